Background: an optimization exercise with open tools, aiming at small area. Do not read the settings as production practice. RTL that was checked went through simulation tests only; none was proved equivalent to the original. The runs stand in the order in which they began. Some may have run side by side, so a run need not build on the results above it, and the first need not be the original design. The series may have gaps, and a smaller design here may also do less where the tests do not look. For runs 3 and 5 to 7, only the layout was checked, not whether the RTL still works. Power figures rest on the tool's default switching activity, not on a simulated workload.

<file path="design/flow/config.mk">
export PLATFORM = sky130hd
export DESIGN_NAME = id_regfile_scoreboard
export DESIGN_NICKNAME = id_regfile_scoreboard
export VERILOG_FILES = /design/flow/design.v
export SDC_FILE = /design/flow/constraint.sdc
export NUM_CORES = 4
export LEC_CHECK = 0
export CAP_MARGIN = 20
export CORE_MARGIN = 2
export CORE_UTILIZATION = 40
export SLEW_MARGIN = 20
</file>
<file path="design/flow/run.sh">
#!/bin/bash
# synth_recipe.tcl (not shown) runs the flow's synth.tcl, then flattens the netlist and writes it again
# the make line also repeats each setting of config.mk as NAME=value (left out here)
make -C /OpenROAD-flow-scripts/flow DESIGN_CONFIG=/design/flow/config.mk WORK_HOME=/design/flow/orfs CLKGATE_MAP_FILE= SYNTH_SCRIPT=/design/flow/synth_recipe.tcl finish
</file>
<file path="design/flow/design.v">
module id_regfile_scoreboard #(
  parameter int XLEN  = 32,
  parameter int NREGS = 32,
  parameter int NRD   = 2,
  parameter int LAT_W = 3,
  localparam int AW   = $clog2(NREGS)
) (
  input  logic                clk,
  input  logic                reset,
  input  logic                id_valid,
  input  logic                flush,
  input  logic [NRD*AW-1:0]   rs_addr,
  input  logic [NRD-1:0]      rs_used,
  input  logic                rd_we,
  input  logic [AW-1:0]       rd_addr,
  input  logic [LAT_W-1:0]    rd_lat,
  input  logic                wb_we,
  input  logic [AW-1:0]       wb_addr,
  input  logic [XLEN-1:0]     wb_data,
  output logic [NRD*XLEN-1:0] rs_data,
  output logic                stall,
  output logic                issue,
  output logic [NREGS-1:0]    pending
);
  logic [XLEN-1:0]  r_regs [NREGS];
  logic [LAT_W-1:0] r_cnt  [NREGS];
  logic [AW-1:0] w_ra [NRD];
  logic          w_wb_en;
  logic          w_raw;
  logic          w_waw;
  logic          w_set;
  always_comb begin
    for (int unsigned i = 0; i < NRD; i++) begin
      w_ra[i] = rs_addr[i*AW +: AW];
    end
  end
  assign w_wb_en = wb_we && (wb_addr != '0);
  always_comb begin
    rs_data = '0;
    w_raw   = 1'b0;
    for (int unsigned i = 0; i < NRD; i++) begin
      if (w_ra[i] == '0) begin
        rs_data[i*XLEN +: XLEN] = '0;
      end else if (w_wb_en && (wb_addr == w_ra[i])) begin
        rs_data[i*XLEN +: XLEN] = wb_data;
      end else begin
        rs_data[i*XLEN +: XLEN] = r_regs[w_ra[i]];
      end
      if (rs_used[i] && (w_ra[i] != '0) && (r_cnt[w_ra[i]] != '0)) begin
        w_raw = 1'b1;
      end
    end
  end
  assign w_waw = rd_we && (rd_addr != '0) && (r_cnt[rd_addr] > rd_lat);
  assign stall = id_valid && !flush && (w_raw || w_waw);
  assign issue = id_valid && !flush && !stall;
  assign w_set = issue && rd_we;
  always_comb begin
    for (int unsigned r = 0; r < NREGS; r++) begin
      pending[r] = (r_cnt[r] != '0);
    end
  end
  always_ff @(posedge clk) begin
    if (reset) begin
      for (int unsigned r = 0; r < NREGS; r++) begin
        r_cnt[r] <= '0;
      end
    end else begin
      r_cnt[0] <= '0;
      for (int unsigned r = 1; r < NREGS; r++) begin
        if (w_set && (rd_addr == AW'(r))) begin
          r_cnt[r] <= rd_lat;
        end else if (r_cnt[r] != '0) begin
          r_cnt[r] <= r_cnt[r] - 1'b1;
        end
      end
    end
  end
  always_ff @(posedge clk) begin
    if (reset) begin
      for (int unsigned r = 0; r < NREGS; r++) begin
        r_regs[r] <= '0;
      end
    end else if (w_wb_en) begin
      r_regs[wb_addr] <= wb_data;
    end
  end
endmodule
</file>
<file path="design/flow/constraint.sdc">
create_clock -name core_clock -period 6.0 [get_ports {clk}]
set_input_delay 1.2000 -clock core_clock [delete_from_list [all_inputs] [get_ports {clk}]]
set_output_delay 1.2000 -clock core_clock [all_outputs]
set_load 0.01 [all_outputs]
</file>
==> results.json, run 1 <==
{
  "outcome": "timing/DRC/antenna clean",
  "yosys.area_share.simple": 0.1488,
  "rrSetupSlack_ns": 1.53,
  "arrival_ns": 4.60,
  "dp_hpwl_um": 140600,
  "cts-buffers-inserted": 131,
  "viasPerCell": 6.197,
  "post-route-min-period_ns": 5.798,
  "num_io_pins": 161,
  "place_ws_ns": -0.6500,
  "power.density_nw_per_um2": 315.5,
  "ys_ff_latch": 1117,
  "p_sw_mw": 7.106,
  "routedWlPerCell_um": 33.73,
  "synthXorXnorAreaFrac": 0.005586,
  "dieArea_sq_um": 163900,
  "most-common-layout-cells": "edfxtp_1, and2_1, mux4_2",
  "yosysWarningCount": 3,
  "power_frac_comb": 0.235,
  "synth_mux_area_frac": 0.2620,
  "synthTopCellsByArea": "edfxtp_1, mux4_2, and2_1, dfxtp_1, clkbuf_1",
  "ir_drop_mv": 0.2328,
  "rsz0062_at_grt": "no",
  "clkTransAtPathRegs_ns": 0.05,
  "htreeDepth": 4,
  "clockBufferDepth": 3,
  "fmax_mhz": 172.5,
  "final_common_cell": "edfxtp_1",
  "fp.coreArea_sq_um": 160000,
  "seqCellArea_sq_um": 32610,
  "fill_cells": 13882,
  "synthAdderAreaFrac": 0.01265,
  "synth-compound-area-share": 0.02921,
  "drt_iter0_drc": 5418,
  "p_leak_nw": 26.00,
  "io_buffers": 159,
  "post-route-period-util": 0.9664,
  "min_path_type": "reg -> reg",
  "start_util": 0.4018,
  "synth_ff_type": "edfxtp_1",
  "multi_input_area_sq_um": 30000,
  "fin_nets": 4753,
  "slew_headroom": 0.2716,
  "drive_above_1_share": 0.2835,
  "path_class": "in -> out",
  "synth_top_area_frac": 0.4783,
  "final_util": 0.4626,
  "cp_max_fo": 18,
  "drv_slew": 0,
  "clock_latency_ns": 0.76,
  "grt_start_max_net_pins": 71,
  "switching_share": 0.3043,
  "tightest_slew_ns": 1.093,
  "postRouteAntennaNets": 0,
  "start_kind": "input pin",
  "clock_sinks": 1117,
  "wl_um": 230000,
  "setup_viol": 0,
  "fin_skew_ns": 0.01085,
  "grt_pass1_vias": 42109,
  "synth_comb_area_leader": "multiplexers",
  "seqPwrFrac": 0.429,
  "yosysSeqAreaShare": 0.5073,
  "worstPathRequired_ns": 4.80,
  "setup_ws_ns": 0.2018,
  "hold_violations": 0,
  "die_h_um": 404.9,
  "grt_use_total": 0.2810,
  "gr-total-overflow": 0,
  "synth_edf_count": 1024,
  "syn_inst": 4450,
  "die_width_um": 404.9,
  "first_pass_iters": 6,
  "async_flop_share": 0,
  "cts-root-buf": "clkbuf_16",
  "syn_to_final_growth_pct": 15.14,
  "fp-row-count": 147,
  "hold_ws_ns": 0.7051,
  "cts_tree": "built",
  "post-route-drc-count": 0,
  "p_clk_frac": 0.336,
  "place_congestion": 0.9603,
  "grt_first_pass_wirelength_um": 323100,
  "p_int_mw": 16.25,
  "avgSynthCellArea_sq_um": 14.45,
  "critPathCaptureType": "primary output",
  "synth.distinct_cells": 92,
  "vias": 42242,
  "cap_viol_max_count": 0,
  "synth_area_sq_um": 64290,
  "antenna_found_initial": 17,
  "yosys.area.top_type": "edfxtp_1"
}
[layout make-up]
cell class | instances | area share
Sequential cell | 1117 | 0.4406
Multi-Input combinational cell | 2827 | 0.4052
Timing Repair Buffer | 452 | 0.05732
Clock buffer | 168 | 0.04714
Tap cell | 2086 | 0.03526
Clock inverter | 67 | 0.009365
Inverter | 96 | 0.004953
Antenna cell | 4 | 0.0001352
[cell families (layout without fill, tap and decap cells)]
family,Yosys count,after routing
other cells,1,37
buf+inv,538,783
simple gates,1585,1585
compound gates,256,256
fa+ha+maj,65,65
mux,847,847
xor+xnor,41,41
flops,1117,1117
[worst paths after layout]
path / to / from / depth (start not counted)
min: r_cnt[19][0] / r_cnt[19][0] / 3
max reg2reg: r_cnt[26][1] / r_cnt[6][1] / 19
min reg2reg: r_cnt[19][0] / r_cnt[19][0] / 3
max: rs_data[4] / wb_addr[0] / 8
[power by group through the flow]
stage	logic, mW	clock network, mW	registers, mW
after detailed placement	5.43	0	10.1
after global placement	5.38	0	10.1
after floorplan	3.51	0	9.63
final	5.48	7.85	10.0
after global routing	5.89	8.27	10.0
after CTS	5.49	7.95	9.96
[metrics by stage]
stage               area (sq um)  power [mW]  TNS (ns)  std cells
finish                     74020       23.35         0       6817
global route               74020       24.20         0       6816
CTS                        73980       23.39         0       6813
detailed placement         69650       15.53    -1.116       6574
global placement           69650       15.48    -1.347       6574
floorplan                  64410       13.14         0       4482
[repair_timing]
| item | 4_1_cts | 5_1_grt |
|---|---|---|
| hold buffers | 0 | 0 |
| setup buffers | 3 | 0 |
| gates cloned | 1 | 0 |
| gates resized for setup | 27 | 22 |
| pin swaps | 7 | 6 |
| setup endpoints to repair | 2 | 2 |
[synthesized netlist by cell type, drive strengths merged (4+ instances only)]
master,number
a22oi,17
a21oi,38
nor4,15
and3,9
a2111oi,5
nor2b,52
o21ai,27
nand2b,30
edfxtp,1024
ha,65
a211oi,68
a22o,11
nor3b,6
xnor2,35
buf,130
nor3,39
o31ai,5
nand4b,4
nor4b,4
nor2,272
xor2,6
dfxtp,93
mux4,642
nand2,38
nand3,25
a31oi,6
a211o,8
mux2,94
or3,4
o211ai,7
a221oi,9
and2,999
o221ai,4
clkbuf,312
nand4,37
inv,96
o22ai,6
a32o,5
a32oi,8
or2,38
mux2i,111
[state kept, by name, indices dropped and copies added, names as in the netlist]
register  cells
r_regs     1024
r_cnt        93
[critical path, stage by stage]
cell             delay, ns
clkdlybuf4s50_1       0.67
or2_2                 0.36
o21ai_0               0.19
nor4_1                0.54
nand3_4               0.16
buf_4                 0.25
a211oi_1              0.55
clkdlybuf4s50_1       0.66
[routing by layer]
layer  vias up  GRT usage  routed length, um
met5         -          0                 13
met4         2     0.1127              10100
met3       549    0.05191              21340
met2      2539     0.4600             111200
met1     21856     0.3698              87320
li1      17296          -                  -
==> run 2, diff against run 1 <==
==> design/flow/design.v (replaced) <==
module id_regfile_scoreboard #(
  parameter int XLEN  = 32,
  parameter int NREGS = 32,
  parameter int NRD   = 2,
  parameter int LAT_W = 3,
  localparam int AW   = $clog2(NREGS)
) (
  input  logic                clk,
  input  logic                reset,
  input  logic                id_valid,
  input  logic                flush,
  input  logic [NRD*AW-1:0]   rs_addr,
  input  logic [NRD-1:0]      rs_used,
  input  logic                rd_we,
  input  logic [AW-1:0]       rd_addr,
  input  logic [LAT_W-1:0]    rd_lat,
  input  logic                wb_we,
  input  logic [AW-1:0]       wb_addr,
  input  logic [XLEN-1:0]     wb_data,
  output logic [NRD*XLEN-1:0] rs_data,
  output logic                stall,
  output logic                issue,
  output logic [NREGS-1:0]    pending
);
  logic [XLEN-1:0]  r_regs [1:NREGS-1];
  logic [LAT_W-1:0] r_cnt  [1:NREGS-1];
  logic             w_wb_en;
  logic [XLEN-1:0]  w_wdat;
  logic [LAT_W-1:0] w_ldat;
  logic [NREGS-1:0] w_wb_dec;
  logic [NREGS-1:0] w_rd_dec;
  logic [NREGS-1:0] w_rs_dec [NRD];
  logic [NRD-1:0]   w_hit;
  logic             w_raw;
  logic             w_waw;
  logic             w_set;
  logic [LAT_W-1:0] w_rd_cnt;
  assign w_wb_en = wb_we && (wb_addr != '0);
  always_comb begin
    for (int unsigned r = 0; r < NREGS; r++) begin
      w_wb_dec[r] = (wb_addr == AW'(r));
      w_rd_dec[r] = (rd_addr == AW'(r));
      for (int unsigned p = 0; p < NRD; p++) begin
        w_rs_dec[p][r] = (rs_addr[p*AW +: AW] == AW'(r));
      end
    end
  end
  always_comb begin
    for (int unsigned p = 0; p < NRD; p++) begin
      w_hit[p] = w_wb_en && (wb_addr == rs_addr[p*AW +: AW]);
      rs_data[p*XLEN +: XLEN] = wb_data & {XLEN{w_hit[p]}};
      for (int unsigned r = 1; r < NREGS; r++) begin
        rs_data[p*XLEN +: XLEN] = rs_data[p*XLEN +: XLEN]
          | (r_regs[r] & {XLEN{w_rs_dec[p][r] & !w_hit[p]}});
      end
    end
  end
  always_comb begin
    pending[0] = 1'b0;
    for (int unsigned r = 1; r < NREGS; r++) begin
      pending[r] = (r_cnt[r] != '0);
    end
  end
  always_comb begin
    w_raw    = 1'b0;
    w_rd_cnt = '0;
    for (int unsigned r = 1; r < NREGS; r++) begin
      for (int unsigned p = 0; p < NRD; p++) begin
        w_raw = w_raw | (rs_used[p] & w_rs_dec[p][r] & pending[r]);
      end
      w_rd_cnt = w_rd_cnt | (r_cnt[r] & {LAT_W{w_rd_dec[r]}});
    end
  end
  assign w_waw = rd_we && (w_rd_cnt > rd_lat);
  assign stall = id_valid && !flush && (w_raw || w_waw);
  assign issue = id_valid && !flush && !stall;
  assign w_set = issue && rd_we;
  assign w_wdat = wb_data & {XLEN{!reset}};
  assign w_ldat = rd_lat  & {LAT_W{!reset}};
  for (genvar r = 1; r < NREGS; r++) begin : g_reg
    always_ff @(posedge clk) begin
      if (reset || (w_wb_en && w_wb_dec[r])) begin
        r_regs[r] <= w_wdat;
      end
    end
    always_ff @(posedge clk) begin
      if (reset || (w_set && w_rd_dec[r])) begin
        r_cnt[r] <= w_ldat;
      end else begin
        r_cnt[r] <= r_cnt[r] - LAT_W'(r_cnt[r] != '0);
      end
    end
  end
endmodule
==> run 2 against run 1 <==
Against the previous run: the layout now fails its checks (negative setup slack); critical path depth increased by 4; critical path type unchanged; via count is 1.9% higher; clock skew grew 0.021 ns.
==> results.json, run 2 <==
{
  "critPathCaptureType": "primary output",
  "final_cells": 5881,
  "synth_ff_type": "edfxtp_1",
  "postRouteAntennaNets": 0,
  "seqCellArea_sq_um": 31650,
  "most-common-layout-cells": "edfxtp_1, buf_4, a22oi_1",
  "reg_top3": "r_regs: 992 flops, r_cnt: 93 flops",
  "clock_sinks": 1085,
  "wl_um": 245200,
  "htreeDepth": 3,
  "dp.cells": 5615,
  "grt_pass1_vias": 40299,
  "ys_ff_latch": 1085,
  "rrSetupSlack_ns": 1.98,
  "tightest_slew_ns": 1.207,
  "synth_area_sq_um": 49290,
  "holdPathStages": 3,
  "vias": 43044,
  "slowest_delay_ns": 0.59,
  "yosys.area.top_type": "edfxtp_1",
  "synthTopCellsByCount": "edfxtp_1, a22oi_1, a221oi_1",
  "hold_buffers": 0,
  "cts_tree": "built",
  "r2r-end": "r_cnt[31][1]",
  "dp_hpwl_um": 155100,
  "fin_skew_ns": 0.03148,
  "clockBufferDepth": 3,
  "avgSynthCellArea_sq_um": 13.84,
  "outcome": "failed layout checks",
  "syn_inst": 3561,
  "gr-total-overflow": 0,
  "critical_path.top_delay_family": "buffers and inverters",
  "drt_iter0_drc": 10188,
  "fmax_mhz": 166.4,
  "num_io_pins": 161,
  "start_kind": "input pin",
  "drive_above_1_share": 0.2177,
  "setup_viol": 1,
  "min_from": "r_cnt[15][2]",
  "grt_use_total": 0.3768,
  "largest_register_ffs": 992,
  "rr_worst_depth": 13,
  "so_faults": "negative setup slack",
  "syn_to_final_growth_pct": 27.59,
  "antenna_found_initial": 8,
  "post-route-min-period_ns": 6.010,
  "final_util": 0.5153,
  "grt_first_pass_wirelength_um": 329300,
  "dieArea_sq_um": 126000,
  "cp_max_fo": 9,
  "worstPathRequired_ns": 4.80,
  "place_congestion": 0.9785,
  "grt_start_max_net_pins": 109,
  "hold_violations": 0,
  "cts-buffers-inserted": 114,
  "fill_cells": 10265,
  "path_cells": "clkdlybuf4s50_1 -> xnor2_1 -> buf_4 -> nand3_1 -> o2111a_2 -> buf_12 -> buf_12 -> a22oi_1 -> nand4_1 -> a2111oi_1 -> nand4_1 -> clkdlybuf4s50_1",
  "p_leak_nw": 22.32,
  "first_pass_iters": 9,
  "arrival_ns": 4.81,
  "crit_path_top_delay_cell": "clkdlybuf4s50_1",
  "slew_headroom": 0.1954,
  "die_width_um": 355.0,
  "start_util": 0.4039,
  "cts-root-buf": "clkbuf_16",
  "routedWlPerCell_um": 41.69,
  "async_flop_share": 0,
  "viasPerCell": 7.319,
  "min_path_type": "reg -> reg",
  "post-route-drc-count": 0,
  "path_class": "in -> out",
  "setup_ws_ns": -0.01037,
  "fp-row-count": 128,
  "largest_register": "r_regs",
  "drv_slew": 0,
  "multi_input_area_sq_um": 17370,
  "clock_latency_ns": 0.71,
  "die_h_um": 355.0,
  "fp.coreArea_sq_um": 122000,
  "synth_edf_count": 992,
  "synth.distinct_cells": 63,
  "clkTransAtPathRegs_ns": 0.06,
  "post-route-period-util": 1.002,
  "io_buffers": 159,
  "cap_viol_max_count": 0,
  "final_common_cell": "edfxtp_1",
  "power.density_nw_per_um2": 329.1,
  "yosysWarningCount": 4,
  "synthTopCellsByArea": "edfxtp_1, a22oi_1, a221oi_1, a22o_1, dfxtp_1",
  "ir_drop_mv": 0.2973,
  "worst-path-buf-inv": 5,
  "synth.most_common_cell": "edfxtp_1",
  "worst_hold_path.endpoint": "r_cnt[15][2]",
  "fin_nets": 4276,
  "yosysSeqAreaShare": 0.6422,
  "worstReg2RegStart": "r_cnt[10][1]",
  "synth_top_area_frac": 0.6044
}
[run 2: changes by cell type after synthesis, moves of 127 or more]
| cell | before | now |
|---|---|---|
| a221oi_1 | 9 | 314 |
| a22o_1 | 11 | 310 |
| a22oi_1 | 16 | 367 |
| and2_1 | 999 | 3 |
| mux4_2 | 642 | 0 |
| nand4_1 | 13 | 140 |
[run 2: worst min-delay path, cell delays in order, from the launching register on]
cell,delay (ns)
dfxtp_1,0.37
xor2_1,0.08
nand2b_1,0.06
mux2i_1,0.06
[run 2: area by class of cell]
| class | count | share of cell area |
|---|---|---|
| clock inverter | 76 | 0.01096 |
| tap | 1625 | 0.03233 |
| inverter | 70 | 0.004178 |
| antenna | 11 | 0.0004377 |
| clock buffer | 137 | 0.04724 |
| sequential | 1085 | 0.5033 |
| multi-input combinational | 2127 | 0.2762 |
| timing repair buffer | 750 | 0.1254 |
[run 2: cells by family after synthesis]
group                    synth area share
multiplexers                      0.02046
AO/OA/AOI/OAI                      0.1980
flip-flops                         0.6422
other                          0.00007609
XOR/XNOR                         0.007286
AND/OR/NAND/NOR                   0.08720
adder cells (fa/ha/maj)           0.01650
buffers and inverters             0.02831
[run 2: per-stage QoR]
step                instance area [sq um]  setup slack [ns]  power (mW)  hold slack (ns)  setup TNS [ns]
floorplan                           49290            0.4160       11.56           0.5583               0
global placement                    58580           -0.3870       13.58           0.5891          -6.003
detailed placement                  58620           -0.3286       13.63           0.6050          -6.312
CTS                                 62630          0.004936       20.55           0.6157               0
global route                        62860          -0.01289       21.26           0.6501        -0.01289
finish                              62880          -0.01037       20.69           0.6183        -0.01037
[run 2: per-layer routing]
metal | part of all wire | GRT usage
met3 | 0.17 | 0.1564
met2 | 0.41 | 0.5329
met1 | 0.35 | 0.4909
met4 | 0.070 | 0.2009
met5 | 0.00032 | 0
[run 2: report_power, final]
part / switching [mW] / internal, mW / total (mW)
registers: 0.678 / 9.18 / 9.86
logic: 2.28 / 1.52 / 3.79
clock network: 3.16 / 3.88 / 7.05
[run 2: how the worst max path moves through the flow]
stage,from,depth (start not counted),slack [ns],end
4_1_cts,wb_addr[0],13,0.005,rs_data[43]
2_1_floorplan,rd_addr[1],17,0.42,issue
6_report,rs_addr[9],12,-0.01,rs_data[44]
3_5_place_dp,rd_addr[4],17,-0.33,issue
5_1_grt,rs_addr[9],12,-0.01,rs_data[44]
3_3_place_gp,rd_addr[4],17,-0.39,issue
[run 2: what timing repair did]
item                       in CTS  in global routing
gates cloned                    0                  1
pin swaps                      17                  9
setup endpoints to repair      66                 61
setup buffers                  30                 11
resized for setup              28                 28
==> run 3, diff against run 2 <==
==> design/flow/design.v (replaced) <==
module id_rf_aoi222 (
  input  logic a0, b0, a1, b1, a2, b2,
  output logic y
);
  assign y = !((a0 & b0) | (a1 & b1) | (a2 & b2));
endmodule
module id_rf_or31 (
  input  logic [30:0] sel,
  input  logic [30:0] dat,
  output logic [10:0] n
);
  for (genvar g = 0; g < 10; g++) begin : g_aoi
    id_rf_aoi222 u_aoi (
      .a0(sel[3*g]),   .b0(dat[3*g]),
      .a1(sel[3*g+1]), .b1(dat[3*g+1]),
      .a2(sel[3*g+2]), .b2(dat[3*g+2]),
      .y(n[g])
    );
  end
  id_rf_nand2 u_last (.a(sel[30]), .b(dat[30]), .y(n[10]));
endmodule
module id_rf_nand2 (
  input  logic a, b,
  output logic y
);
  assign y = !(a & b);
endmodule
module id_rf_rdbit (
  input  logic [30:0] sel,
  input  logic [30:0] dat,
  input  logic        hit,
  input  logic        wbd,
  output logic        y
);
  logic [11:0] n;
  id_rf_or31 u_or31 (.sel(sel), .dat(dat), .n(n[10:0]));
  id_rf_nand2 u_byp (.a(hit), .b(wbd), .y(n[11]));
  id_rf_or3nand4 u_or (.n(n), .y(y));
endmodule
module id_rf_sel31 (
  input  logic [30:0] sel,
  input  logic [30:0] dat,
  output logic        y
);
  logic [10:0] n;
  id_rf_or31 u_or31 (.sel(sel), .dat(dat), .n(n));
  id_rf_or3nand u_or (.n(n), .y(y));
endmodule
module id_rf_or3nand4 (
  input  logic [11:0] n,
  output logic        y
);
  assign y = !(&n[3:0]) | !(&n[7:4]) | !(&n[11:8]);
endmodule
module id_sb_next (
  input  logic [2:0] s,
  input  logic       ld,
  input  logic [2:0] l,
  output logic [2:0] d,
  output logic       pend
);
  logic [2:0] c;
  logic       f;
  assign c    = s ^ 3'b101;
  assign f    = c[2] ? (!c[1] && c[0]) : c[1];
  assign d    = ld ? l : ({c[1:0], f} ^ 3'b101);
  assign pend = (c != 3'b000);
endmodule
module id_rf_or3nand (
  input  logic [10:0] n,
  output logic        y
);
  assign y = !(&n[3:0]) | !(&n[7:4]) | !(&n[10:8]);
endmodule
module id_regfile_scoreboard #(
  parameter int XLEN  = 32,
  parameter int NREGS = 32,
  parameter int NRD   = 2,
  parameter int LAT_W = 3,
  localparam int AW   = $clog2(NREGS)
) (
  input  logic                clk,
  input  logic                reset,
  input  logic                id_valid,
  input  logic                flush,
  input  logic [NRD*AW-1:0]   rs_addr,
  input  logic [NRD-1:0]      rs_used,
  input  logic                rd_we,
  input  logic [AW-1:0]       rd_addr,
  input  logic [LAT_W-1:0]    rd_lat,
  input  logic                wb_we,
  input  logic [AW-1:0]       wb_addr,
  input  logic [XLEN-1:0]     wb_data,
  output logic [NRD*XLEN-1:0] rs_data,
  output logic                stall,
  output logic                issue,
  output logic [NREGS-1:0]    pending
);
  logic [XLEN-1:0]  r_regs [1:NREGS-1];
  logic [LAT_W-1:0] r_cnt  [1:NREGS-1];    
  logic             w_wb_en;
  logic [XLEN-1:0]  w_wdat;
  logic [LAT_W-1:0] w_ldat;
  logic [NREGS-1:0] w_wb_dec;
  logic [NREGS-1:0] w_wb_sel;
  logic [NREGS-1:0] w_rd_dec;
  logic [NREGS-1:0] w_rs_dec [NRD];
  logic [NREGS-2:0] w_rs_sel [NRD];
  logic [NREGS-2:0] w_rs_pnd [NRD];
  logic [NREGS-2:0] w_rd_sel;
  logic [NREGS-2:0] w_cnt_col [LAT_W];
  logic [NRD-1:0]   w_pnd;
  logic [NRD-1:0]   w_hit;
  logic             w_raw;
  logic             w_waw;
  logic             w_set;
  logic [LAT_W-1:0] w_rd_cnt;
  function automatic logic [2:0] f_enc(input logic [2:0] v);
    case (v)
      3'd0:    f_enc = 3'b101;
      3'd1:    f_enc = 3'b001;
      3'd2:    f_enc = 3'b011;
      3'd3:    f_enc = 3'b010;
      3'd4:    f_enc = 3'b110;
      3'd5:    f_enc = 3'b000;
      3'd6:    f_enc = 3'b111;
      default: f_enc = 3'b100;
    endcase
  endfunction
  function automatic logic [2:0] f_dec(input logic [2:0] c);
    case (c)
      3'b101:  f_dec = 3'd0;
      3'b001:  f_dec = 3'd1;
      3'b011:  f_dec = 3'd2;
      3'b010:  f_dec = 3'd3;
      3'b110:  f_dec = 3'd4;
      3'b000:  f_dec = 3'd5;
      3'b111:  f_dec = 3'd6;
      default: f_dec = 3'd7;
    endcase
  endfunction
  assign w_wb_en = wb_we && (wb_addr != '0);
  always_comb begin
    for (int unsigned r = 0; r < NREGS; r++) begin
      w_wb_dec[r] = (wb_addr == AW'(r));
      w_wb_sel[r] = w_wb_en && w_wb_dec[r];
      w_rd_dec[r] = (rd_addr == AW'(r));
      for (int unsigned p = 0; p < NRD; p++) begin
        w_rs_dec[p][r] = (rs_addr[p*AW +: AW] == AW'(r));
      end
    end
  end
  always_comb begin
    for (int unsigned p = 0; p < NRD; p++) begin
      w_hit[p] = w_wb_en && (wb_addr == rs_addr[p*AW +: AW]);
      for (int unsigned r = 1; r < NREGS; r++) begin
        w_rs_sel[p][r-1] = w_rs_dec[p][r] && !w_wb_sel[r];
        w_rs_pnd[p][r-1] = w_rs_dec[p][r];
      end
    end
    for (int unsigned r = 1; r < NREGS; r++) begin
      w_rd_sel[r-1] = w_rd_dec[r];
    end
  end
  for (genvar p = 0; p < NRD; p++) begin : g_port
    for (genvar b = 0; b < XLEN; b++) begin : g_bit
      logic [NREGS-2:0] w_col;
      for (genvar r = 1; r < NREGS; r++) begin : g_col
        assign w_col[r-1] = r_regs[r][b];
      end
      id_rf_rdbit u_rd (.sel(w_rs_sel[p]), .dat(w_col), .hit(w_hit[p]), .wbd(wb_data[b]),
                        .y(rs_data[p*XLEN+b]));
    end
  end
  assign pending[0] = 1'b0;
  for (genvar p = 0; p < NRD; p++) begin : g_raw
    id_rf_sel31 u_pnd (.sel(w_rs_pnd[p]), .dat(pending[NREGS-1:1]), .y(w_pnd[p]));
  end
  assign w_raw = |(rs_used & w_pnd);
  for (genvar k = 0; k < LAT_W; k++) begin : g_waw
    for (genvar r = 1; r < NREGS; r++) begin : g_col
      assign w_cnt_col[k][r-1] = r_cnt[r][k];
    end
    id_rf_sel31 u_cnt (.sel(w_rd_sel), .dat(w_cnt_col[k]), .y(w_rd_cnt[k]));
  end
  assign w_waw = rd_we && (rd_addr != '0) && (f_dec(w_rd_cnt) > rd_lat);
  assign stall = id_valid && !flush && (w_raw || w_waw);
  assign issue = id_valid && !flush && !stall;
  assign w_set = issue && rd_we;
  assign w_wdat = wb_data & {XLEN{!reset}};
  assign w_ldat = reset ? f_enc('0) : f_enc(rd_lat);
  for (genvar r = 1; r < NREGS; r++) begin : g_reg
    always_ff @(posedge clk) begin
      if (reset || w_wb_sel[r]) begin
        r_regs[r] <= w_wdat;
      end
    end
    logic [LAT_W-1:0] w_next;
    id_sb_next u_next (.s(r_cnt[r]), .ld(reset || (w_set && w_rd_dec[r])), .l(w_ldat), .d(w_next),
                       .pend(pending[r]));
    always_ff @(posedge clk) begin
      r_cnt[r] <= w_next;
    end
  end
endmodule
==> design/flow/flow/run.sh (new file) <==
#!/bin/bash
# Standard layout with smaller port buffers and a clock tree of large
# buffers without dummy loads.
export BUFFER_PORTS_ARGS="-buffer_cell sky130_fd_sc_hd__buf_2"
export CTS_ARGS="-sink_clustering_enable -repair_clock_nets -dont_use_dummy_load -buf_list {sky130_fd_sc_hd__clkbuf_16} -root_buf sky130_fd_sc_hd__clkbuf_16 -sink_clustering_size 24 -sink_clustering_max_diameter 60"
bash standard.sh > standard.log 2>&1
==> design/flow/standard.sh (new file) <==
#!/bin/bash
# synth_recipe.tcl (not shown) runs the flow's synth.tcl, then flattens the netlist and writes it again
# the make line also repeats each setting of config.mk as NAME=value (left out here)
make -C /OpenROAD-flow-scripts/flow DESIGN_CONFIG=/design/flow/config.mk WORK_HOME=/design/flow/orfs CLKGATE_MAP_FILE= SYNTH_SCRIPT=/design/flow/synth_recipe.tcl "${@:-finish}"
--- a/design/flow/config.mk
+++ b/design/flow/config.mk
@@ -7,5 +7,8 @@
 export LEC_CHECK = 0
-export CAP_MARGIN = 20
+export CAP_MARGIN = 15
 export CORE_MARGIN = 2
-export CORE_UTILIZATION = 40
-export SLEW_MARGIN = 20
+export CORE_UTILIZATION = 55
+export SETUP_SLACK_MARGIN = 0.1
+export SLEW_MARGIN = 15
+export SYNTH_HIERARCHICAL = 1
+export SYNTH_MINIMUM_KEEP_SIZE = 0
removed: design/flow/run.sh
==> run 3 against run 2 <==
Against the previous run: the run now finishes clean; sequential share of layout area is 13 points higher; routed wire length is 24% lower; cell count is 27% lower; non-clock buffer count is 406 lower; cell area is 20% lower; flip-flop and latch count stayed put; critical path depth is 1 higher; fmax is 4.6% higher; first-iteration DRC count is 10% lower; sequential power is 5.1% lower; synthesized area is 9.5% lower; largest power group unchanged.
==> results.json, run 3 <==
{
  "outcome": "timing/DRC/antenna clean",
  "die_h_um": 288.8,
  "avgSynthCellArea_sq_um": 15.48,
  "fmax_mhz": 174.0,
  "synthTopCellsByCount": "edfxtp_1, a222oi_1, nand2_1",
  "post-route-drc-count": 0,
  "place_ws_ns": 0.1545,
  "viasPerCell": 8.462,
  "yosysWarningCount": 19,
  "synth.distinct_cells": 46,
  "power.density_nw_per_um2": 309.6,
  "post-route-period-util": 0.9577,
  "start_util": 0.5547,
  "hold_violations": 0,
  "routedWlPerCell_um": 43.05,
  "syn_inst": 2881,
  "rr_worst_depth": 12,
  "fp.coreArea_sq_um": 80420,
  "post-route-min-period_ns": 5.746,
  "most-common-layout-cells": "edfxtp_1, a222oi_1, nand2_1",
  "cts_tree": "built",
  "p_leak_nw": 16.47,
  "vias": 36461,
  "final_common_cell": "edfxtp_1",
  "path_class": "in -> out",
  "clkTransAtPathRegs_ns": 0.07,
  "cts-buffers-inserted": 71,
  "num_io_pins": 161,
  "synth_top_area_frac": 0.6678,
  "dr_wl_met3_um": 34120,
  "gr-total-overflow": 0,
  "htreeDepth": 3,
  "wl_met2_um": 78120,
  "yosysSeqAreaShare": 0.7096,
  "synth.most_common_cell": "edfxtp_1",
  "min_path_type": "reg -> reg",
  "worstPathRequired_ns": 4.80,
  "postCtsSetupBuffers": 0,
  "clock_latency_ns": 0.63,
  "synth_edf_count": 992,
  "clockBufferDepth": 3,
  "dieArea_sq_um": 83390,
  "antenna_found_initial": 10,
  "cts-root-buf": "clkbuf_16",
  "cap_viol_max_count": 0,
  "first_pass_iters": 11,
  "hold_buffers": 0,
  "ys_ff_latch": 1085,
  "ir_drop_mv": 0.2604,
  "tightest_slew_ns": 1.352,
  "largest_register": "r_regs",
  "slew_headroom": 0.09374,
  "rsz0062_at_grt": "no",
  "synthTopCellsByArea": "edfxtp_1, a222oi_1, dfxtp_1, nand4_1, nand2_1",
  "setup_ws_ns": 0.2536,
  "wl_um": 185500,
  "reg_top3": "r_regs: 992 flops, r_cnt: 93 flops",
  "drive_above_1_share": 0.1661,
  "m1WireLength_um": 61320,
  "drv_slew": 0,
  "grt_start_max_net_pins": 54,
  "setup_tns_ns": 0,
  "largest_register_ffs": 992,
  "async_flop_share": 0,
  "grt_first_pass_wirelength_um": 252900,
  "topRoutingLayerUsed": "met5",
  "yosys.area.top_type": "edfxtp_1",
  "holdPathStages": 1,
  "synth_area_sq_um": 44610,
  "syn_to_final_growth_pct": 12.32,
  "drt_iter0_drc": 9159,
  "fin_skew_ns": 0.05152,
  "fp-row-count": 104,
  "dp_hpwl_um": 112500,
  "die_width_um": 288.8,
  "final_util": 0.6230,
  "start_kind": "input pin",
  "grt_pass1_vias": 34803,
  "arrival_ns": 4.55,
  "grt_use_total": 0.4352,
  "clock_sinks": 1085,
  "place_congestion": 0.9373,
  "critPathCaptureType": "primary output",
  "io_buffers": 159,
  "synth_ff_type": "edfxtp_1",
  "setup_viol": 0,
  "postRouteAntennaNets": 0,
  "cp_max_fo": 10,
  "fin_nets": 3313
}
run 3: cell families (layout without fill, tap and decap cells):
logic type | count (synthesis) | count (layout) | share of synthesized area
other | 1 | 5 | 0.00008407
multiplexers | 2 | 2 | 0.0004488
XOR/XNOR | 11 | 11 | 0.002160
adder cells (fa/ha/maj) | 4 | 4 | 0.001066
buffers and inverters | 57 | 421 | 0.005694
flip-flops | 1085 | 1085 | 0.7096
AND/OR/NAND/NOR | 865 | 865 | 0.1019
AO/OA/AOI/OAI | 856 | 856 | 0.1791
run 3: layout make-up:
| cell class | instances | area (sq um) |
|---|---|---|
| Antenna cell | 4 | 10.01 |
| Clock buffer | 71 | 1777 |
| Sequential cell | 1085 | 31650 |
| Fill cell | 5998 | 30320 |
| Inverter | 6 | 22.52 |
| Multi-Input combinational cell | 1739 | 13120 |
| Timing Repair Buffer | 344 | 2200 |
| Tap cell | 1060 | 1326 |
run 3: where the power goes:
part	total [mW]	switching, mW	internal, mW	leakage, nW
registers	9.36	0.381	8.98	10.4
logic	1.66	1.19	0.475	5.22
clock network	4.49	2.39	2.10	0.875
total	15.5	3.96	11.6	16.5
run 3: final timing paths:
check          startpoint  slack, ns      endpoint
max reg2reg  r_cnt[24][1]       2.21   r_cnt[7][0]
max            rd_addr[2]       0.25         stall
min          r_cnt[11][0]       0.51  r_cnt[11][1]
min reg2reg  r_cnt[11][0]       0.51  r_cnt[11][1]
run 3: critical path, stage by stage:
cell and delay, ns:
buf_2 0.17, nand2b_1 0.32, nor3_1 0.15, a222oi_1 0.38, nand4_1 0.18, or3_1 0.46
maj3_1 0.39, ha_1 0.28, nand3_1 0.08, o211ai_1 0.17, or3_4 0.45, a21boi_1 0.17
buf_2 0.15
run 3: per-module statistics from Yosys (local to each module, per instance), a selection:
module                 area, sq um  flops+latches  copies in the design  cells inside
id_regfile_scoreboard        34080           1085                     1          1534
id_sb_next                   45.04              0                    31             8
id_rf_or3nand4               25.02              0                    64             4
id_rf_or3nand                23.77              0                     5             4
id_rf_aoi222                 10.01              0                   690             1
id_rf_nand2                  3.754              0                   133             1
run 3: layer usage:
layer | vias to the layer above | global-route usage
met5 | - | 0.006818
met4 | 12 | 0.2397
met3 | 745 | 0.1777
met2 | 3814 | 0.6221
met1 | 17873 | 0.5660
li1 | 14017 | -
run 3: through the flow:
stage               cell area (sq um)  hold slack (ns)  power (mW)  cells
detailed placement              48250           0.4978       11.08   4234
CTS                             50030           0.5163       15.40   4305
floorplan                       44610           0.4624       10.17   2881
global route                    50090           0.5270       15.85   4305
global placement                48240           0.4807       11.01   4233
finish                          50100           0.5112       15.51   4309
run 3: timing repair:
| action | 4_1_cts | 5_1_grt |
|---|---|---|
| endpoints found under the setup margin | 0 | 2 |
| hold endpoints to repair | 0 | 0 |
| resized for setup | 0 | 7 |
==> run 4, diff against run 3 <==
--- a/design/flow/design.v
+++ b/design/flow/design.v
@@ -55,14 +55,10 @@
 module id_sb_next (
-  input  logic [2:0] s,
+  input  logic [2:0] c,
   input  logic       ld,
   input  logic [2:0] l,
-  output logic [2:0] d,
-  output logic       pend
+  output logic [2:0] d
 );
-  logic [2:0] c;
-  logic       f;
-  assign c    = s ^ 3'b101;
-  assign f    = c[2] ? (!c[1] && c[0]) : c[1];
-  assign d    = ld ? l : ({c[1:0], f} ^ 3'b101);
-  assign pend = (c != 3'b000);
+  assign d[0] = ld ? l[0] : (!c[0] && (c[1] || c[2]));
+  assign d[1] = ld ? l[1] : (c[0] ? c[1] : (!c[1] && c[2]));
+  assign d[2] = ld ? l[2] : (c[2] && (c[1] || c[0]));
 endmodule
@@ -99,3 +95,3 @@
   logic [XLEN-1:0]  r_regs [1:NREGS-1];
-  logic [LAT_W-1:0] r_cnt  [1:NREGS-1];    
+  logic [LAT_W-1:0] r_cnt  [1:NREGS-1];
   logic             w_wb_en;
@@ -117,26 +113,2 @@
   logic [LAT_W-1:0] w_rd_cnt;
-  function automatic logic [2:0] f_enc(input logic [2:0] v);
-    case (v)
-      3'd0:    f_enc = 3'b101;
-      3'd1:    f_enc = 3'b001;
-      3'd2:    f_enc = 3'b011;
-      3'd3:    f_enc = 3'b010;
-      3'd4:    f_enc = 3'b110;
-      3'd5:    f_enc = 3'b000;
-      3'd6:    f_enc = 3'b111;
-      default: f_enc = 3'b100;
-    endcase
-  endfunction
-  function automatic logic [2:0] f_dec(input logic [2:0] c);
-    case (c)
-      3'b101:  f_dec = 3'd0;
-      3'b001:  f_dec = 3'd1;
-      3'b011:  f_dec = 3'd2;
-      3'b010:  f_dec = 3'd3;
-      3'b110:  f_dec = 3'd4;
-      3'b000:  f_dec = 3'd5;
-      3'b111:  f_dec = 3'd6;
-      default: f_dec = 3'd7;
-    endcase
-  endfunction
   assign w_wb_en = wb_we && (wb_addr != '0);
@@ -174,3 +146,8 @@
   end
-  assign pending[0] = 1'b0;
+  always_comb begin
+    pending[0] = 1'b0;
+    for (int unsigned r = 1; r < NREGS; r++) begin
+      pending[r] = (r_cnt[r] != '0);
+    end
+  end
   for (genvar p = 0; p < NRD; p++) begin : g_raw
@@ -185,3 +162,3 @@
   end
-  assign w_waw = rd_we && (rd_addr != '0) && (f_dec(w_rd_cnt) > rd_lat);
+  assign w_waw = rd_we && (w_rd_cnt > rd_lat);
   assign stall = id_valid && !flush && (w_raw || w_waw);
@@ -190,3 +167,3 @@
   assign w_wdat = wb_data & {XLEN{!reset}};
-  assign w_ldat = reset ? f_enc('0) : f_enc(rd_lat);
+  assign w_ldat = rd_lat  & {LAT_W{!reset}};
   for (genvar r = 1; r < NREGS; r++) begin : g_reg
@@ -198,4 +175,3 @@
     logic [LAT_W-1:0] w_next;
-    id_sb_next u_next (.s(r_cnt[r]), .ld(reset || (w_set && w_rd_dec[r])), .l(w_ldat), .d(w_next),
-                       .pend(pending[r]));
+    id_sb_next u_next (.c(r_cnt[r]), .ld(reset || (w_set && w_rd_dec[r])), .l(w_ldat), .d(w_next));
     always_ff @(posedge clk) begin
==> design/flow/flow/run.sh (replaced) <==
#!/bin/bash
# Standard layout with smaller port buffers and a clock tree of small
# buffers without dummy loads.
export BUFFER_PORTS_ARGS="-buffer_cell sky130_fd_sc_hd__buf_2"
export CTS_ARGS="-sink_clustering_enable -repair_clock_nets -dont_use_dummy_load -buf_list {sky130_fd_sc_hd__clkbuf_4} -root_buf sky130_fd_sc_hd__clkbuf_4 -sink_clustering_size 10 -sink_clustering_max_diameter 40"
bash standard.sh > standard.log 2>&1
==> run 4 against run 3 <==
Against the previous run: cell area decreased by 1.1%; non-clock buffer count is 71 lower; synthesized area increased by 1.2%; sequential power hardly changed; cell count up 2.7%; synthesized cell count rose by 3.0%; fmax increased by 2.5%; register-to-register slack got worse by 0.33 ns; clock power decreased by 21%; clock skew up 0.093 ns; clock-buffer cell count is 82 higher; power down 6.3%.
==> results.json, run 4 <==
{
  "outcome": "timing/DRC/antenna clean",
  "cts-buffers-inserted": 153,
  "largest_register": "r_regs",
  "synth_area_sq_um": 45120,
  "cts_tree": "built",
  "post-route-min-period_ns": 5.606,
  "yosysSeqAreaShare": 0.7014,
  "fin_skew_ns": 0.1441,
  "arrival_ns": 4.41,
  "syn_inst": 2968,
  "antenna_found_initial": 8,
  "clkTransAtPathRegs_ns": 0.09,
  "wl_um": 173100,
  "fin_nets": 3411,
  "clockBufferDepth": 3,
  "io_buffers": 159,
  "ir_drop_mv": 0.2158,
  "cap_viol_max_count": 0,
  "gr-total-overflow": 0,
  "hold_buffers": 0,
  "fmax_mhz": 178.4,
  "async_flop_share": 0,
  "hold_violations": 0,
  "ctsResizeCount": 0,
  "synth.distinct_cells": 42,
  "switching_share": 0.2709,
  "post-route-period-util": 0.9343,
  "seqPwrFrac": 0.644,
  "avgSynthCellArea_sq_um": 15.20,
  "p_sw_mw": 3.937,
  "setup_viol": 0,
  "routedWlPerCell_um": 39.12,
  "fp-row-count": 105,
  "clock_latency_ns": 1.15,
  "yosys.area.top_type": "edfxtp_1",
  "die_h_um": 290.4,
  "postCtsSetupBuffers": 0,
  "synth_top_area_frac": 0.6602,
  "worstPathRequired_ns": 4.80,
  "dp.cells": 4259,
  "start_kind": "input pin",
  "htreeDepth": 4,
  "largest_register_ffs": 992,
  "post-route-drc-count": 0,
  "ys_ff_latch": 1085,
  "first_pass_iters": 13,
  "cts-root-buf": "clkbuf_4",
  "viasPerCell": 8.163,
  "grt_start_max_net_pins": 80,
  "num_io_pins": 161,
  "final_common_cell": "edfxtp_1",
  "cp_max_fo": 10,
  "vias": 36123,
  "tightest_slew_ns": 1.253,
  "power_frac_comb": 0.111,
  "fp.coreArea_sq_um": 81720,
  "drive_above_1_share": 0.1777,
  "critPathCaptureType": "primary output",
  "slew_headroom": 0.1648,
  "final_cells": 4425,
  "synthTopCellsByArea": "edfxtp_1, a222oi_1, dfxtp_1, nand4_1, nand2_1",
  "die_width_um": 290.4,
  "place_congestion": 0.9377,
  "grt_pass1_vias": 35553,
  "most-common-layout-cells": "edfxtp_1, a222oi_1, nand2_1",
  "setup_tns_ns": 0,
  "synth_ff_type": "edfxtp_1",
  "clock_sinks": 1085,
  "synth_edf_count": 992,
  "p_leak_nw": 16.09,
  "drv_slew": 0,
  "dp_hpwl_um": 101000,
  "dieArea_sq_um": 84350,
  "start_util": 0.5522,
  "p_clk_frac": 0.245,
  "min_path_type": "reg -> reg",
  "grt_use_total": 0.4003,
  "synthTopCellsByCount": "edfxtp_1, a222oi_1, nand2_1",
  "yosysWarningCount": 19,
  "power.density_nw_per_um2": 293.2,
  "grt_first_pass_wirelength_um": 242000,
  "path_class": "in -> out",
  "drt_iter0_drc": 8006,
  "syn_to_final_growth_pct": 9.827,
  "synth.most_common_cell": "edfxtp_1",
  "postRouteAntennaNets": 0,
  "reg_top3": "r_regs: 992 flops, r_cnt: 93 flops",
  "p_int_mw": 10.59,
  "rsz0062_at_grt": "no"
}
## run 4: changes by cell type after synthesis, sizes merged, moves of 31 or more
cell   change
a21oi     +31
nor2      +39
nor2b     +31
o31ai     +32
## run 4: layout make-up
| class | count | area [sq um] |
|---|---|---|
| Antenna cell | 12 | 30.03 |
| Clock buffer | 153 | 1149 |
| Multi-Input combinational cell | 1828 | 13720 |
| Sequential cell | 1085 | 31650 |
| Fill cell | 6305 | 32160 |
| Tap cell | 1070 | 1339 |
| Inverter | 4 | 15.01 |
| Timing Repair Buffer | 273 | 1658 |
## run 4: metrics by stage
| step | power, mW | setup WS, ns | cell area, sq um | utilization | hold WS (ns) |
|---|---|---|---|---|---|
| after global placement | 10.97 | 0.4811 | 48300 | 0.5910 | 0.5003 |
| after global routing | 14.94 | 0.1725 | 49540 | 0.6062 | 0.5138 |
| after detailed placement | 11.06 | 0.4369 | 48300 | 0.5910 | 0.5178 |
| after CTS | 14.46 | 0.4141 | 49450 | 0.6051 | 0.4960 |
| after floorplan | 10.18 | 0.4156 | 45120 | - | 0.4777 |
| final | 14.53 | 0.3940 | 49560 | 0.6065 | 0.5231 |
## run 4: power by group through the flow
stage	clock network, mW	logic [mW]	registers (mW)
after floorplan	0	0.793	9.38
after global placement	0	1.52	9.45
after detailed placement	0	1.55	9.51
after CTS	3.57	1.55	9.34
after global routing	3.87	1.65	9.43
final	3.56	1.62	9.36
## run 4: routing by layer
metal	vias to the layer above	GRT usage	share of wire
met5	-	0	0.00040
met4	6	0.2630	0.072
met3	676	0.1215	0.16
met2	3460	0.5919	0.44
met1	17590	0.5150	0.33
li1	14391	-	-
## run 4: cells by family after synthesis
logic type / count (synthesis) / share of synthesized area
flops: 1085 / 0.7014
simple gates: 928 / 0.1084
compound gates: 886 / 0.1821
buf+inv: 55 / 0.005185
xor+xnor: 10 / 0.001941
fa+ha+maj: 3 / 0.0008319
other cells: 1 / 0.00008311
## run 4: path summary, 6_finish.rpt
path	cells after the start	from	slack, ns	endpoint
max	11	rd_addr[1]	0.39	issue
min	2	r_cnt[24][2]	0.52	r_cnt[24][1]
max reg2reg	9	r_cnt[1][0]	1.88	r_cnt[29][1]
min reg2reg	2	r_cnt[24][2]	0.52	r_cnt[24][1]
## run 4: worst max-delay path, cell delays in order
cell and delay [ns]:
buf_2 0.14, nand2b_1 0.44, nor4_1 0.15, a222oi_1 0.50, nand4_1 0.18, or3_1 0.41, ha_1 0.30, o21ai_0 0.39
or2_1 0.19, nor3b_1 0.30, buf_2 0.20
## run 4: Yosys stat by module (local to each module, per instance), a selection
module                 copies in the design  flip-flops and latches  cell area (sq um)  cells inside
id_regfile_scoreboard                     1                    1085              34210          1559
id_sb_next                               31                       0              57.56            10
id_rf_or3nand4                           64                       0              25.02             4
id_rf_or3nand                             5                       0              23.77             4
id_rf_aoi222                            690                       0              10.01             1
id_rf_nand2                             133                       0              3.754             1
==> run 5, diff against run 4 <==
==> design/flow/design.v: back to that of run 3 <==
==> design/flow/flow/run.sh (replaced) <==
#!/bin/bash
# Standard layout with smaller port buffers and a clock tree of small
# buffers without dummy loads.
export BUFFER_PORTS_ARGS="-buffer_cell sky130_fd_sc_hd__buf_1"
export CTS_ARGS="-sink_clustering_enable -repair_clock_nets -dont_use_dummy_load -buf_list {sky130_fd_sc_hd__clkbuf_8} -root_buf sky130_fd_sc_hd__clkbuf_8 -sink_clustering_size 20 -sink_clustering_max_diameter 50"
bash standard.sh > standard.log 2>&1
==> run 5 against run 4 <==
Against the previous run: routed wire length grew 7.1%; still clean; flip-flop and latch count is the same; synthesized area shrank 1.1%; largest cell class unchanged; clock-buffer cell count shrank 44; clock skew shrank 0.063 ns.
==> results.json, run 5 <==
{
  "synthTopCellsByCount": "edfxtp_1, a222oi_1, nand2_1",
  "first_pass_iters": 14,
  "slew_headroom": 0.1345,
  "clock_latency_ns": 0.74,
  "avgSynthCellArea_sq_um": 15.48,
  "largest_register_ffs": 992,
  "dieArea_sq_um": 83390,
  "p_int_mw": 11.02,
  "drive_above_1_share": 0.1280,
  "setup_tns_ns": 0,
  "r2r-end": "r_cnt[5][0]",
  "reg_top3": "r_regs: 992 flops, r_cnt: 93 flops",
  "power_frac_comb": 0.109,
  "yosys.area.top_type": "edfxtp_1",
  "holdPathStages": 1,
  "critPathCaptureType": "primary output",
  "clkTransAtPathRegs_ns": 0.09,
  "cap_viol_max_count": 0,
  "syn_inst": 2881,
  "p_leak_nw": 15.94,
  "endpoint": "rs_data[2]",
  "place_congestion": 0.9721,
  "setup_viol": 0,
  "ys_ff_latch": 1085,
  "setup_ws_ns": 0.2282,
  "fp.coreArea_sq_um": 80420,
  "worstReg2RegStart": "r_cnt[4][1]",
  "grt_first_pass_wirelength_um": 251800,
  "critical_path.top_delay_family": "simple AND/OR/NAND/NOR gates",
  "min_path_type": "reg -> reg",
  "cp_common_cell": "buf_1",
  "switching_share": 0.2644,
  "io_buffers": 159,
  "arrival_ns": 4.57,
  "p_clk_frac": 0.266,
  "hold_ws_ns": 0.4668,
  "synth.distinct_cells": 46,
  "synth_area_sq_um": 44610,
  "final_cells": 4346,
  "num_io_pins": 161,
  "rsz0062_at_grt": "no",
  "synth.most_common_cell": "edfxtp_1",
  "synth_edf_count": 992,
  "cp_max_fo": 16,
  "seqPwrFrac": 0.625,
  "async_flop_share": 0,
  "rrSetupSlack_ns": 2.20,
  "yosysWarningCount": 19,
  "wl_um": 185400,
  "die_width_um": 288.8,
  "antenna_found_initial": 9,
  "grt_start_max_net_pins": 53,
  "syn_to_final_growth_pct": 11.32,
  "start_kind": "input pin",
  "rr_worst_depth": 10,
  "vias": 36585,
  "clock_sinks": 1085,
  "slowest_delay_ns": 1.00,
  "start_util": 0.5547,
  "synthTopCellsByArea": "edfxtp_1, a222oi_1, dfxtp_1, nand4_1, nand2_1",
  "fmax_mhz": 173.3,
  "dp.cells": 4231,
  "clockBufferDepth": 3,
  "postRouteAntennaNets": 0,
  "fin_skew_ns": 0.08088,
  "routedWlPerCell_um": 42.66,
  "worstPathRequired_ns": 4.80,
  "fin_nets": 3348,
  "p_total_mw": 14.99,
  "placed_area_sq_um": 48080,
  "post-route-min-period_ns": 5.772,
  "post-route-period-util": 0.9620,
  "cp-startpoint": "wb_addr[1]",
  "outcome": "timing/DRC/antenna clean",
  "path_cells": "buf_1 -> nand2b_1 -> nor2_1 -> nor3_2 -> buf_4 -> a222oi_1 -> nand4_1 -> or3_1 -> buf_1",
  "p_sw_mw": 3.962,
  "drt_iter0_drc": 9769,
  "grt_use_total": 0.4334,
  "grt_pass1_vias": 34944,
  "gr-total-overflow": 0,
  "yosysSeqAreaShare": 0.7096,
  "place_ws_ns": 0.08598,
  "dp_hpwl_um": 111700,
  "ir_drop_mv": 0.2162,
  "drv_slew": 0,
  "cts-buffers-inserted": 109,
  "synth_top_area_frac": 0.6678,
  "crit_path_top_delay_cell": "nor3_2",
  "postCtsSetupBuffers": 0,
  "tightest_slew_ns": 1.291,
  "worst-path-stages": 9,
  "fp-row-count": 104,
  "die_h_um": 288.8,
  "post-route-drc-count": 0,
  "viasPerCell": 8.418,
  "final_common_cell": "edfxtp_1",
  "synth_ff_type": "edfxtp_1",
  "power.density_nw_per_um2": 301.8,
  "cts-root-buf": "clkbuf_8",
  "hold_buffers": 0,
  "htreeDepth": 3,
  "final_util": 0.6174,
  "most-common-layout-cells": "edfxtp_1, a222oi_1, nand2_1",
  "cts_tree": "built",
  "largest_register": "r_regs",
  "final_area_sq_um": 49650,
  "hold_violations": 0,
  "path_class": "in -> out",
  "worst-path-buf-inv": 3
}
## run 5: how the worst min path moves through the flow
stage | slack, ns | end | start
3_3_place_gp | 0.49 | r_cnt[30][1] | r_cnt[30][0]
4_1_cts | 0.46 | r_cnt[3][1] | r_cnt[3][0]
6_report | 0.47 | r_cnt[3][1] | r_cnt[3][0]
2_1_floorplan | 0.46 | r_cnt[16][1] | r_cnt[16][0]
3_5_place_dp | 0.50 | r_cnt[1][1] | r_cnt[1][0]
5_1_grt | 0.49 | r_cnt[3][1] | r_cnt[3][0]
## run 5: kinds of logic after synthesis
kind of cell	Yosys count	synth area share
fa+ha+maj	4	0.001066
simple gates	865	0.1019
mux	2	0.0004488
xor+xnor	11	0.002160
flops	1085	0.7096
other cells	1	0.00008407
buf+inv	57	0.005694
compound gates	856	0.1791
## run 5: area by class of cell
class	instances	area, sq um
flip-flops and latches	1085	31650
clock buffers	109	1500
well taps	1060	1326
multi-input cells	1739	13140
diodes	6	15.01
fillers	6095	30760
repair buffers	341	1997
inverters	6	22.52
## run 5: timing repair
item,CTS,global route
setup endpoints to repair,1,2
pin swaps,0,1
resized for setup,1,6
## run 5: power groups by stage
stage / clock network [mW] / logic, mW / registers, mW
global placement: 0 / 1.52 / 9.46
finish: 3.99 / 1.63 / 9.37
floorplan: 0 / 0.788 / 9.38
detailed placement: 0 / 1.54 / 9.51
global route: 4.23 / 1.66 / 9.43
CTS: 3.97 / 1.55 / 9.35
## run 5: modules after synthesis (local to each module, per instance), a selection
module                 flops+latches  cell area, sq um
id_regfile_scoreboard           1085             34080
id_sb_next                         0             45.04
id_rf_nand2                        0             3.754
id_rf_or3nand                      0             23.77
id_rf_aoi222                       0             10.01
id_rf_or3nand4                     0             25.02
## run 5: per-layer routing
layer | global-route usage | up-vias | routed length [um]
li1 | - | 14076 | -
met5 | 0.007955 | - | 144
met1 | 0.5601 | 17807 | 60990
met2 | 0.6274 | 3900 | 77930
met3 | 0.1720 | 792 | 34420
met4 | 0.2384 | 10 | 11910
==> run 6, diff against run 5 <==
==> design/flow/flow/run.sh (replaced) <==
#!/bin/bash
# Standard layout with smaller port buffers and a clock tree of small
# buffers without dummy loads.
export BUFFER_PORTS_ARGS="-buffer_cell sky130_fd_sc_hd__buf_1"
export CTS_ARGS="-sink_clustering_enable -repair_clock_nets -dont_use_dummy_load -buf_list {sky130_fd_sc_hd__clkbuf_4} -root_buf sky130_fd_sc_hd__clkbuf_4 -sink_clustering_size 10 -sink_clustering_max_diameter 40"
bash standard.sh > standard.log 2>&1
==> run 6 against run 5 <==
Against the previous run: clock-buffer cell count rose by 43; clock power fell by 11%; cell area is 0.70% lower; sequential share of layout area grew 0.45 points; fmax grew 0.51%; flip-flop and latch count is the same; die area did not move; synthesized area unchanged; critical path depth grew 4; critical endpoint is now stall; highest routed layer unchanged.
==> results.json, run 6 <==
{
  "fp.coreArea_sq_um": 80420,
  "cts-buffers-inserted": 152,
  "synth-compound-area-share": 0.1791,
  "hold_violations": 0,
  "outcome": "timing/DRC/antenna clean",
  "arrival_ns": 4.54,
  "start_kind": "input pin",
  "grt_use_total": 0.4359,
  "synth_comb_area_leader": "compound AO/OA/AOI/OAI gates",
  "reg_top3": "r_regs: 992 flops, r_cnt: 93 flops",
  "power.density_nw_per_um2": 295.0,
  "syn_to_final_growth_pct": 10.53,
  "p_leak_nw": 15.86,
  "cp_common_cell": "buf_1",
  "setup_viol": 0,
  "routedWlPerCell_um": 42.25,
  "slowest_delay_ns": 0.49,
  "fill_cells": 6169,
  "viasPerCell": 8.396,
  "clkTransAtPathRegs_ns": 0.09,
  "p_clk_frac": 0.244,
  "synth.most_common_cell": "edfxtp_1",
  "start_util": 0.5547,
  "ys_ff_latch": 1085,
  "drive_above_1_share": 0.1393,
  "fin_skew_ns": 0.09618,
  "clock_sinks": 1085,
  "crit_path_top_delay_cell": "or3_1",
  "postCtsSetupBuffers": 0,
  "async_flop_share": 0,
  "yosysWarningCount": 19,
  "drt_iter0_drc": 9431,
  "num_io_pins": 161,
  "grt_first_pass_wirelength_um": 252600,
  "vias": 36884,
  "wl_um": 185600,
  "clock_latency_ns": 1.07,
  "io_buffers": 159,
  "hold_buffers": 0,
  "synthAdderAreaFrac": 0.001066,
  "synth_edf_count": 992,
  "yosysSeqAreaShare": 0.7096,
  "rrSetupSlack_ns": 2.21,
  "dieArea_sq_um": 83390,
  "place_ws_ns": 0.08598,
  "cp_max_fo": 8,
  "setup_ws_ns": 0.2577,
  "die_width_um": 288.8,
  "most-common-layout-cells": "edfxtp_1, a222oi_1, nand2_1",
  "syn_inst": 2881,
  "grt_pass1_vias": 35175,
  "post-route-period-util": 0.9571,
  "synth.distinct_cells": 46,
  "yosys.area_share.simple": 0.1019,
  "fp-row-count": 104,
  "htreeDepth": 4,
  "fmax_mhz": 174.1,
  "slew_headroom": 0.1130,
  "synthTopCellsByCount": "edfxtp_1, a222oi_1, nand2_1",
  "rsz0062_at_grt": "no",
  "first_pass_iters": 14,
  "seqPwrFrac": 0.644,
  "dp_hpwl_um": 111700,
  "cts-root-buf": "clkbuf_4",
  "min_path_type": "reg -> reg",
  "path_class": "in -> out",
  "path_cells": "buf_1 -> or2b_4 -> nor2_1 -> a222oi_1 -> nand4_1 -> or3_1 -> maj3_1 -> ha_1 -> nand3_1 -> o211ai_1 -> or3_4 -> a21boi_1 -> buf_1",
  "clockBufferDepth": 3,
  "die_h_um": 288.8,
  "post-route-min-period_ns": 5.742,
  "setup_tns_ns": 0,
  "p_int_mw": 10.58,
  "critPathCaptureType": "primary output",
  "post-route-drc-count": 0,
  "synth_ff_type": "edfxtp_1",
  "synthXorXnorAreaFrac": 0.002160,
  "cts_tree": "built",
  "synth_top_area_frac": 0.6678,
  "power_frac_comb": 0.112,
  "cap_viol_max_count": 0,
  "drv_slew": 0,
  "yosys.area.top_type": "edfxtp_1",
  "final_common_cell": "edfxtp_1",
  "synth_mux_area_frac": 0.0004488,
  "synthTopCellsByArea": "edfxtp_1, a222oi_1, dfxtp_1, nand4_1, nand2_1",
  "grt_start_max_net_pins": 53,
  "largest_register_ffs": 992,
  "postRouteAntennaNets": 0,
  "gr-total-overflow": 0,
  "antenna_found_initial": 11,
  "synth_area_sq_um": 44610,
  "place_congestion": 0.9721,
  "largest_register": "r_regs",
  "ir_drop_mv": 0.1769,
  "avgSynthCellArea_sq_um": 15.48,
  "switching_share": 0.2727,
  "p_sw_mw": 3.966,
  "tightest_slew_ns": 1.331,
  "fin_nets": 3391,
  "worstPathRequired_ns": 4.80
}
-- run 6: cell types whose count changed in the layout (fill, tap and decap cells not counted), sizes merged --
cell / change
clkbuf: +43
diode: +4
-- run 6: final timing paths --
path                    start           end  cells after the start
setup reg to reg  r_cnt[4][1]  r_cnt[29][0]                     10
hold reg to reg   r_cnt[3][0]   r_cnt[3][1]                      1
setup / recovery   rd_addr[3]         stall                     13
hold / removal    r_cnt[3][0]   r_cnt[3][1]                      1
-- run 6: logic make-up (layout without fill, tap and decap cells) --
group | Yosys count | count (layout)
flip-flops | 1085 | 1085
XOR/XNOR | 11 | 11
adder cells (fa/ha/maj) | 4 | 4
multiplexers | 2 | 2
AO/OA/AOI/OAI | 856 | 856
buffers and inverters | 57 | 499
other | 1 | 11
AND/OR/NAND/NOR | 865 | 865
-- run 6: stage by stage --
stage	utilization	hold WS [ns]	cell area, sq um	total power, mW	instances
6_report	0.6131	0.5150	49300	14.54	4393
5_1_grt	0.6129	0.5381	49290	14.91	4388
4_1_cts	0.6121	0.5084	49220	14.42	4383
3_5_place_dp	0.5979	0.4955	48080	11.05	4231
3_3_place_gp	0.5976	0.4894	48050	10.98	4231
2_1_floorplan	-	0.4624	44610	10.17	2881
-- run 6: power by group through the flow --
stage	registers (mW)	logic, mW	clock network (mW)
2_1_floorplan	9.38	0.788	0
3_3_place_gp	9.46	1.52	0
3_5_place_dp	9.51	1.54	0
4_1_cts	9.34	1.55	3.54
5_1_grt	9.42	1.66	3.83
6_report	9.36	1.63	3.55
-- run 6: modules after synthesis, one instance, submodules excluded, a selection --
| module | flops+latches | cell area (sq um) | cells | copies in the design |
|---|---|---|---|---|
| id_rf_or3nand | 0 | 23.77 | 4 | 5 |
| id_rf_aoi222 | 0 | 10.01 | 1 | 690 |
| id_rf_or3nand4 | 0 | 25.02 | 4 | 64 |
| id_sb_next | 0 | 45.04 | 8 | 31 |
| id_rf_nand2 | 0 | 3.754 | 1 | 133 |
| id_regfile_scoreboard | 1085 | 34080 | 1534 | 1 |
-- run 6: per-layer routing --
metal,GRT usage,routed length (um),up-vias
li1,-,-,14227
met1,0.5671,62020,17976
met2,0.6275,77850,3913
met3,0.1803,34330,756
met4,0.2278,11350,12
met5,0,62,-
-- run 6: critical path: cells and delay by family --
kind / cells / cell delay (ns)
buf+inv: 2 / 0.44
simple gates: 6 / 1.52
fa+ha+maj: 2 / 0.66
compound gates: 3 / 0.70
-- run 6: repair_timing --
action / 4_1_cts / 5_1_grt
pin swaps: 0 / 1
endpoints found under the setup margin: 1 / 2
resized for setup: 1 / 6
-- run 6: area by class of cell --
class                   count  area [sq um]  area share
diodes                     10         25.02   0.0005076
clock buffers             152          1141     0.02314
inverters                   6         22.52   0.0004568
multi-input cells        1739         13140      0.2665
flip-flops and latches   1085         31650      0.6420
well taps                1060          1326     0.02690
repair buffers            341          1997     0.04050
==> run 7, diff against run 6 <==
--- a/design/flow/config.mk
+++ b/design/flow/config.mk
@@ -7,7 +7,7 @@
 export LEC_CHECK = 0
-export CAP_MARGIN = 15
+export CAP_MARGIN = 5
 export CORE_MARGIN = 2
 export CORE_UTILIZATION = 55
-export SETUP_SLACK_MARGIN = 0.1
-export SLEW_MARGIN = 15
+export SETUP_SLACK_MARGIN = 0.05
+export SLEW_MARGIN = 5
 export SYNTH_HIERARCHICAL = 1
==> run 7 against run 6 <==
Against the previous run: clock-buffer cell count down 2; core utilization down 0.068 points; die area unchanged; largest power group unchanged; critical path depth down 4; synthesized cell count unchanged; still clean; via count up 0.34%.
==> results.json, run 7 <==
{
  "hold_buffers": 0,
  "seqPwrFrac": 0.645,
  "htreeDepth": 4,
  "dp_hpwl_um": 111900,
  "cts-buffers-inserted": 150,
  "path_class": "in -> out",
  "synth_area_sq_um": 44610,
  "p_int_mw": 10.56,
  "final_common_cell": "edfxtp_1",
  "postRouteAntennaNets": 0,
  "min_path_type": "reg -> reg",
  "die_width_um": 288.8,
  "num_io_pins": 161,
  "fin_nets": 3391,
  "hold_violations": 0,
  "fp.coreArea_sq_um": 80420,
  "drive_above_1_share": 0.1387,
  "wl_um": 185700,
  "gr-total-overflow": 0,
  "synthTopCellsByCount": "edfxtp_1, a222oi_1, nand2_1",
  "yosysSeqAreaShare": 0.7096,
  "slew_headroom": 0.07054,
  "fin_skew_ns": 0.1207,
  "synth_edf_count": 992,
  "post-route-min-period_ns": 5.763,
  "grt_use_total": 0.4371,
  "grt_start_max_net_pins": 53,
  "routedWlPerCell_um": 42.26,
  "vias": 37009,
  "worstPathRequired_ns": 4.80,
  "first_pass_iters": 14,
  "grt_first_pass_wirelength_um": 253400,
  "fill_cells": 6127,
  "most-common-layout-cells": "edfxtp_1, a222oi_1, nand2_1",
  "topRoutingLayerUsed": "met5",
  "antenna_found_initial": 9,
  "p_leak_nw": 15.81,
  "synth_ff_type": "edfxtp_1",
  "yosys.area.top_type": "edfxtp_1",
  "arrival_ns": 4.56,
  "io_buffers": 159,
  "viasPerCell": 8.421,
  "yosysWarningCount": 19,
  "clock_sinks": 1085,
  "drv_slew": 0,
  "placed_area_sq_um": 48080,
  "place_ws_ns": 0.09755,
  "synth.most_common_cell": "edfxtp_1",
  "cp_max_fo": 16,
  "start_kind": "input pin",
  "post-route-drc-count": 0,
  "cap_viol_max_count": 0,
  "grt_pass1_vias": 35315,
  "outcome": "timing/DRC/antenna clean",
  "avgSynthCellArea_sq_um": 15.48,
  "setup_ws_ns": 0.2365,
  "postCtsSetupBuffers": 0,
  "die_h_um": 288.8,
  "clockBufferDepth": 3,
  "largest_register": "r_regs",
  "rsz0062_at_grt": "no",
  "synthTopCellsByArea": "edfxtp_1, a222oi_1, dfxtp_1, nand4_1, nand2_1",
  "p_clk_frac": 0.243,
  "setup_viol": 0,
  "wl_met2_um": 77840,
  "dieArea_sq_um": 83390,
  "dr_wl_met3_um": 33890,
  "cts-root-buf": "clkbuf_4",
  "clkTransAtPathRegs_ns": 0.09,
  "tightest_slew_ns": 1.388,
  "ys_ff_latch": 1085,
  "power_frac_comb": 0.112,
  "switching_share": 0.2725,
  "reg_top3": "r_regs: 992 flops, r_cnt: 93 flops",
  "final_util": 0.6124,
  "power.density_nw_per_um2": 294.7,
  "syn_to_final_growth_pct": 10.41,
  "ir_drop_mv": 0.1845,
  "clock_latency_ns": 1.07,
  "drt_iter0_drc": 9486,
  "synth.distinct_cells": 46,
  "start_util": 0.5547,
  "syn_inst": 2881,
  "final_area_sq_um": 49250,
  "critPathCaptureType": "primary output",
  "place_congestion": 0.9721,
  "p_sw_mw": 3.955,
  "fp-row-count": 104,
  "fmax_mhz": 173.5,
  "post-route-period-util": 0.9606,
  "setup_tns_ns": 0,
  "cts_tree": "built",
  "async_flop_share": 0,
  "largest_register_ffs": 992,
  "m1WireLength_um": 62450,
  "synth_top_area_frac": 0.6678
}
-- run 7: cell counts after synthesis --
Identical to the previous run, type by type.
-- run 7: repair_timing --
action | CTS | global route
resized for setup | 0 | 5
endpoints found under the hold margin | 0 | 0
setup endpoints to repair | 0 | 2
-- run 7: critical path, stage by stage --
cell,delay [ns]
buf_1,0.35
nand2b_1,0.43
nor2_1,0.16
nor3_2,0.99
buf_4,0.50
a222oi_1,0.19
nand4_1,0.25
or3_1,0.28
buf_1,0.19
-- run 7: per-stage QoR --
stage | cells | hold slack (ns) | power, mW
floorplan | 2881 | 0.4624 | 10.17
global placement | 4231 | 0.4894 | 10.98
detailed placement | 4233 | 0.5062 | 11.05
CTS | 4383 | 0.4750 | 14.42
global route | 4388 | 0.4906 | 14.89
finish | 4395 | 0.4824 | 14.52
-- run 7: area by class of cell --
| type | count | area (sq um) | share of cell area |
|---|---|---|---|
| Clock buffer | 150 | 1126 | 0.02287 |
| Inverter | 6 | 22.52 | 0.0004573 |
| Tap cell | 1060 | 1326 | 0.02693 |
| Sequential cell | 1085 | 31650 | 0.6427 |
| Antenna cell | 12 | 30.03 | 0.0006097 |
| Timing Repair Buffer | 343 | 2018 | 0.04098 |
| Multi-Input combinational cell | 1739 | 13080 | 0.2655 |
-- run 7: power groups by stage --
| stage | sequential (mW) | clock, mW | combinational [mW] |
|---|---|---|---|
| final | 9.36 | 3.53 | 1.62 |
| after global routing | 9.42 | 3.81 | 1.66 |
| after CTS | 9.34 | 3.53 | 1.55 |
| after detailed placement | 9.51 | 0 | 1.54 |
| after global placement | 9.46 | 0 | 1.52 |
| after floorplan | 9.38 | 0 | 0.788 |
-- run 7: worst paths after layout --
path,startpoint,end,slack (ns),depth (start not counted)
worst min-delay path,r_cnt[31][0],r_cnt[31][1],0.48,1
worst max-delay path,wb_addr[1],rs_data[2],0.24,9
worst min register to register,r_cnt[31][0],r_cnt[31][1],0.48,1
worst max register to register,r_cnt[4][1],r_cnt[29][0],2.09,10
-- run 7: cell families after synthesis --
logic type | after synthesis | synth area share
flops | 1085 | 0.7096
simple gates | 865 | 0.1019
compound gates | 856 | 0.1791
buf+inv | 57 | 0.005694
xor+xnor | 11 | 0.002160
fa+ha+maj | 4 | 0.001066
mux | 2 | 0.0004488
other cells | 1 | 0.00008407
-- run 7: routing by layer --
| metal | global-route usage | vias to the layer above |
|---|---|---|
| met2 | 0.6197 | 3995 |
| met4 | 0.2331 | 10 |
| li1 | - | 14229 |
| met3 | 0.1913 | 798 |
| met1 | 0.5683 | 17977 |
| met5 | 0 | - |
-- run 7: Yosys stat by module (local to each module, per instance), a selection --
module                 times used  flops+latches  cells inside
id_rf_or3nand4                 64              0             4
id_rf_aoi222                  690              0             1
id_rf_nand2                   133              0             1
id_sb_next                     31              0             8
id_rf_or3nand                   5              0             4
id_regfile_scoreboard           1           1085          1534
==> run 8, diff against run 7 <==
--- a/design/flow/design.v
+++ b/design/flow/design.v
@@ -20,2 +20,20 @@
   id_rf_nand2 u_last (.a(sel[30]), .b(dat[30]), .y(n[10]));
+endmodule
+module id_rf_and3 (
+  input  logic a, b, c,
+  output logic y
+);
+  assign y = a & b & c;
+endmodule
+module id_rf_or2 (
+  input  logic a, b,
+  output logic y
+);
+  assign y = a | b;
+endmodule
+module id_rf_and2 (
+  input  logic a, b,
+  output logic y
+);
+  assign y = a & b;
 endmodule
@@ -156,3 +174,2 @@
       for (int unsigned r = 1; r < NREGS; r++) begin
-        w_rs_sel[p][r-1] = w_rs_dec[p][r] && !w_wb_sel[r];
         w_rs_pnd[p][r-1] = w_rs_dec[p][r];
@@ -162,2 +179,15 @@
       w_rd_sel[r-1] = w_rd_dec[r];
+    end
+  end
+  for (genvar p = 0; p < NRD; p++) begin : g_sel
+    logic [7:0] w_hi;
+    logic [3:0] w_lo;
+    for (genvar g = 0; g < 8; g++) begin : g_hi
+      assign w_hi[g] = (rs_addr[p*AW+2 +: 3] == 3'(g));
+    end
+    for (genvar j = 0; j < 4; j++) begin : g_lo
+      assign w_lo[j] = (rs_addr[p*AW +: 2] == 2'(j));
+    end
+    for (genvar r = 1; r < NREGS; r++) begin : g_line
+      id_rf_and3 u_drv (.a(w_hi[r/4]), .b(w_lo[r%4]), .c(!w_wb_sel[r]), .y(w_rs_sel[p][r-1]));
     end
@@ -189,7 +219,13 @@
   assign w_set = issue && rd_we;
-  assign w_wdat = wb_data & {XLEN{!reset}};
+  logic w_reset_n;
+  assign w_reset_n = !reset;
+  for (genvar b = 0; b < XLEN; b++) begin : g_wdat
+    id_rf_and2 u_drv (.a(wb_data[b]), .b(w_reset_n), .y(w_wdat[b]));
+  end
   assign w_ldat = reset ? f_enc('0) : f_enc(rd_lat);
   for (genvar r = 1; r < NREGS; r++) begin : g_reg
+    logic w_we;
+    id_rf_or2 u_we (.a(reset), .b(w_wb_sel[r]), .y(w_we));
     always_ff @(posedge clk) begin
-      if (reset || w_wb_sel[r]) begin
+      if (w_we) begin
         r_regs[r] <= w_wdat;
--- a/design/flow/config.mk
+++ b/design/flow/config.mk
@@ -7,7 +7,7 @@
 export LEC_CHECK = 0
-export CAP_MARGIN = 5
+export CAP_MARGIN = 15
 export CORE_MARGIN = 2
 export CORE_UTILIZATION = 55
-export SETUP_SLACK_MARGIN = 0.05
-export SLEW_MARGIN = 5
+export SETUP_SLACK_MARGIN = 0.1
+export SLEW_MARGIN = 15
 export SYNTH_HIERARCHICAL = 1
==> run 8 against run 7 <==
Against the previous run: hold slack worse by 0.023 ns; flip-flop and latch count stayed put; largest cell class unchanged; clock skew is 0.037 ns lower; synthesized cell count is 1.7% higher; cell count is 0.36% lower; critical endpoint is now rs_data[13].
==> results.json, run 8 <==
{
  "setup_viol": 0,
  "clock_sinks": 1085,
  "fp.coreArea_sq_um": 80680,
  "rsz0062_at_grt": "no",
  "grt_pass1_vias": 34683,
  "synth_area_sq_um": 44870,
  "largest_register_ffs": 992,
  "setup_tns_ns": 0,
  "htreeDepth": 4,
  "viasPerCell": 8.196,
  "synth.distinct_cells": 45,
  "avgSynthCellArea_sq_um": 15.32,
  "synth_top_area_frac": 0.6639,
  "min_from": "r_cnt[26][0]",
  "r2r-end": "r_cnt[20][0]",
  "routedWlPerCell_um": 39.33,
  "drive_above_1_share": 0.1138,
  "rrSetupSlack_ns": 1.84,
  "outcome": "timing/DRC/antenna clean",
  "wl_um": 172200,
  "grt_start_max_net_pins": 62,
  "switching_share": 0.2683,
  "fmax_mhz": 169.9,
  "vias": 35892,
  "hold_violations": 0,
  "cts-root-buf": "clkbuf_4",
  "p_clk_frac": 0.239,
  "postCtsSetupBuffers": 0,
  "seqPwrFrac": 0.652,
  "drt_iter0_drc": 8906,
  "p_int_mw": 10.50,
  "hold_ws_ns": 0.4595,
  "antenna_found_initial": 10,
  "clock_latency_ns": 1.05,
  "synth_edf_count": 992,
  "cts-buffers-inserted": 145,
  "worstReg2RegStart": "r_cnt[19][1]",
  "path_class": "in -> out",
  "first_pass_iters": 13,
  "synth_ff_type": "edfxtp_1",
  "cts_tree": "built",
  "final_common_cell": "edfxtp_1",
  "dieArea_sq_um": 83890,
  "async_flop_share": 0,
  "worstPathRequired_ns": 4.80,
  "yosysSeqAreaShare": 0.7054,
  "grt_use_total": 0.4032,
  "post-route-drc-count": 0,
  "clkTransAtPathRegs_ns": 0.10,
  "arrival_ns": 4.68,
  "ir_drop_mv": 0.1868,
  "syn_inst": 2929,
  "start_util": 0.5562,
  "cp_max_fo": 12,
  "dp_hpwl_um": 100700,
  "post-route-min-period_ns": 5.884,
  "min_path_type": "reg -> reg",
  "die_width_um": 289.6,
  "post-route-period-util": 0.9807,
  "yosysWarningCount": 18,
  "clockBufferDepth": 3,
  "die_h_um": 289.6,
  "endpoint": "rs_data[13]",
  "synth.most_common_cell": "edfxtp_1",
  "cp-startpoint": "wb_addr[0]",
  "power_frac_comb": 0.109,
  "num_io_pins": 161,
  "drv_slew": 0,
  "place_congestion": 0.9654,
  "slew_headroom": 0.1587,
  "most-common-layout-cells": "edfxtp_1, a222oi_1, nand2_1",
  "ys_ff_latch": 1085,
  "cap_viol_max_count": 0,
  "largest_register": "r_regs",
  "fin_skew_ns": 0.08353,
  "synthTopCellsByArea": "edfxtp_1, a222oi_1, dfxtp_1, nand4_1, nand2_1",
  "grt_first_pass_wirelength_um": 239100,
  "power.density_nw_per_um2": 294.3,
  "yosys.area.top_type": "edfxtp_1",
  "synthTopCellsByCount": "edfxtp_1, a222oi_1, nand2_1",
  "gr-total-overflow": 0,
  "reg_top3": "r_regs: 992 flops, r_cnt: 93 flops",
  "syn_to_final_growth_pct": 8.686,
  "start_kind": "input pin",
  "critPathCaptureType": "primary output",
  "postRouteAntennaNets": 0,
  "p_sw_mw": 3.851,
  "p_leak_nw": 16.27,
  "fp-row-count": 104,
  "fin_nets": 3380,
  "tightest_slew_ns": 1.262,
  "rr_worst_depth": 10,
  "io_buffers": 159
}
## run 8: changes by cell type after synthesis, sizes merged, moves of 4 or more
cell    previous run  this run
and3               3        64
nor3              73        13
inv                6        61
and2               0        32
nor2b             37         5
a31o               0        28
o21bai            27         0
nand2            214       234
buf               27         9
nor2             118       104
nand2b            10        16
a41o               4         0
o31ai              0         4
## run 8: cells by family after synthesis
group,Yosys count,share of synthesized area
AOI/OAI and AO/OA,854,0.1778
xor gates and xnor gates,11,0.002147
adders and majority gates,4,0.001060
buffers and inverters,93,0.008588
DFF,1085,0.7054
muxes,1,0.0002231
other,1,0.00008357
and+or+nand+nor,880,0.1048
## run 8: repair_timing
action | 4_1_cts | 5_1_grt
hold buffers | 0 | 0
setup endpoints to repair | 0 | 2
gates resized for setup | 0 | 3
## run 8: worst min-delay path by stage
stage	endpoint	slack (ns)	cells after the start
2_1_floorplan	r_cnt[10][1]	0.46	1
3_3_place_gp	r_cnt[28][1]	0.48	1
3_5_place_dp	r_cnt[28][1]	0.49	1
4_1_cts	r_cnt[26][1]	0.46	1
5_1_grt	r_cnt[26][1]	0.50	1
6_report	r_cnt[26][1]	0.46	1
## run 8: area by class of cell
cell class | count | area, sq um
clock buffer | 145 | 1089
inverter | 61 | 229.0
fill | 6331 | 31910
timing repair buffer | 270 | 1545
multi-input combinational | 1751 | 12910
antenna | 7 | 17.52
sequential | 1085 | 31650
tap | 1060 | 1326
## run 8: per-stage QoR
stage          setup WS [ns]  std cells    util  area [sq um]  power, mW
2_1_floorplan         0.3540       2929       -         44870      10.17
3_3_place_gp          0.3065       4227  0.5906         47640      10.93
3_5_place_dp          0.3183       4227  0.5906         47640      11.00
4_1_cts               0.3067       4372  0.6040         48730      14.30
5_1_grt               0.1198       4374  0.6043         48760      14.77
6_report              0.1157       4379  0.6045         48770      14.35
## run 8: modules after synthesis (local to each module, per instance), a selection
module,cells,copies in the design,flip-flops and latches,cell area (sq um)
id_rf_or2,1,31,0,6.256
id_rf_or3nand4,4,64,0,25.02
id_rf_and3,1,62,0,6.256
id_rf_aoi222,1,690,0,10.01
id_sb_next,8,31,0,45.04
id_rf_and2,1,32,0,6.256
id_rf_nand2,1,133,0,3.754
id_regfile_scoreboard,1457,1,1085,33570
id_rf_or3nand,4,5,0,23.77
## run 8: worst max-delay path: stages
cell,delay (ns)
buf_1,0.28
or2_2,0.41
nor2_1,0.19
nand3_1,0.15
and3_1,0.58
buf_4,0.33
a222oi_1,0.49
nand4_1,0.43
or3_1,0.48
buf_1,0.14
## run 8: power by group through the flow
stage	combinational (mW)	sequential (mW)	clock (mW)
5_1_grt	1.60	9.42	3.74
4_1_cts	1.50	9.33	3.46
2_1_floorplan	0.792	9.38	0
3_3_place_gp	1.48	9.45	0
3_5_place_dp	1.50	9.50	0
6_report	1.57	9.35	3.44
## run 8: layer usage
layer | up-vias | track usage | part of all wire
met5 | - | 0 | 0.00060
li1 | 14220 | - | -
met4 | 16 | 0.2373 | 0.063
met2 | 3419 | 0.6013 | 0.44
met3 | 627 | 0.1196 | 0.16
met1 | 17610 | 0.5273 | 0.34
==> run 9, diff against run 8 <==
--- a/design/flow/design.v
+++ b/design/flow/design.v
@@ -26,14 +26,2 @@
   assign y = a & b & c;
-endmodule
-module id_rf_or2 (
-  input  logic a, b,
-  output logic y
-);
-  assign y = a | b;
-endmodule
-module id_rf_and2 (
-  input  logic a, b,
-  output logic y
-);
-  assign y = a & b;
 endmodule
@@ -219,13 +207,7 @@
   assign w_set = issue && rd_we;
-  logic w_reset_n;
-  assign w_reset_n = !reset;
-  for (genvar b = 0; b < XLEN; b++) begin : g_wdat
-    id_rf_and2 u_drv (.a(wb_data[b]), .b(w_reset_n), .y(w_wdat[b]));
-  end
+  assign w_wdat = wb_data & {XLEN{!reset}};
   assign w_ldat = reset ? f_enc('0) : f_enc(rd_lat);
   for (genvar r = 1; r < NREGS; r++) begin : g_reg
-    logic w_we;
-    id_rf_or2 u_we (.a(reset), .b(w_wb_sel[r]), .y(w_we));
     always_ff @(posedge clk) begin
-      if (w_we) begin
+      if (reset || w_wb_sel[r]) begin
         r_regs[r] <= w_wdat;
==> run 9 against run 8 <==
Against the previous run: setup slack better by 0.10 ns; largest power group unchanged; via count down 1.2%; clock power about the same; cell count fell by 0.34%; non-clock buffer count rose by 23; global-route usage fell by 0.58 points; die area fell by 0.33%; register-to-register slack better by 0.33 ns; clock skew is 0.012 ns lower; clock-buffer cell count shrank 2; critical path type unchanged; critical endpoint is now rs_data[26]; still clean on timing, DRC and antenna.
==> results.json, run 9 <==
{
  "grt_use_total": 0.3975,
  "grt_first_pass_wirelength_um": 235800,
  "grt_pass1_vias": 34518,
  "synthTopCellsByArea": "edfxtp_1, a222oi_1, dfxtp_1, nand4_1, nand2_1",
  "place_ws_ns": 0.2203,
  "synth_top_area_frac": 0.6661,
  "cts-root-buf": "clkbuf_4",
  "drt_iter0_drc": 8536,
  "syn_inst": 2899,
  "yosysSeqAreaShare": 0.7077,
  "rsz0062_at_grt": "yes",
  "gr-total-overflow": 0,
  "cp_common_cell": "buf_1",
  "synth_mux_area_frac": 0.0004477,
  "cts_tree": "built",
  "io_buffers": 159,
  "num_io_pins": 161,
  "place_congestion": 0.9916,
  "start_util": 0.5552,
  "path_class": "in -> out",
  "setup_viol": 0,
  "dp_hpwl_um": 102100,
  "outcome": "timing/DRC/antenna clean",
  "drv_slew": 0,
  "grt_start_max_net_pins": 58,
  "synth_area_sq_um": 44720,
  "wl_um": 168500,
  "antenna_found_initial": 10,
  "p_total_mw": 14.38,
  "fmax_mhz": 173.0,
  "synthAdderAreaFrac": 0.001063,
  "arrival_ns": 4.58,
  "fp.coreArea_sq_um": 80550,
  "hold_violations": 0,
  "vias": 35451,
  "yosys.area.top_type": "edfxtp_1",
  "synth.distinct_cells": 43,
  "fp-row-count": 104,
  "synth_edf_count": 992,
  "clockBufferDepth": 3,
  "die_h_um": 289.2,
  "synth-compound-area-share": 0.1783,
  "postRouteAntennaNets": 0,
  "yosys.area_share.simple": 0.1043,
  "post-route-drc-count": 0,
  "synthTopCellsByCount": "edfxtp_1, a222oi_1, nand2_1",
  "die_width_um": 289.2,
  "setup_tns_ns": 0,
  "yosysWarningCount": 18,
  "clock_latency_ns": 1.04,
  "start_kind": "input pin",
  "async_flop_share": 0,
  "synthXorXnorAreaFrac": 0.002154,
  "cp_max_fo": 29,
  "viasPerCell": 8.124,
  "drive_above_1_share": 0.1195,
  "synth_comb_area_leader": "compound AO/OA/AOI/OAI gates",
  "worstPathRequired_ns": 4.80,
  "critPathCaptureType": "primary output",
  "final_common_cell": "edfxtp_1",
  "fin_nets": 3366,
  "p_leak_nw": 16.10,
  "fin_skew_ns": 0.07188,
  "cap_viol_max_count": 0,
  "post-route-min-period_ns": 5.780,
  "slew_headroom": 0.1892,
  "synth.most_common_cell": "edfxtp_1",
  "ir_drop_mv": 0.1901,
  "largest_register_ffs": 992,
  "most-common-layout-cells": "edfxtp_1, a222oi_1, nand2_1",
  "power.density_nw_per_um2": 293.7,
  "crit_path_top_delay_cell": "and3_2",
  "routedWlPerCell_um": 38.62,
  "ys_ff_latch": 1085,
  "post-route-period-util": 0.9633,
  "htreeDepth": 4,
  "clock_sinks": 1085,
  "cts-buffers-inserted": 143,
  "reg_top3": "r_regs: 992 flops, r_cnt: 93 flops",
  "avgSynthCellArea_sq_um": 15.43,
  "setup_ws_ns": 0.2204,
  "dieArea_sq_um": 83610,
  "synth_ff_type": "edfxtp_1",
  "syn_to_final_growth_pct": 9.462,
  "largest_register": "r_regs",
  "clkTransAtPathRegs_ns": 0.09,
  "min_path_type": "reg -> reg",
  "first_pass_iters": 13,
  "path_cells": "buf_1 -> nor2_1 -> nand2_1 -> and3_2 -> a222oi_1 -> nand4_1 -> or3_1 -> buf_1",
  "slowest_delay_ns": 0.66,
  "tightest_slew_ns": 1.216
}
## run 9: modules after synthesis, one instance, submodules excluded, excerpt
module | cells | copies in the design | flops+latches
id_regfile_scoreboard | 1490 | 1 | 1085
id_rf_and3 | 1 | 62 | 0
id_rf_aoi222 | 1 | 690 | 0
id_rf_nand2 | 1 | 133 | 0
id_rf_or3nand | 4 | 5 | 0
id_rf_or3nand4 | 4 | 64 | 0
id_sb_next | 8 | 31 | 0
## run 9: critical path: cells and delay by family
kind	cells	cell delay, ns
compound gates	1	0.54
buf+inv	2	0.40
simple gates	5	2.41
## run 9: logic make-up after synthesis
kind of cell / Yosys count
flops: 1085
compound gates: 857
simple gates: 874
other cells: 1
xor+xnor: 11
buf+inv: 65
mux: 2
fa+ha+maj: 4
## run 9: layout make-up
class	instances	area [sq um]
clock buffers	143	1074
fillers	6158	31600
inverters	28	105.1
flip-flops and latches	1085	31650
well taps	1060	1326
multi-input cells	1749	13120
repair buffers	293	1660
diodes	6	15.01
## run 9: stage by stage
step                  util  instance area, sq um  hold slack, ns  instances
floorplan                -                 44720          0.4602       2899
global placement    0.5929                 47760          0.4862       4215
detailed placement  0.5929                 47760          0.4911       4215
CTS                 0.6062                 48830          0.4944       4358
global route        0.6076                 48940          0.5134       4359
finish              0.6077                 48950          0.4899       4364
## run 9: final timing paths
check                 endpoint         start  slack (ns)  cells after the start
hold / removal    r_cnt[26][2]  r_cnt[26][1]        0.49                      1
setup / recovery   rs_data[26]    wb_addr[2]        0.22                      8
setup reg to reg  r_cnt[31][0]  r_cnt[28][1]        2.17                     11
hold reg to reg   r_cnt[26][2]  r_cnt[26][1]        0.49                      1
## run 9: power breakdown
group / internal [mW] / switching [mW]
Sequential: 8.97 / 0.384
Combinational: 0.439 / 1.15
Clock: 1.10 / 2.34
Total: 10.5 / 3.87
## run 9: layer usage
layer  wire, um  GRT usage  part of all wire  up-vias
li1           -          -                 -    14179
met1      56990     0.5101              0.34    17356
met2      74520     0.5991              0.44     3296
met3      25230     0.1154              0.15      608
met4      11710     0.2469             0.069       12
met5         79          0           0.00047        -
## run 9: repair_timing
item,in CTS,in global routing
endpoints found under the setup margin,0,3
resized for setup,0,6
setup buffers,0,0
hold buffers,0,0
==> run 10, diff against run 9 <==
--- a/design/flow/config.mk
+++ b/design/flow/config.mk
@@ -9,3 +9,3 @@
 export CORE_MARGIN = 2
-export CORE_UTILIZATION = 55
+export CORE_UTILIZATION = 62
 export SETUP_SLACK_MARGIN = 0.1
==> run 10 against run 9 <==
Against the previous run: still clean on timing, DRC and antenna; flip-flop and latch count is the same; cell count down 2.8%; fmax shrank 0.65%; clock power shrank 2%; via count increased by 1.7%; sequential share of layout area rose by 0.43 points; critical path depth unchanged; core utilization grew 7.3 points; routed wire length decreased by 1.2%; setup slack got worse by 0.038 ns; largest cell class unchanged; largest power group unchanged; highest routed layer unchanged.
==> results.json, run 10 <==
{
  "outcome": "timing/DRC/antenna clean",
  "cts-root-buf": "clkbuf_4",
  "worstPathRequired_ns": 4.80,
  "setup_viol": 0,
  "syn_to_final_growth_pct": 8.738,
  "cts-buffers-inserted": 140,
  "yosysSeqAreaShare": 0.7077,
  "drive_above_1_share": 0.1104,
  "cp_common_cell": "buf_1",
  "clock_latency_ns": 1.03,
  "htreeDepth": 4,
  "crit_path_top_delay_cell": "and3_2",
  "largest_register_ffs": 992,
  "min_path_type": "reg -> reg",
  "synthTopCellsByCount": "edfxtp_1, a222oi_1, nand2_1",
  "start_util": 0.6256,
  "die_width_um": 272.6,
  "reg_top3": "r_regs: 992 flops, r_cnt: 93 flops",
  "synth_area_sq_um": 44720,
  "synth_edf_count": 992,
  "fill_cells": 4998,
  "clockBufferDepth": 3,
  "largest_register": "r_regs",
  "synth.most_common_cell": "edfxtp_1",
  "critPathCaptureType": "primary output",
  "avgSynthCellArea_sq_um": 15.43,
  "clkTransAtPathRegs_ns": 0.10,
  "final_area_sq_um": 48630,
  "slew_headroom": 0.1820,
  "ys_ff_latch": 1085,
  "tightest_slew_ns": 1.222,
  "gr-total-overflow": 0,
  "syn_inst": 2899,
  "yosys.area.top_type": "edfxtp_1",
  "fp.coreArea_sq_um": 71490,
  "fp-row-count": 98,
  "placed_area_sq_um": 47420,
  "synth_ff_type": "edfxtp_1",
  "postRouteAntennaNets": 0,
  "fin_skew_ns": 0.08383,
  "synth.distinct_cells": 43,
  "cp_max_fo": 32,
  "num_io_pins": 161,
  "async_flop_share": 0,
  "synth_top_area_frac": 0.6661,
  "place_congestion": 0.9554,
  "post-route-period-util": 0.9695,
  "grt_first_pass_wirelength_um": 233100,
  "hold_violations": 0,
  "path_class": "in -> out",
  "vias": 36057,
  "die_h_um": 272.6,
  "cap_viol_max_count": 0,
  "worst-path-buf-inv": 2,
  "critical_path.top_delay_family": "simple AND/OR/NAND/NOR gates",
  "post-route-drc-count": 0,
  "antenna_found_initial": 13,
  "ctsResizeCount": 0,
  "grt_use_total": 0.4396,
  "wl_um": 166500,
  "setup_tns_ns": 0,
  "drv_slew": 0,
  "yosysWarningCount": 18,
  "most-common-layout-cells": "edfxtp_1, a222oi_1, nand2_1",
  "dieArea_sq_um": 74290,
  "slowest_delay_ns": 0.68,
  "synthTopCellsByArea": "edfxtp_1, a222oi_1, dfxtp_1, nand4_1, nand2_1",
  "cts_tree": "built",
  "fmax_mhz": 171.9,
  "start_kind": "input pin",
  "ir_drop_mv": 0.1864,
  "p_leak_nw": 16.01,
  "post-route-min-period_ns": 5.817,
  "fin_nets": 3348,
  "postCtsSetupBuffers": 0,
  "grt_pass1_vias": 35615,
  "power.density_nw_per_um2": 294.5,
  "path_cells": "buf_1 -> nor2b_1 -> nand2_1 -> and3_2 -> a222oi_1 -> nand4_1 -> or3_1 -> buf_1",
  "rsz0062_at_grt": "no",
  "drt_iter0_drc": 8884,
  "final_util": 0.6802,
  "clock_sinks": 1085,
  "routedWlPerCell_um": 39.26,
  "arrival_ns": 4.62,
  "first_pass_iters": 12,
  "hold_buffers": 0,
  "viasPerCell": 8.502,
  "io_buffers": 159,
  "dp_hpwl_um": 95600,
  "grt_start_max_net_pins": 72,
  "final_common_cell": "edfxtp_1"
}
[run 10: cell count changes in the layout (fill, tap and decap cells not counted), moves of 4 or more]
cell     delta
and3_2     -16
buf_12      -4
diode_2     +5
buf_4      -12
and3_1     +16
[run 10: cells by family (layout without fill, tap and decap cells)]
kind of cell / Yosys count / in the layout / share of synthesized area
XOR/XNOR: 11 / 11 / 0.002154
multiplexers: 2 / 2 / 0.0004477
flip-flops: 1085 / 1085 / 0.7077
other: 1 / 12 / 0.00008385
AO/OA/AOI/OAI: 857 / 857 / 0.1783
buffers and inverters: 65 / 446 / 0.005875
adder cells (fa/ha/maj): 4 / 4 / 0.001063
AND/OR/NAND/NOR: 874 / 874 / 0.1043
[run 10: worst paths after layout]
| kind | from | endpoint | slack, ns | cells past startpoint |
|---|---|---|---|---|
| hold reg to reg | r_cnt[30][0] | r_cnt[30][1] | 0.49 | 1 |
| setup reg to reg | r_cnt[22][1] | r_cnt[28][0] | 2.22 | 11 |
| hold / removal | r_cnt[30][0] | r_cnt[30][1] | 0.49 | 1 |
| setup / recovery | wb_addr[2] | rs_data[35] | 0.18 | 8 |
[run 10: where the power goes]
group	leakage, nW	internal [mW]	switching [mW]	total [mW]
combinational	5.00	0.434	1.15	1.59
sequential	10.4	8.97	0.388	9.36
clock	0.644	1.07	2.30	3.37
[run 10: area by class of cell]
class	instances	area, sq um	area share
Antenna cell	11	27.53	0.0005661
Clock buffer	140	1051	0.02161
Inverter	28	105.1	0.002161
Multi-Input combinational cell	1749	13100	0.2694
Sequential cell	1085	31650	0.6509
Tap cell	950	1189	0.02444
Timing Repair Buffer	278	1503	0.03090
[run 10: per-stage QoR]
| step | setup slack, ns | instances | total power, mW | hold slack (ns) |
|---|---|---|---|---|
| 3_3_place_gp | 0.2614 | 4089 | 10.91 | 0.4894 |
| 3_5_place_dp | 0.1581 | 4089 | 11.00 | 0.4949 |
| 5_1_grt | 0.1639 | 4233 | 14.69 | 0.4885 |
| 6_report | 0.1829 | 4241 | 14.32 | 0.4873 |
| 2_1_floorplan | 0.3813 | 2899 | 10.17 | 0.4602 |
| 4_1_cts | 0.1395 | 4229 | 14.19 | 0.4705 |
[run 10: layer usage]
layer,vias to the layer above,track usage,share of wire
met2,3958,0.6481,0.43
met4,6,0.3075,0.080
met1,17156,0.5388,0.31
li1,14141,-,-
met3,796,0.1640,0.18
met5,-,0.01155,0.00024
[run 10: per-module statistics from Yosys, one instance, submodules excluded, excerpt]
module                 cells inside  area (sq um)  flip-flops and latches  copies in the design
id_regfile_scoreboard          1490         33810                    1085                     1
id_rf_and3                        1         6.256                       0                    62
id_rf_aoi222                      1         10.01                       0                   690
id_rf_nand2                       1         3.754                       0                   133
id_rf_or3nand                     4         23.77                       0                     5
id_rf_or3nand4                    4         25.02                       0                    64
id_sb_next                        8         45.04                       0                    31
==> run 11, diff against run 10 <==
--- a/design/flow/design.v
+++ b/design/flow/design.v
@@ -26,2 +26,14 @@
   assign y = a & b & c;
+endmodule
+module id_rf_or2 (
+  input  logic a, b,
+  output logic y
+);
+  assign y = a | b;
+endmodule
+module id_rf_and2 (
+  input  logic a, b,
+  output logic y
+);
+  assign y = a & b;
 endmodule
@@ -207,7 +219,13 @@
   assign w_set = issue && rd_we;
-  assign w_wdat = wb_data & {XLEN{!reset}};
+  logic w_reset_n;
+  assign w_reset_n = !reset;
+  for (genvar b = 0; b < XLEN; b++) begin : g_wdat
+    id_rf_and2 u_drv (.a(wb_data[b]), .b(w_reset_n), .y(w_wdat[b]));
+  end
   assign w_ldat = reset ? f_enc('0) : f_enc(rd_lat);
   for (genvar r = 1; r < NREGS; r++) begin : g_reg
+    logic w_we;
+    id_rf_or2 u_we (.a(reset), .b(w_wb_sel[r]), .y(w_we));
     always_ff @(posedge clk) begin
-      if (reset || w_wb_sel[r]) begin
+      if (w_we) begin
         r_regs[r] <= w_wdat;
==> design/flow/flow/run.sh (replaced) <==
#!/bin/bash
# Standard layout with smaller port buffers, high-fanout drivers upsized
# before placement, and a clock tree of small buffers without dummy loads.
export BUFFER_PORTS_ARGS="-buffer_cell sky130_fd_sc_hd__buf_1"
export CTS_ARGS="-sink_clustering_enable -repair_clock_nets -dont_use_dummy_load -buf_list {sky130_fd_sc_hd__clkbuf_4} -root_buf sky130_fd_sc_hd__clkbuf_4 -sink_clustering_size 10 -sink_clustering_max_diameter 40"
export PRE_GLOBAL_PLACE_TCL="$PWD/flow/upsize.tcl"
bash standard.sh > standard.log 2>&1
==> design/flow/flow/upsize.tcl (new file) <==
# Before global placement: give each select, write-enable and write-data
# driver with a large fanout the strongest cell of its kind, so that the
# resizer does not split the net with buffers.
set upsize_map {
  sky130_fd_sc_hd__and3_1 sky130_fd_sc_hd__and3_4
  sky130_fd_sc_hd__and3_2 sky130_fd_sc_hd__and3_4
  sky130_fd_sc_hd__and2_1 sky130_fd_sc_hd__and2_4
  sky130_fd_sc_hd__or2_1  sky130_fd_sc_hd__or2_4
  sky130_fd_sc_hd__or2_2  sky130_fd_sc_hd__or2_4
}
set n_up 0
foreach inst [[ord::get_db_block] getInsts] {
  set master [[$inst getMaster] getName]
  if {![dict exists $upsize_map $master]} { continue }
  set out [$inst findITerm X]
  if {$out eq "NULL"} { continue }
  set net [$out getNet]
  if {$net eq "NULL"} { continue }
  if {[llength [$net getITerms]] < 17} { continue }
  replace_cell [$inst getName] [dict get $upsize_map $master]
  incr n_up
}
puts "upsize.tcl: upsized $n_up drivers"
--- a/design/flow/config.mk
+++ b/design/flow/config.mk
@@ -9,3 +9,3 @@
 export CORE_MARGIN = 2
-export CORE_UTILIZATION = 62
+export CORE_UTILIZATION = 55
 export SETUP_SLACK_MARGIN = 0.1
==> run 11 against run 10 <==
Against the previous run: fmax increased by 2.5%; critical endpoint is now rs_data[21]; largest cell class unchanged; sequential power barely moved; clock-buffer cell count is 9 higher; sequential share of layout area up 0.32 points; highest routed layer unchanged; global-route usage shrank 3.5 points; synthesized cell count grew 1.0%.
==> results.json, run 11 <==
{
  "power.density_nw_per_um2": 297.4,
  "p_int_mw": 10.53,
  "largest_register_ffs": 992,
  "setup_tns_ns": 0,
  "synthAdderAreaFrac": 0.001060,
  "synthTopCellsByCount": "edfxtp_1, a222oi_1, nand2_1",
  "yosys.area_share.simple": 0.1048,
  "drive_above_1_share": 0.1049,
  "grt_pass1_vias": 34881,
  "cp_max_fo": 32,
  "outcome": "timing/DRC/antenna clean",
  "ctsResizeCount": 0,
  "synth.most_common_cell": "edfxtp_1",
  "yosys.area.top_type": "edfxtp_1",
  "first_pass_iters": 13,
  "largest_register": "r_regs",
  "die_width_um": 289.6,
  "yosysSeqAreaShare": 0.7054,
  "dp.cells": 4132,
  "postRouteAntennaNets": 0,
  "synthTopCellsByArea": "edfxtp_1, a222oi_1, dfxtp_1, nand4_1, nand2_1",
  "rsz0062_at_grt": "no",
  "synth_mux_area_frac": 0.0002231,
  "gr-total-overflow": 0,
  "htreeDepth": 4,
  "drv_slew": 0,
  "slew_headroom": 0.4067,
  "post-route-drc-count": 0,
  "num_io_pins": 161,
  "fp-row-count": 104,
  "dieArea_sq_um": 83890,
  "switching_share": 0.2686,
  "synth-compound-area-share": 0.1778,
  "synth_area_sq_um": 44870,
  "async_flop_share": 0,
  "post-route-min-period_ns": 5.675,
  "critPathCaptureType": "primary output",
  "syn_inst": 2929,
  "cap_viol_max_count": 0,
  "busiest_layer": "met2",
  "yosysWarningCount": 18,
  "use_met1": 0.5201,
  "reg_top3": "r_regs: 992 flops, r_cnt: 93 flops",
  "power_frac_comb": 0.109,
  "fp.coreArea_sq_um": 80680,
  "cts_tree": "built",
  "arrival_ns": 4.48,
  "final_cells": 4289,
  "post-route-period-util": 0.9459,
  "tightest_slew_ns": 0.8899,
  "synthXorXnorAreaFrac": 0.002147,
  "start_kind": "input pin",
  "clkTransAtPathRegs_ns": 0.11,
  "grt_use_total": 0.4045,
  "antenna_found_initial": 10,
  "hold_violations": 0,
  "p_sw_mw": 3.866,
  "grt_use_met2": 0.5900,
  "synth.distinct_cells": 45,
  "drt_iter0_drc": 9093,
  "place_congestion": 0.9821,
  "use_met3": 0.1404,
  "synth_edf_count": 992,
  "viasPerCell": 8.349,
  "hold_buffers": 0,
  "grt_first_pass_wirelength_um": 239000,
  "p_leak_nw": 15.75,
  "clock_sinks": 1085,
  "start_util": 0.5562,
  "ir_drop_mv": 0.1701,
  "p_clk_frac": 0.241,
  "clockBufferDepth": 3,
  "final_util": 0.5998,
  "seqPwrFrac": 0.650,
  "wl_um": 173700,
  "clock_latency_ns": 0.99,
  "syn_to_final_growth_pct": 7.841,
  "most-common-layout-cells": "edfxtp_1, a222oi_1, nand2_1",
  "die_h_um": 289.6,
  "setup_viol": 0,
  "final_common_cell": "edfxtp_1",
  "synth_top_area_frac": 0.6639,
  "synth_comb_area_leader": "compound AO/OA/AOI/OAI gates",
  "postCtsSetupBuffers": 0,
  "io_buffers": 159,
  "fmax_mhz": 176.2,
  "dp_hpwl_um": 96060,
  "hold_ws_ns": 0.4884,
  "fin_nets": 3289,
  "ys_ff_latch": 1085,
  "routedWlPerCell_um": 40.49,
  "synth_ff_type": "edfxtp_1",
  "cts-buffers-inserted": 149,
  "avgSynthCellArea_sq_um": 15.32,
  "worstPathRequired_ns": 4.80,
  "vias": 35808,
  "min_path_type": "reg -> reg",
  "path_class": "in -> out",
  "cts-root-buf": "clkbuf_4",
  "grt_start_max_net_pins": 63,
  "fin_skew_ns": 0.06010
}
-- run 11: stage by stage --
step	area (sq um)	worst slack (ns)	total power [mW]
6_report	48390	0.3247	14.39
5_1_grt	48380	0.1368	14.78
4_1_cts	48360	0.1947	14.32
3_5_place_dp	47240	0.2269	11.00
3_3_place_gp	47240	0.2984	10.92
2_1_floorplan	44870	0.3540	10.17
-- run 11: worst paths after layout --
kind,from,cells past startpoint,slack [ns],endpoint
setup / recovery,wb_addr[1],9,0.32,rs_data[21]
hold / removal,r_cnt[4][1],1,0.49,r_cnt[4][2]
setup reg to reg,r_cnt[19][1],11,2.18,r_cnt[24][0]
hold reg to reg,r_cnt[4][1],1,0.49,r_cnt[4][2]
-- run 11: layout make-up --
cell class                      count  area [sq um]
Fill cell                        6295         32290
Sequential cell                  1085         31650
Multi-Input combinational cell   1751         13330
Tap cell                         1060          1326
Clock buffer                      149          1119
Timing Repair Buffer              175         720.7
Inverter                           61         229.0
Antenna cell                        8         20.02
-- run 11: metal layers --
layer / vias to the layer above / wire [um]
li1: 14037 / -
met1: 17476 / 58190
met2: 3649 / 74200
met3: 638 / 29290
met4: 8 / 11940
met5: - / 53
-- run 11: modules after synthesis, one instance, submodules excluded, a selection --
module,cell area (sq um),copies in the design
id_rf_aoi222,10.01,690
id_rf_nand2,3.754,133
id_rf_or2,6.256,31
id_sb_next,45.04,31
id_regfile_scoreboard,33570,1
id_rf_and2,6.256,32
id_rf_or3nand4,25.02,64
id_rf_or3nand,23.77,5
id_rf_and3,6.256,62
-- run 11: cell families after synthesis --
group | Yosys count
AOI/OAI and AO/OA | 854
xor gates and xnor gates | 11
adders and majority gates | 4
buffers and inverters | 93
DFF | 1085
muxes | 1
other | 1
and+or+nand+nor | 880
-- run 11: critical path, cell delays in order --
cell and delay (ns):
buf_1 0.28, or2_2 0.39, nor2_1 0.38, nand3_1 0.21, and3_4 0.43, a222oi_1 0.43, nand4_1 0.47, or3_1 0.51
buf_1 0.14
-- run 11: power by group through the flow --
stage                     combinational [mW]  clock [mW]  sequential (mW)
final                                   1.57        3.47             9.35
after global routing                    1.61        3.76             9.41
after CTS                               1.51        3.49             9.33
after detailed placement                1.50           0             9.50
after global placement                  1.48           0             9.45
after floorplan                        0.792           0             9.38
==> run 12, diff against run 11 <==
--- a/design/flow/flow/upsize.tcl
+++ b/design/flow/flow/upsize.tcl
@@ -1,10 +1,8 @@
 # Before global placement: give each select, write-enable and write-data
-# driver with a large fanout the strongest cell of its kind, so that the
+# driver with a large fanout a stronger cell of its kind, so that the
 # resizer does not split the net with buffers.
 set upsize_map {
-  sky130_fd_sc_hd__and3_1 sky130_fd_sc_hd__and3_4
-  sky130_fd_sc_hd__and3_2 sky130_fd_sc_hd__and3_4
-  sky130_fd_sc_hd__and2_1 sky130_fd_sc_hd__and2_4
-  sky130_fd_sc_hd__or2_1  sky130_fd_sc_hd__or2_4
-  sky130_fd_sc_hd__or2_2  sky130_fd_sc_hd__or2_4
+  sky130_fd_sc_hd__and3_1 sky130_fd_sc_hd__and3_2
+  sky130_fd_sc_hd__and2_1 sky130_fd_sc_hd__and2_2
+  sky130_fd_sc_hd__or2_1  sky130_fd_sc_hd__or2_2
 }
--- a/design/flow/config.mk
+++ b/design/flow/config.mk
@@ -9,3 +9,3 @@
 export CORE_MARGIN = 2
-export CORE_UTILIZATION = 55
+export CORE_UTILIZATION = 62
 export SETUP_SLACK_MARGIN = 0.1
==> run 12 against run 11 <==
Against the previous run: still clean on timing, DRC and antenna; synthesized cell count is the same; fmax is 3.4% lower; clock power shrank 2%; power shrank 0.53%; non-clock buffer count increased by 73; global-route usage rose by 3.6 points; routed wire length decreased by 3.3%; combinational power about the same; die area shrank 11%; setup slack lost 0.20 ns; register-to-register slack better by 0.06 ns; critical path type unchanged; critical endpoint is now rs_data[37]; highest routed layer unchanged.
==> results.json, run 12 <==
{
  "synth.most_common_cell": "edfxtp_1",
  "dieArea_sq_um": 74540,
  "rsz0062_at_grt": "no",
  "seqPwrFrac": 0.654,
  "fp.coreArea_sq_um": 71610,
  "clkTransAtPathRegs_ns": 0.11,
  "synth_area_sq_um": 44870,
  "cts-buffers-inserted": 142,
  "most-common-layout-cells": "edfxtp_1, a222oi_1, nand2_1",
  "worstPathRequired_ns": 4.80,
  "final_area_sq_um": 48450,
  "die_width_um": 273.0,
  "switching_share": 0.2678,
  "syn_to_final_growth_pct": 7.972,
  "post-route-period-util": 0.9790,
  "routedWlPerCell_um": 39.60,
  "p_leak_nw": 16.13,
  "cp_max_fo": 28,
  "io_buffers": 159,
  "largest_register_ffs": 992,
  "p_clk_frac": 0.237,
  "yosysSeqAreaShare": 0.7054,
  "synthTopCellsByArea": "edfxtp_1, a222oi_1, dfxtp_1, nand4_1, nand2_1",
  "synth.distinct_cells": 45,
  "setup_viol": 0,
  "fmax_mhz": 170.2,
  "final_cells": 4242,
  "wl_um": 168000,
  "grt_first_pass_wirelength_um": 234500,
  "post-route-min-period_ns": 5.874,
  "hold_buffers": 0,
  "viasPerCell": 8.611,
  "ctsResizeCount": 0,
  "power_frac_comb": 0.109,
  "post-route-drc-count": 0,
  "vias": 36526,
  "syn_inst": 2929,
  "synthTopCellsByCount": "edfxtp_1, a222oi_1, nand2_1",
  "place_congestion": 0.9599,
  "hold_ws_ns": 0.4698,
  "ys_ff_latch": 1085,
  "yosysWarningCount": 18,
  "dp_hpwl_um": 99740,
  "cap_viol_max_count": 0,
  "postRouteAntennaNets": 0,
  "avgSynthCellArea_sq_um": 15.32,
  "setup_tns_ns": 0,
  "hold_violations": 0,
  "slew_headroom": 0.1034,
  "fill_cells": 4991,
  "final_util": 0.6766,
  "drive_above_1_share": 0.1226,
  "dp.cells": 4095,
  "grt_start_max_net_pins": 34,
  "htreeDepth": 4,
  "start_kind": "input pin",
  "setup_ws_ns": 0.1262,
  "grt_pass1_vias": 35380,
  "use_met1": 0.5560,
  "busiest_layer": "met2",
  "fp-row-count": 98,
  "clock_sinks": 1085,
  "path_class": "in -> out",
  "async_flop_share": 0,
  "cts_tree": "built",
  "outcome": "timing/DRC/antenna clean",
  "ir_drop_mv": 0.1912,
  "drv_slew": 0,
  "num_io_pins": 161,
  "p_int_mw": 10.48,
  "grt_use_total": 0.4407,
  "reg_top3": "r_regs: 992 flops, r_cnt: 93 flops",
  "postCtsSetupBuffers": 0,
  "fin_skew_ns": 0.07970,
  "clockBufferDepth": 3,
  "first_pass_iters": 13,
  "drt_iter0_drc": 10272,
  "synth_edf_count": 992,
  "synth_ff_type": "edfxtp_1",
  "min_path_type": "reg -> reg",
  "p_total_mw": 14.32,
  "start_util": 0.6266,
  "placed_area_sq_um": 47360,
  "clock_latency_ns": 1.01,
  "synth_top_area_frac": 0.6639,
  "tightest_slew_ns": 1.345,
  "gr-total-overflow": 0,
  "die_h_um": 273.0,
  "power.density_nw_per_um2": 295.5,
  "fin_nets": 3355,
  "antenna_found_initial": 9,
  "cts-root-buf": "clkbuf_4",
  "grt_use_met2": 0.6475,
  "critPathCaptureType": "primary output",
  "use_met3": 0.1628,
  "place_ws_ns": 0.2574,
  "final_common_cell": "edfxtp_1",
  "yosys.area.top_type": "edfxtp_1",
  "p_sw_mw": 3.835,
  "largest_register": "r_regs",
  "arrival_ns": 4.67
}
[run 12: cell counts after synthesis]
Identical to the previous run, type by type.
[run 12: cell type report]
cell class,count,area [sq um],share of cell area
Antenna cell,5,12.51,0.0002583
Clock buffer,142,1066,0.02200
Tap cell,950,1189,0.02453
Multi-Input combinational cell,1751,12980,0.2680
Sequential cell,1085,31650,0.6533
Inverter,61,229.0,0.004726
Timing Repair Buffer,248,1320,0.02725
[run 12: power by group through the flow]
stage          logic [mW]  registers (mW)  clock network [mW]
5_1_grt              1.58            9.43                3.67
4_1_cts              1.47            9.34                3.40
6_report             1.55            9.37                3.39
2_1_floorplan       0.792            9.38                   0
3_3_place_gp         1.44            9.45                   0
3_5_place_dp         1.47            9.51                   0
[run 12: cells by family (layout without fill, tap and decap cells)]
kind of cell	Yosys count	count (layout)	synth area share
adders and majority gates	4	4	0.001060
and+or+nand+nor	880	880	0.1048
buffers and inverters	93	451	0.008588
DFF	1085	1085	0.7054
AOI/OAI and AO/OA	854	854	0.1778
xor gates and xnor gates	11	11	0.002147
muxes	1	1	0.0002231
other	1	6	0.00008357
[run 12: path summary, 6_finish.rpt]
check          startpoint  slack, ns           end  cells past startpoint
max            wb_addr[3]       0.13   rs_data[37]                     10
min          r_cnt[14][1]       0.47  r_cnt[14][2]                      1
max reg2reg  r_cnt[16][0]       2.24  r_cnt[28][2]                     10
min reg2reg  r_cnt[14][1]       0.47  r_cnt[14][2]                      1
[run 12: worst max-delay path: stages]
cell      delay [ns]
buf_1           0.42
nand2_1         0.10
nor2_1          0.23
nand3_1         0.19
and3_2          0.63
buf_4           0.32
a222oi_1        0.50
nand4_1         0.42
or3_1           0.50
buf_1           0.15
[run 12: Yosys stat by module, one instance, submodules excluded, excerpt]
module                 flip-flops and latches  area (sq um)  cells inside  copies in the design
id_rf_and2                                  0         6.256             1                    32
id_rf_or2                                   0         6.256             1                    31
id_rf_nand2                                 0         3.754             1                   133
id_sb_next                                  0         45.04             8                    31
id_regfile_scoreboard                    1085         33570          1457                     1
id_rf_or3nand4                              0         25.02             4                    64
id_rf_and3                                  0         6.256             1                    62
id_rf_or3nand                               0         23.77             4                     5
[run 12: per-layer routing]
layer  share of wire  wire length (um)
met1            0.31             52280
met2            0.43             72480
met3            0.18             30850
met4           0.073             12260
met5         0.00065               110
==> run 13, diff against run 12 <==
--- a/design/flow/flow/upsize.tcl
+++ b/design/flow/flow/upsize.tcl
@@ -1,8 +1,10 @@
 # Before global placement: give each select, write-enable and write-data
-# driver with a large fanout a stronger cell of its kind, so that the
+# driver with a large fanout the strongest cell of its kind, so that the
 # resizer does not split the net with buffers.
 set upsize_map {
-  sky130_fd_sc_hd__and3_1 sky130_fd_sc_hd__and3_2
-  sky130_fd_sc_hd__and2_1 sky130_fd_sc_hd__and2_2
-  sky130_fd_sc_hd__or2_1  sky130_fd_sc_hd__or2_2
+  sky130_fd_sc_hd__and3_1 sky130_fd_sc_hd__and3_4
+  sky130_fd_sc_hd__and3_2 sky130_fd_sc_hd__and3_4
+  sky130_fd_sc_hd__and2_1 sky130_fd_sc_hd__and2_4
+  sky130_fd_sc_hd__or2_1  sky130_fd_sc_hd__or2_4
+  sky130_fd_sc_hd__or2_2  sky130_fd_sc_hd__or2_4
 }
==> run 13 against run 12 <==
Against the previous run: still clean on timing, DRC and antenna; sequential power hardly changed; cell count is 1.7% lower; via count is 1.6% lower; clock power hardly changed; flip-flop and latch count stayed put; setup slack better by 0.15 ns; synthesized area stayed put; cell area is 0.57% lower; critical path depth is 1 lower; critical path type unchanged.
==> results.json, run 13 <==
{
  "post-route-drc-count": 0,
  "synth_edf_count": 992,
  "gr-total-overflow": 0,
  "power_frac_comb": 0.109,
  "slowest_delay_ns": 0.54,
  "fp-row-count": 98,
  "critical_path.top_delay_family": "simple AND/OR/NAND/NOR gates",
  "setup_ws_ns": 0.2762,
  "cts-root-buf": "clkbuf_4",
  "largest_register_ffs": 992,
  "arrival_ns": 4.52,
  "path_class": "in -> out",
  "clkTransAtPathRegs_ns": 0.10,
  "setup_tns_ns": 0,
  "switching_share": 0.2677,
  "drt_iter0_drc": 9337,
  "cap_viol_max_count": 0,
  "routedWlPerCell_um": 39.94,
  "fmax_mhz": 174.7,
  "critPathCaptureType": "primary output",
  "synth_ff_type": "edfxtp_1",
  "cts_tree": "built",
  "p_sw_mw": 3.827,
  "grt_start_max_net_pins": 63,
  "rsz0062_at_grt": "no",
  "place_ws_ns": 0.3356,
  "die_h_um": 273.0,
  "power.density_nw_per_um2": 296.8,
  "tightest_slew_ns": 1.078,
  "grt_use_total": 0.4388,
  "placed_area_sq_um": 47080,
  "final_util": 0.6727,
  "crit_path_top_delay_cell": "or3_1",
  "yosysSeqAreaShare": 0.7054,
  "first_pass_iters": 12,
  "wl_um": 166500,
  "worstPathRequired_ns": 4.80,
  "reg_top3": "r_regs: 992 flops, r_cnt: 93 flops",
  "synth_top_area_frac": 0.6639,
  "avgSynthCellArea_sq_um": 15.32,
  "grt_pass1_vias": 35358,
  "grt_first_pass_wirelength_um": 233800,
  "syn_inst": 2929,
  "setup_viol": 0,
  "post-route-min-period_ns": 5.724,
  "die_width_um": 273.0,
  "cp_max_fo": 32,
  "synthTopCellsByArea": "edfxtp_1, a222oi_1, dfxtp_1, nand4_1, nand2_1",
  "min_path_type": "reg -> reg",
  "p_int_mw": 10.47,
  "vias": 35938,
  "p_clk_frac": 0.236,
  "clock_latency_ns": 1.01,
  "hold_ws_ns": 0.4839,
  "synth.most_common_cell": "edfxtp_1",
  "antenna_found_initial": 10,
  "clockBufferDepth": 3,
  "final_area_sq_um": 48170,
  "synth.distinct_cells": 45,
  "hold_violations": 0,
  "p_leak_nw": 15.69,
  "worst-path-buf-inv": 2,
  "clock_sinks": 1085,
  "synth_area_sq_um": 44870,
  "ir_drop_mv": 0.2191,
  "htreeDepth": 4,
  "ys_ff_latch": 1085,
  "postRouteAntennaNets": 0,
  "start_util": 0.6266,
  "start_kind": "input pin",
  "yosys.area.top_type": "edfxtp_1",
  "outcome": "timing/DRC/antenna clean",
  "seqPwrFrac": 0.655,
  "fp.coreArea_sq_um": 71610,
  "viasPerCell": 8.622,
  "most-common-layout-cells": "edfxtp_1, a222oi_1, nand2_1",
  "syn_to_final_growth_pct": 7.359,
  "io_buffers": 159,
  "fin_skew_ns": 0.08114,
  "drv_slew": 0,
  "fin_nets": 3277,
  "cp_common_cell": "buf_1",
  "yosysWarningCount": 18,
  "largest_register": "r_regs",
  "num_io_pins": 161,
  "post-route-period-util": 0.9540,
  "async_flop_share": 0,
  "drive_above_1_share": 0.1016,
  "dp_hpwl_um": 94180,
  "cts-buffers-inserted": 141,
  "path_cells": "buf_1 -> or2_2 -> nor2_1 -> nand3_1 -> and3_4 -> a222oi_1 -> nand4_1 -> or3_1 -> buf_1",
  "final_common_cell": "edfxtp_1",
  "slew_headroom": 0.2785,
  "synthTopCellsByCount": "edfxtp_1, a222oi_1, nand2_1",
  "place_congestion": 0.9812,
  "dieArea_sq_um": 74540
}
## run 13: path summary, 6_finish.rpt
kind	from	end	slack [ns]	cells past startpoint
max	wb_addr[1]	rs_data[14]	0.28	9
min	r_cnt[11][1]	r_cnt[11][2]	0.48	1
max reg2reg	r_cnt[9][2]	r_cnt[28][0]	2.05	11
min reg2reg	r_cnt[11][1]	r_cnt[11][2]	0.48	1
## run 13: kinds of logic after synthesis
family | Yosys count | synth area share
DFF | 1085 | 0.7054
and+or+nand+nor | 880 | 0.1048
AOI/OAI and AO/OA | 854 | 0.1778
buffers and inverters | 93 | 0.008588
xor gates and xnor gates | 11 | 0.002147
adders and majority gates | 4 | 0.001060
other | 1 | 0.00008357
muxes | 1 | 0.0002231
## run 13: power groups by stage
stage / logic, mW / registers [mW] / clock network (mW)
2_1_floorplan: 0.792 / 9.38 / 0
3_3_place_gp: 1.44 / 9.45 / 0
3_5_place_dp: 1.47 / 9.51 / 0
4_1_cts: 1.48 / 9.34 / 3.37
5_1_grt: 1.58 / 9.42 / 3.66
6_report: 1.55 / 9.36 / 3.38
## run 13: final cells by class
| cell class | count | area [sq um] |
|---|---|---|
| sequential | 1085 | 31650 |
| clock buffer | 141 | 1059 |
| fill | 5111 | 23440 |
| timing repair buffer | 171 | 691.9 |
| antenna | 9 | 22.52 |
| multi-input combinational | 1751 | 13330 |
| inverter | 61 | 229.0 |
| tap | 950 | 1189 |
## run 13: metal layers
layer  GRT usage  part of all wire  vias up
li1            -                 -    14018
met1      0.5599              0.32    17370
met2      0.6410              0.43     3788
met3      0.1520              0.17      752
met4      0.2889             0.073       10
met5           0           0.00046        -
## run 13: repair_timing
| action | 4_1_cts | 5_1_grt |
|---|---|---|
| setup buffers | 0 | 0 |
| resized for setup | 0 | 5 |
| hold buffers | 0 | 0 |
| endpoints found under the setup margin | 0 | 2 |
## run 13: per-module statistics from Yosys (local to each module, per instance), excerpt
module	flip-flops and latches	cells inside
id_rf_aoi222	0	1
id_rf_or2	0	1
id_sb_next	0	8
id_rf_and3	0	1
id_rf_or3nand4	0	4
id_rf_nand2	0	1
id_regfile_scoreboard	1085	1457
id_rf_or3nand	0	4
id_rf_and2	0	1
## run 13: worst reg2reg max path: stages, from the launching register on
cell and delay, ns:
dfxtp_1 0.46, nand3b_1 0.34, a222oi_1 0.40, nand4_1 0.18
or3_1 0.39, a22oi_2 0.40, nor3b_2 0.25, buf_4 0.19
o21ai_0 0.28, o31ai_1 0.63, a21oi_1 0.09, a22o_1 0.22
## run 13: per-stage QoR
| step | power [mW] | instances |
|---|---|---|
| CTS | 14.19 | 4159 |
| global placement | 10.89 | 4018 |
| floorplan | 10.17 | 2929 |
| global route | 14.67 | 4160 |
| finish | 14.30 | 4168 |
| detailed placement | 10.98 | 4018 |
==> run 14, diff against run 13 <==
==> design/flow/flow/run.sh (replaced) <==
#!/bin/bash
# Standard layout with smaller port buffers, high-fanout drivers upsized
# before placement, and a clock tree of small buffers without dummy loads.
export BUFFER_PORTS_ARGS="-buffer_cell sky130_fd_sc_hd__buf_1"
export CTS_ARGS="-sink_clustering_enable -repair_clock_nets -dont_use_dummy_load -buf_list {sky130_fd_sc_hd__clkbuf_4} -root_buf sky130_fd_sc_hd__clkbuf_4 -sink_clustering_size 11 -sink_clustering_max_diameter 40"
export PRE_GLOBAL_PLACE_TCL="$PWD/flow/upsize.tcl"
bash standard.sh > standard.log 2>&1
==> run 14 against run 13 <==
Against the previous run: still clean; synthesized area is the same; via count rose by 0.17%; fmax rose by 0.70%; register-to-register slack improved by 0.05 ns; flip-flop and latch count unchanged; global-route usage decreased by 0.092 points; setup slack improved by 0.040 ns; sequential share of layout area is essentially flat; clock skew increased by 0.020 ns; core utilization about the same; largest power group unchanged.
==> results.json, run 14 <==
{
  "gr-total-overflow": 0,
  "critPathCaptureType": "primary output",
  "num_io_pins": 161,
  "hold_ws_ns": 0.4742,
  "largest_register": "r_regs",
  "r2r-end": "r_cnt[28][0]",
  "rrSetupSlack_ns": 2.10,
  "yosysSeqAreaShare": 0.7054,
  "setup_tns_ns": 0,
  "start_kind": "input pin",
  "die_h_um": 273.0,
  "holdPathStages": 1,
  "fin_skew_ns": 0.1013,
  "antenna_found_initial": 8,
  "worstReg2RegStart": "r_cnt[30][1]",
  "multi_input_area_sq_um": 13330,
  "dp_hpwl_um": 94180,
  "post-route-drc-count": 0,
  "fp.coreArea_sq_um": 71610,
  "dp.cells": 4018,
  "synth-compound-area-share": 0.1778,
  "placed_area_sq_um": 47080,
  "synth_area_sq_um": 44870,
  "drv_slew": 0,
  "final_common_cell": "edfxtp_1",
  "postCtsSetupBuffers": 0,
  "syn_to_final_growth_pct": 7.297,
  "cap_viol_max_count": 0,
  "yosys.area_share.simple": 0.1048,
  "hold_violations": 0,
  "start_util": 0.6266,
  "setup_ws_ns": 0.3157,
  "fill_cells": 5116,
  "ctsResizeCount": 0,
  "yosys.area.top_type": "edfxtp_1",
  "final_area_sq_um": 48150,
  "htreeDepth": 4,
  "largest_register_ffs": 992,
  "cts-buffers-inserted": 137,
  "tightest_slew_ns": 1.139,
  "min_path_type": "reg -> reg",
  "seqCellArea_sq_um": 31650,
  "hold_buffers": 0,
  "post-route-min-period_ns": 5.684,
  "routedWlPerCell_um": 39.94,
  "p_leak_nw": 15.67,
  "grt_use_total": 0.4379,
  "final_cells": 4165,
  "synth_mux_area_frac": 0.0002231,
  "synth.most_common_cell": "edfxtp_1",
  "clkTransAtPathRegs_ns": 0.10,
  "wl_um": 166400,
  "synthXorXnorAreaFrac": 0.002147,
  "cts-root-buf": "clkbuf_4",
  "fp-row-count": 98,
  "first_pass_iters": 13,
  "worst_hold_path.endpoint": "r_cnt[3][1]",
  "ys_ff_latch": 1085,
  "reg_top3": "r_regs: 992 flops, r_cnt: 93 flops",
  "path_class": "in -> out",
  "fmax_mhz": 175.9,
  "vias": 35999,
  "grt_first_pass_wirelength_um": 233400,
  "post-route-period-util": 0.9474,
  "dieArea_sq_um": 74540,
  "synth_ff_type": "edfxtp_1",
  "place_ws_ns": 0.3356,
  "slew_headroom": 0.2380,
  "grt_use_met2": 0.6397,
  "yosysWarningCount": 18,
  "arrival_ns": 4.48,
  "postRouteAntennaNets": 0,
  "avgSynthCellArea_sq_um": 15.32,
  "clock_latency_ns": 1.02,
  "fin_nets": 3273,
  "place_congestion": 0.9812,
  "synthAdderAreaFrac": 0.001060,
  "synth.distinct_cells": 45,
  "setup_viol": 0,
  "min_from": "r_cnt[3][0]",
  "synth_comb_area_leader": "compound AO/OA/AOI/OAI gates",
  "most-common-layout-cells": "edfxtp_1, a222oi_1, nand2_1",
  "rsz0062_at_grt": "no",
  "drive_above_1_share": 0.1005,
  "synthTopCellsByCount": "edfxtp_1, a222oi_1, nand2_1",
  "use_met1": 0.5574,
  "viasPerCell": 8.643,
  "async_flop_share": 0,
  "synth_edf_count": 992,
  "grt_start_max_net_pins": 63,
  "busiest_layer": "met2",
  "grt_pass1_vias": 35277,
  "syn_inst": 2929,
  "outcome": "timing/DRC/antenna clean",
  "rr_worst_depth": 11,
  "die_width_um": 273.0,
  "synthTopCellsByArea": "edfxtp_1, a222oi_1, dfxtp_1, nand4_1, nand2_1",
  "clock_sinks": 1085,
  "io_buffers": 159,
  "cts_tree": "built",
  "worstPathRequired_ns": 4.80,
  "synth_top_area_frac": 0.6639,
  "drt_iter0_drc": 9281,
  "power.density_nw_per_um2": 295.8,
  "clockBufferDepth": 3,
  "ir_drop_mv": 0.1791,
  "use_met3": 0.1503,
  "cp_max_fo": 32
}
[run 14: cell types whose count changed in the layout (fill, tap and decap cells not counted)]
cell	previous run	this run
clkbuf_4	141	137
diode_2	9	10
[run 14: cells by family (layout without fill, tap and decap cells)]
logic type / Yosys count / in the layout
other: 1 / 11
xor gates and xnor gates: 11 / 11
adders and majority gates: 4 / 4
AOI/OAI and AO/OA: 854 / 854
muxes: 1 / 1
and+or+nand+nor: 880 / 880
DFF: 1085 / 1085
buffers and inverters: 93 / 369
[run 14: how the worst max path moves through the flow]
stage / end / depth (start not counted) / slack [ns] / from
after floorplan: rs_data[0] / 7 / 0.35 / wb_addr[3]
after global placement: stall / 13 / 0.33 / rd_addr[1]
after detailed placement: stall / 13 / 0.34 / rd_addr[0]
after CTS: stall / 13 / 0.32 / rd_addr[1]
after global routing: stall / 14 / 0.18 / rd_addr[0]
final: rs_data[14] / 9 / 0.32 / wb_addr[1]
[run 14: area by class of cell]
type / count / area share
diodes: 10 / 0.0005198
flip-flops and latches: 1085 / 0.6574
repair buffers: 171 / 0.01437
clock buffers: 137 / 0.02136
multi-input cells: 1751 / 0.2769
well taps: 950 / 0.02469
inverters: 61 / 0.004756
[run 14: routing by layer]
metal,share of wire,vias to the layer above
met2,0.43,3885
met1,0.32,17282
met5,0.00043,-
met3,0.18,798
met4,0.076,10
li1,-,14024
[run 14: per-stage QoR]
step / total power, mW / utilization
2_1_floorplan: 10.17 / -
3_5_place_dp: 10.98 / 0.6575
3_3_place_gp: 10.89 / 0.6575
6_report: 14.24 / 0.6724
5_1_grt: 14.62 / 0.6720
4_1_cts: 14.14 / 0.6719
[run 14: worst max-delay path, stage by stage]
cell	delay, ns
buf_1	0.30
or2_2	0.41
nor2_1	0.30
nand3_1	0.19
and3_4	0.41
a222oi_1	0.44
nand4_1	0.49
or3_1	0.54
buf_1	0.14
[run 14: modules after synthesis, one instance, submodules excluded, excerpt]
module | area (sq um) | flip-flops and latches | times used | cells
id_rf_aoi222 | 10.01 | 0 | 690 | 1
id_regfile_scoreboard | 33570 | 1085 | 1 | 1457
id_rf_or3nand | 23.77 | 0 | 5 | 4
id_rf_and3 | 6.256 | 0 | 62 | 1
id_rf_or3nand4 | 25.02 | 0 | 64 | 4
id_sb_next | 45.04 | 0 | 31 | 8
id_rf_or2 | 6.256 | 0 | 31 | 1
id_rf_and2 | 6.256 | 0 | 32 | 1
id_rf_nand2 | 3.754 | 0 | 133 | 1
[run 14: where the power goes]
part / internal, mW / switching [mW]
combinational: 0.415 / 1.14
sequential: 8.97 / 0.391
clock: 1.05 / 2.28
total: 10.4 / 3.80

[port drivers added, routing unchanged]
How much do the figures lean on ideal ports? The routed layouts below were timed once more, with nothing changed but the port constraints.
Step 1: set_driving_cell puts a clkbuf_16 on clk and a buf_2 on each other input, an assumption about the parent block.
Step 2, shift: input delay + t, output delay - t, t = (earliest + latest rising clock arrival at the registers) / 2. This alone moves slack from input paths to output paths.
a / b / c = ideal ports / drivers / drivers and shift; a / b = the first two.
run | t, ns | slack for setup (ns) | clock arrival spread, ns | slew at the worst register clock pin (ns)
run 1 | 0.855 | 0.202 / 0.067 / 0.067 | 0.053 / 0.053 | 0.06 / 0.06
run 2 | 0.802 | -0.010 / -0.037 / -0.037 | 0.092 / 0.093 | 0.07 / 0.07
run 3 | 0.689 | 0.254 / 0.226 / 0.226 | 0.100 / 0.100 | 0.10 / 0.10
run 4 | 1.145 | 0.394 / 0.357 / 0.357 | 0.144 / 0.144 | 0.11 / 0.11
run 5 | 0.819 | 0.228 / 0.200 / 0.200 | 0.179 / 0.179 | 0.11 / 0.11
run 6 | 1.117 | 0.258 / 0.234 / 0.234 | 0.148 / 0.148 | 0.11 / 0.11
run 7 | 1.119 | 0.237 / 0.206 / 0.206 | 0.205 / 0.205 | 0.11 / 0.11
run 8 | 1.106 | 0.116 / 0.095 / 0.095 | 0.183 / 0.182 | 0.11 / 0.11
run 9 | 1.079 | 0.220 / 0.200 / 0.200 | 0.126 / 0.126 | 0.11 / 0.11
run 10 | 1.058 | 0.183 / 0.160 / 0.160 | 0.119 / 0.119 | 0.12 / 0.12
run 11 | 1.052 | 0.325 / 0.303 / 0.303 | 0.152 / 0.152 | 0.12 / 0.12
run 12 | 1.058 | 0.126 / 0.102 / 0.102 | 0.136 / 0.137 | 0.11 / 0.11
run 13 | 1.087 | 0.276 / 0.257 / 0.257 | 0.174 / 0.174 | 0.11 / 0.11
run 14 | 1.059 | 0.316 / 0.296 / 0.296 | 0.137 / 0.137 | 0.12 / 0.12
The setup slack of run 1, which loses most, moves by -0.135 ns with the drivers and by -0.135 ns with both steps.
